Context: an optimization exercise on an open-source flow, tuned for small area. The choices shown serve that exercise and are no tape-out recipe.
The RTL was checked by simulation tests, not by an equivalence proof against the original design.
Runs are listed by start time; runs that overlapped did not see each other's results, and the first one shown may already differ from the original design.
The series may have gaps, and a smaller design here may also do less where the tests do not look.
Power figures rest on the tool's default switching activity, not on a simulated workload. No driver is modelled on the clock port, so clocking that relies on it looks cheaper here than on a real chip.

`config.mk`:
```
export PLATFORM = sky130hd
export DESIGN_NAME = dot_driver_top
export DESIGN_NICKNAME = dot_driver_top
export VERILOG_FILES = /design/flow/design.v
export SDC_FILE = /design/flow/constraint.sdc
export NUM_CORES = 4
export LEC_CHECK = 0
export CAP_MARGIN = 40
export CORE_MARGIN = 2
export CORE_UTILIZATION = 40
export SLEW_MARGIN = 20
```
`constraint.sdc`:
```
create_clock -name core_clock -period 10.0 [get_ports {user_clock2_i}]
set_input_delay 2.0000 -clock core_clock [delete_from_list [all_inputs] [get_ports {user_clock2_i}]]
set_output_delay 2.0000 -clock core_clock [all_outputs]
set_load 0.01 [all_outputs]
```
`design.v`:
```
`timescale 1ns/1ps
package dot_driver_pkg;
  localparam int FRAME_BITS   = 12;
  localparam int DRV_IDX_BITS = 3;
  localparam int ADDR_BITS    = 6;
  localparam int DOT_BITS     = 2;
  typedef logic [ADDR_BITS-1:0]    mem_addr_t;
  typedef logic [DOT_BITS-1:0]     dot_data_t;
  typedef logic [DRV_IDX_BITS-1:0] drv_idx_t;
  typedef logic [FRAME_BITS-1:0]   frame_t;
  typedef enum logic {
    WR_PATTERN = 1'b0,
    WR_CONFIG  = 1'b1
  } wr_cmd_e;
  typedef struct packed {
    wr_cmd_e   cmd;
    drv_idx_t  idx;
    mem_addr_t addr;
    dot_data_t data;
  } mem_write_t;
  typedef struct packed {
    logic      active;
    logic      bank;
    mem_addr_t addr;
  } scan_t;
  typedef enum logic {
    SEQ_IDLE,
    SEQ_SCAN
  } seq_state_e;
  function automatic mem_write_t frame_to_write(frame_t frame);
    frame_to_write = {frame[FRAME_BITS-1],
                      frame[FRAME_BITS-2 -: DRV_IDX_BITS],
                      frame[FRAME_BITS-2-DRV_IDX_BITS -: ADDR_BITS],
                      frame[DOT_BITS-1:0]};
  endfunction
endpackage
`timescale 1ns/1ps
`default_nettype none
module spi_frame_receiver (
  input  logic        user_clock2_i,
  input  logic        arst_n_i,
  input  logic        sclk_i,
  input  logic        mosi_i,
  input  logic        ss_n_i,
  output logic        wr_valid_o,    
  output logic [11:0] frame_o        
);
  logic [2:0]  sclk_sync_q;
  logic [1:0]  mosi_sync_q;
  logic [1:0]  ss_n_sync_q;
  logic [3:0]  bit_cnt_q;
  logic [11:0] shift_q;
  logic        sclk_rise;
  logic        frame_done;
  always_ff @(posedge user_clock2_i or negedge arst_n_i) begin
    if (!arst_n_i) begin
      sclk_sync_q <= '0;
      ss_n_sync_q <= '1;
    end else begin
      sclk_sync_q <= {sclk_sync_q[1:0], sclk_i};
      ss_n_sync_q <= {ss_n_sync_q[0], ss_n_i};
    end
  end
  always_ff @(posedge user_clock2_i) begin
    mosi_sync_q <= {mosi_sync_q[0], mosi_i};
  end
  assign sclk_rise  = sclk_sync_q[1] && !sclk_sync_q[2];
  assign frame_done = sclk_rise && !ss_n_sync_q[1] && (bit_cnt_q == 4'd11);
  always_ff @(posedge user_clock2_i or negedge arst_n_i) begin
    if (!arst_n_i) begin
      bit_cnt_q <= '0;
    end else if (ss_n_sync_q[1]) begin
      bit_cnt_q <= '0;
    end else if (sclk_rise) begin
      bit_cnt_q <= (bit_cnt_q == 4'd11) ? 4'd0 : bit_cnt_q + 4'd1;
    end
  end
  always_ff @(posedge user_clock2_i) begin
    if (sclk_rise) shift_q <= {shift_q[10:0], mosi_sync_q[1]};
  end
  always_ff @(posedge user_clock2_i or negedge arst_n_i) begin
    if (!arst_n_i) wr_valid_o <= 1'b0;
    else           wr_valid_o <= frame_done;
  end
  assign frame_o = shift_q;
endmodule
`default_nettype wire
`timescale 1ns/1ps
`default_nettype none
module update_controller (
  input  logic       user_clock2_i,
  input  logic       arst_n_i,
  input  logic       wr_valid_i,
  input  logic [11:0] frame_i,
  input  logic       latch_data_i,
  input  logic       control_trigger_i,
  output logic       cfg_we_o,        
  output logic       bank_o,
  output logic       active_o,
  output logic [5:0] rd_pos_o,        
  output logic       lap0_o,
  output logic [2:0] slot_core_o,
  output logic       slot_bank_o,
  output logic [1:0] slot_data_o,
  output logic       ins47_o,         
  output logic       ins23_o,
  output logic       hit_o,           
  output logic       update_done_o
);
  logic       wr_apply_q;
  logic       bank_q;
  logic       done_q;
  logic       active_q;
  logic       k_h_q;
  logic [4:0] k_l_q;
  logic       t_h_q;
  logic [4:0] t_l_q;
  logic       lap0_q;
  logic       p_h_q;
  logic [4:0] p_l_q;
  logic       slot_v_q;
  logic [2:0] slot_core_q;
  logic       slot_bank_q;
  logic       slot_a_h_q;
  logic [4:0] slot_a_l_q;
  logic [1:0] slot_data_q;
  logic       req;
  logic       f_a_h;
  logic [4:0] f_a_l;
  logic       match;
  logic       k_last;
  always_ff @(posedge user_clock2_i or negedge arst_n_i) begin
    if (!arst_n_i) wr_apply_q <= 1'b0;
    else           wr_apply_q <= wr_valid_i;
  end
  assign req      = wr_apply_q && !frame_i[11] && !(frame_i[7] && frame_i[6]);
  assign cfg_we_o = wr_apply_q && frame_i[11];
  assign f_a_h    = frame_i[7] || (frame_i[6] && frame_i[5]);
  assign f_a_l    = f_a_h ? 5'(frame_i[7:2] - 6'd24) : frame_i[6:2];
  always_ff @(posedge user_clock2_i or negedge arst_n_i) begin
    if (!arst_n_i) begin
      t_h_q  <= 1'b0;
      t_l_q  <= '0;
      lap0_q <= 1'b1;
    end else begin
      if (t_l_q == 5'd23) begin
        t_l_q  <= '0;
        t_h_q  <= ~t_h_q;
        lap0_q <= 1'b0;
      end else begin
        t_l_q <= t_l_q + 5'd1;
      end
    end
  end
  assign match   = slot_v_q && (slot_a_l_q == t_l_q);
  assign ins47_o = match && (slot_a_h_q == t_h_q);
  assign ins23_o = match && (slot_a_h_q != t_h_q);
  always_ff @(posedge user_clock2_i or negedge arst_n_i) begin
    if (!arst_n_i) slot_v_q <= 1'b0;
    else if (req)  slot_v_q <= 1'b1;
    else if (match) slot_v_q <= 1'b0;
  end
  always_ff @(posedge user_clock2_i) begin
    if (req) begin
      slot_core_q <= frame_i[10:8];
      slot_bank_q <= ~bank_q;
      slot_a_h_q  <= f_a_h;
      slot_a_l_q  <= f_a_l;
      slot_data_q <= frame_i[1:0];
    end
  end
  always_ff @(posedge user_clock2_i or negedge arst_n_i) begin
    if (!arst_n_i) begin
      bank_q <= 1'b0;
    end else if (latch_data_i && !active_q) begin
      bank_q <= ~bank_q;
    end
  end
  assign k_last = k_h_q && (k_l_q == 5'd23);
  always_ff @(posedge user_clock2_i or negedge arst_n_i) begin
    if (!arst_n_i) begin
      active_q <= 1'b0;
      k_h_q    <= 1'b0;
      k_l_q    <= '0;
      done_q   <= 1'b0;
    end else begin
      done_q <= active_q && k_last;
      if (!active_q) begin
        if (control_trigger_i && !done_q) active_q <= 1'b1;
      end else if (k_l_q == 5'd23) begin
        k_l_q <= '0;
        k_h_q <= ~k_h_q;
        if (k_h_q) active_q <= 1'b0;
      end else begin
        k_l_q <= k_l_q + 5'd1;
      end
    end
  end
  always_ff @(posedge user_clock2_i) begin
    if (!active_q) begin
      p_h_q <= t_h_q;
      p_l_q <= t_l_q;
    end
  end
  assign hit_o = slot_v_q && (slot_bank_q == bank_q) &&
                 (slot_a_h_q == k_h_q) && (slot_a_l_q == k_l_q);
  assign bank_o        = bank_q;
  assign active_o      = active_q;
  assign rd_pos_o      = {p_h_q, p_l_q};
  assign lap0_o        = lap0_q;
  assign slot_core_o   = slot_core_q;
  assign slot_bank_o   = slot_bank_q;
  assign slot_data_o   = slot_data_q;
  assign update_done_o = done_q;
endmodule
`default_nettype wire
`timescale 1ns/1ps
`default_nettype none
module driver_core (
  input  logic        user_clock2_i,
  input  logic        arst_n_i,
  input  logic        lap0_i,       
  input  logic [1:0]  ins47_i,      
  input  logic [1:0]  ins23_i,      
  input  logic [1:0]  wd_i,         
  input  logic        cfg_we_i,
  input  logic        cfg_d_i,
  input  logic [95:0] rsel_i,       
  input  logic        hit_i,        
  input  logic        active_i,
  output logic [1:0]  driver_io_o
);
  logic [1:0] ring_q [2][48];
  logic       invert_q;
  logic [1:0] rd;
  logic [1:0] val;
  for (genvar b = 0; b < 2; b++) begin : g_bank
    for (genvar p = 0; p < 48; p++) begin : g_pos
      always_ff @(posedge user_clock2_i) begin
        if (p == 47) begin
          ring_q[b][p] <= ins47_i[b] ? wd_i : (ring_q[b][0] & {2{!lap0_i}});
        end else if (p == 23) begin
          ring_q[b][p] <= ins23_i[b] ? wd_i : (ring_q[b][24] & {2{!lap0_i}});
        end else begin
          ring_q[b][p] <= ring_q[b][p+1];
        end
      end
    end
  end
  always_ff @(posedge user_clock2_i or negedge arst_n_i) begin
    if (!arst_n_i)     invert_q <= 1'b0;
    else if (cfg_we_i) invert_q <= cfg_d_i;
  end
  always_comb begin
    rd = '0;
    for (int b = 0; b < 2; b++)
      for (int p = 0; p < 48; p++)
        rd = rd | (ring_q[b][p] & {2{rsel_i[b*48+p]}});
  end
  assign val = hit_i ? wd_i : rd;
  always_ff @(posedge user_clock2_i or negedge arst_n_i) begin
    if (!arst_n_i) driver_io_o <= '0;
    else           driver_io_o <= active_i ? (val ^ {2{invert_q}}) : 2'b00;
  end
endmodule
`default_nettype wire
`timescale 1ns/1ps
`default_nettype none
module dot_driver_top #(
  parameter int NUM_OF_DRIVERS = 8,
  parameter int MEM_LENGTH     = 48
) (
  input  logic                      user_clock2_i,
  input  logic                      arst_n_i,
  input  logic                      sclk_i,
  input  logic                      mosi_i,
  input  logic                      ss_n_i,
  input  logic                      latch_data_i,
  input  logic                      control_trigger_i,
  output logic [2*NUM_OF_DRIVERS-1:0] driver_io_o,   
  output logic                      update_done_o
);
  logic        wr_valid;
  logic [11:0] frame;
  logic        cfg_we;
  logic        bank;
  logic        active;
  logic [5:0]  rd_pos;
  logic        lap0;
  logic [2:0]  slot_core;
  logic        slot_bank;
  logic [1:0]  slot_data;
  logic        ins47;
  logic        ins23;
  logic        hit;
  logic [95:0] rsel;
  spi_frame_receiver u_spi_rx (
    .user_clock2_i (user_clock2_i),
    .arst_n_i      (arst_n_i),
    .sclk_i        (sclk_i),
    .mosi_i        (mosi_i),
    .ss_n_i        (ss_n_i),
    .wr_valid_o    (wr_valid),
    .frame_o       (frame)
  );
  update_controller u_ctrl (
    .user_clock2_i     (user_clock2_i),
    .arst_n_i          (arst_n_i),
    .wr_valid_i        (wr_valid),
    .frame_i           (frame),
    .latch_data_i      (latch_data_i),
    .control_trigger_i (control_trigger_i),
    .cfg_we_o          (cfg_we),
    .bank_o            (bank),
    .active_o          (active),
    .rd_pos_o          (rd_pos),
    .lap0_o            (lap0),
    .slot_core_o       (slot_core),
    .slot_bank_o       (slot_bank),
    .slot_data_o       (slot_data),
    .ins47_o           (ins47),
    .ins23_o           (ins23),
    .hit_o             (hit),
    .update_done_o     (update_done_o)
  );
  always_comb begin
    for (int b = 0; b < 2; b++)
      for (int ph = 0; ph < 2; ph++)
        for (int pl = 0; pl < 24; pl++)
          rsel[b*48 + ph*24 + pl] = active && (bank == b[0]) &&
                                    (rd_pos[5] == !ph[0]) && (rd_pos[4:0] == 5'(23 - pl));
  end
  for (genvar i = 0; i < NUM_OF_DRIVERS; i++) begin : g_core
    logic       sel;
    logic [1:0] ins47_c;
    logic [1:0] ins23_c;
    assign sel        = (slot_core == 3'(i));
    assign ins47_c[0] = ins47 && sel && !slot_bank;
    assign ins47_c[1] = ins47 && sel &&  slot_bank;
    assign ins23_c[0] = ins23 && sel && !slot_bank;
    assign ins23_c[1] = ins23 && sel &&  slot_bank;
    driver_core u_core (
      .user_clock2_i (user_clock2_i),
      .arst_n_i      (arst_n_i),
      .lap0_i        (lap0),
      .ins47_i       (ins47_c),
      .ins23_i       (ins23_c),
      .wd_i          (slot_data),
      .cfg_we_i      (cfg_we && frame[10:8] == 3'(i)),
      .cfg_d_i       (frame[0]),
      .rsel_i        (rsel),
      .hit_i         (hit && sel),
      .active_i      (active),
      .driver_io_o   (driver_io_o[2*i +: 2])
    );
  end
endmodule
`default_nettype wire
```
`run.sh`:
```
#!/bin/bash
# synth_recipe.tcl (not shown) runs the flow's synth.tcl, then flattens the netlist and writes it again
# the make line also repeats each setting of config.mk as NAME=value (left out here)
make -C /OpenROAD-flow-scripts/flow DESIGN_CONFIG=/design/flow/config.mk WORK_HOME=/design/flow/orfs CLKGATE_MAP_FILE= SYNTH_SCRIPT=/design/flow/synth_recipe.tcl finish
```
==> impl_metrics.toml, run 1 <==
[outcome]
status = "finished clean"

[global_route]
grt_pass1_vias = 37000
grt_antenna_before_repair = 28
grt_pass1_wl_um = 324000
grt-ovfl-total = 0
grt_start_max_net_pins = 52
track_usage = 0.382

[yosys]
ys_seq_elements = 1620
avgSynthCellArea_um2 = 12.5
netlist_area_um2 = 48800
synthCells = 3903
synthArstFlopShare = 0.0321
synth_nets = 3914
synth_cell_types = 106
synthFlopType = "dfxtp_1"
yosysSeqAreaShare = 0.676
synth-edff-count = 30
yosys_warnings = 5

[sta]
finalCriticalPeriod_ns = 4.70
hold_viol_final = 0
fin_skew_ns = 0.0333
hold_ws_ns = 0.331
rsz0062_at_grt = "false"
finalSetupViolCount = 0
drv_slew = 0
worst_pin_slew_ns = 1.05
tns_ns = 0
fmax_mhz = 213
post-route-period-util = 0.470
finalWorstSetupSlack_ns = 5.30
max_slew_margin = 0.301

[worst_setup_path]
cpPeakStageDelay_ns = 0.73
reg2reg_from = "u_ctrl.p_l_q[4]"
cp-startpoint = "u_ctrl.p_l_q[4]"
path_class = "reg2reg"
critPathArrivalTime_ns = 5.37
worstPathCellList = "buf_4 > buf_4 > and4bb_1 > buf_4 > and2_0 > buf_6 > buf_4 > a2111oi_0 > nand4_1 > nor4b_1 > a21oi_1 > mux2i_1"
startpoint_type = "register"
crit_top_cell = "buf_4"
crit_family = "buffers and inverters"
path_buf_inv = 5
worstSetupEndpointType = "register"
crit_fanout = 39
worst_ep_required_time_ns = 10.67
cp_slowest_cell = "nor4b_1"

[clock_network]
cts_sinks = 1620
cts_max_level = 4
clock_latency_ns = 0.79
cts_root_buf = "clkbuf_16"
cts_resized = 0
holdBufCountCts = 0
numCtsBuffers = 158
cts_tree = "built"
cts_setup_buffers = 0
cts_max_path_buffers = 3
clk_pin_slew_ns = 0.06

[cells_and_area]
layout_common_cells = "1,538 x dfxtp_1, 223 x a22oi_1, 211 x nand3_1"
finalNetCount = 4042
drive_gt1_frac = 0.160
final_common_cell = "dfxtp_1"
nFillCells = 11000
final_cells = 5818
ff_latch_area_um2 = 33000
syn_to_final_growth_pct = 17.6
multi_input_area_um2 = 14700

[placement]
place_inst = 5486
pre_cts_slack_ns = 5.55
portBuffers = 23
dp_hpwl_um = 166000
routabilityCongestion = 1.09

[floorplanning]
dieArea_um2 = 125000
die_x_um = 353
core_um2 = 121000
start_util = 0.402
rows = 128
dieHeight_um = 353
top_level_ports = 24

[routing]
routedWlPerCell_um = 42.2
wl_um = 246000
drt_iter0_drc = 7571
drtAntennaViolNets = 0
drt_pass1_iterations = 9
via_per_inst = 6.74
drcViolationCount = 0
vias = 39200

[job]
max_cap_violations = 0

[worst_hold_path]
hold_class = "reg2reg"
holdCritStartpoint = "g_core[3].u_core.ring_q[34][0]"
[path summary, 6_finish.rpt]
| check | endpoint | slack, ns | cells past startpoint |
|---|---|---|---|
| min in group asynchronous | u_spi_rx.bit_cnt_q[1] | 1.20 | 2 |
| min reg2reg | g_core[3].u_core.ring_q[33][0] | 0.33 | 0 |
| min | g_core[3].u_core.ring_q[33][0] | 0.33 | 0 |
| max | g_core[1].u_core.driver_io_o[0] | 5.30 | 12 |
| max in group asynchronous | u_ctrl.bank_q | 8.21 | 3 |
| max reg2reg | g_core[1].u_core.driver_io_o[0] | 5.30 | 12 |
[sequential cells by signal, indices dropped and copies added (netlist names), 2 cells and up]
register,flops
u_spi_rx.shift_q,12
u_ctrl.t_l_q,5
u_ctrl.slot_a_l_q,5
u_ctrl.p_l_q,5
u_spi_rx.ss_n_sync_q,2
g_core.u_core.invert_q,8
g_core.u_core.ring_q,1536
u_spi_rx.bit_cnt_q,4
u_ctrl.k_l_q,5
u_ctrl.slot_core_q,3
g_core.u_core.driver_io_o,16
u_spi_rx.mosi_sync_q,2
u_spi_rx.sclk_sync_q,3
u_ctrl.slot_data_q,2
[cells in the mapped netlist (80+ instances only)]
cell	instances	area (um2)
nand2_1	141	529
mux2_2	86	968
dfxtp_1	1538	30800
a32oi_1	86	753
nor2_1	134	503
a21oi_1	80	400
nand4_1	94	588
buf_2	80	400
a22oi_1	223	1670
clkbuf_1	98	368
nand3_1	211	1060
mux2i_1	119	1190
[layout make-up]
type,instances,share of cell area
multi-input combinational,2015,0.256
timing repair buffer,223,0.0352
clock buffer,240,0.0829
sequential,1620,0.575
inverter,13,0.000851
antenna,37,0.00161
clock inverter,45,0.0125
tap,1625,0.0354
[cell families (layout without fill, tap and decap cells)]
group	Yosys count	in the layout	share of synthesized area
adder cells (fa/ha/maj)	4	4	0.00103
AO/OA/AOI/OAI	778	778	0.123
AND/OR/NAND/NOR	993	993	0.117
buffers and inverters	268	521	0.0300
other	0	37	0
multiplexers	214	214	0.0477
XOR/XNOR	26	26	0.00467
flip-flops	1620	1620	0.676
[metrics by stage]
step | cell area [um2] | util
global placement | 51200 | 0.422
finish | 57400 | 0.473
CTS | 57200 | 0.471
floorplan | 48800 | -
global route | 57300 | 0.472
detailed placement | 51700 | 0.426
[layer usage]
metal / GRT usage / part of all wire / vias up
li1: - / - / 14800
met1: 0.464 / 0.36 / 19000
met2: 0.505 / 0.38 / 4085
met3: 0.199 / 0.16 / 1299
met4: 0.293 / 0.095 / 20
met5: 0.0113 / 0.0013 / -
[worst register-to-register path: stages, from the launching register on]
cell,delay (ns)
edfxtp_1,0.32
buf_4,0.53
buf_4,0.60
and4bb_1,0.54
buf_4,0.30
and2_0,0.27
buf_6,0.23
buf_4,0.21
a2111oi_0,0.43
nand4_1,0.14
nor4b_1,0.73
a21oi_1,0.11
mux2i_1,0.16
Power of run 1 is not shown: the default activity estimate is doubtful for this run.
==> run 2, diff against run 1 <==
==> design.v (replaced) <==
`timescale 1ns/1ps
package dot_driver_pkg;
  localparam int FRAME_BITS   = 12;
  localparam int DRV_IDX_BITS = 3;
  localparam int ADDR_BITS    = 6;
  localparam int DOT_BITS     = 2;
  typedef logic [ADDR_BITS-1:0]    mem_addr_t;
  typedef logic [DOT_BITS-1:0]     dot_data_t;
  typedef logic [DRV_IDX_BITS-1:0] drv_idx_t;
  typedef logic [FRAME_BITS-1:0]   frame_t;
  typedef enum logic {
    WR_PATTERN = 1'b0,
    WR_CONFIG  = 1'b1
  } wr_cmd_e;
  typedef struct packed {
    wr_cmd_e   cmd;
    drv_idx_t  idx;
    mem_addr_t addr;
    dot_data_t data;
  } mem_write_t;
  typedef struct packed {
    logic      active;
    logic      bank;
    mem_addr_t addr;
  } scan_t;
  typedef enum logic {
    SEQ_IDLE,
    SEQ_SCAN
  } seq_state_e;
  function automatic mem_write_t frame_to_write(frame_t frame);
    frame_to_write = {frame[FRAME_BITS-1],
                      frame[FRAME_BITS-2 -: DRV_IDX_BITS],
                      frame[FRAME_BITS-2-DRV_IDX_BITS -: ADDR_BITS],
                      frame[DOT_BITS-1:0]};
  endfunction
endpackage
`timescale 1ns/1ps
`default_nettype none
module rd_aoi3 (
  input  logic [2:0] d_i,
  input  logic [2:0] s_i,
  output logic       y_no
);
  assign y_no = ~|(d_i & s_i);
endmodule
`default_nettype wire
`timescale 1ns/1ps
`default_nettype none
module dot_driver_top #(
  parameter int NUM_OF_DRIVERS = 8,
  parameter int MEM_LENGTH     = 48
) (
  input  logic                      user_clock2_i,
  input  logic                      arst_n_i,
  input  logic                      sclk_i,
  input  logic                      mosi_i,
  input  logic                      ss_n_i,
  input  logic                      latch_data_i,
  input  logic                      control_trigger_i,
  output logic [2*NUM_OF_DRIVERS-1:0] driver_io_o,   
  output logic                      update_done_o
);
  logic [2:0]  sclk_sync_q;
  logic [1:0]  mosi_sync_q;
  logic [1:0]  ss_n_sync_q;
  logic [3:0]  bit_cnt_q;
  logic [11:0] shift_q;
  logic        sclk_rise;
  logic        frame_done;
  logic        wr_valid_q;
  logic        wr_apply_q;
  always_ff @(posedge user_clock2_i or negedge arst_n_i) begin
    if (!arst_n_i) begin
      sclk_sync_q <= '0;
      ss_n_sync_q <= '1;
    end else begin
      sclk_sync_q <= {sclk_sync_q[1:0], sclk_i};
      ss_n_sync_q <= {ss_n_sync_q[0], ss_n_i};
    end
  end
  always_ff @(posedge user_clock2_i) begin
    mosi_sync_q <= {mosi_sync_q[0], mosi_i};
  end
  assign sclk_rise  = sclk_sync_q[1] && !sclk_sync_q[2];
  assign frame_done = sclk_rise && !ss_n_sync_q[1] && (bit_cnt_q == 4'd11);
  always_ff @(posedge user_clock2_i or negedge arst_n_i) begin
    if (!arst_n_i) begin
      bit_cnt_q <= '0;
    end else if (ss_n_sync_q[1]) begin
      bit_cnt_q <= '0;
    end else if (sclk_rise) begin
      bit_cnt_q <= (bit_cnt_q == 4'd11) ? 4'd0 : bit_cnt_q + 4'd1;
    end
  end
  always_ff @(posedge user_clock2_i) begin
    if (sclk_rise) shift_q <= {shift_q[10:0], mosi_sync_q[1]};
  end
  always_ff @(posedge user_clock2_i or negedge arst_n_i) begin
    if (!arst_n_i) begin
      wr_valid_q <= 1'b0;
      wr_apply_q <= 1'b0;
    end else begin
      wr_valid_q <= frame_done;
      wr_apply_q <= wr_valid_q;
    end
  end
  logic       bank_q;
  logic       done_q;
  logic       active_q;
  logic       k_h_q;
  logic [4:0] k_l_q;
  logic       t_h_q;
  logic [4:0] t_l_q;
  logic       lap0_q;
  logic       p_h_q;
  logic [4:0] p_l_q;
  logic       k_last;
  logic       req;
  logic       cfg_we;
  logic       f_a_h;
  logic [4:0] f_a_l;
  assign req    = wr_apply_q && !shift_q[11] && !(shift_q[7] && shift_q[6]);
  assign cfg_we = wr_apply_q && shift_q[11];
  assign f_a_h  = shift_q[7] || (shift_q[6] && shift_q[5]);
  assign f_a_l  = f_a_h ? 5'(shift_q[7:2] - 6'd24) : shift_q[6:2];
  always_ff @(posedge user_clock2_i or negedge arst_n_i) begin
    if (!arst_n_i) begin
      t_h_q  <= 1'b0;
      t_l_q  <= '0;
      lap0_q <= 1'b1;
    end else if (t_l_q == 5'd23) begin
      t_l_q  <= '0;
      t_h_q  <= ~t_h_q;
      lap0_q <= 1'b0;
    end else begin
      t_l_q <= t_l_q + 5'd1;
    end
  end
  always_ff @(posedge user_clock2_i or negedge arst_n_i) begin
    if (!arst_n_i) begin
      bank_q <= 1'b0;
    end else if (latch_data_i && !active_q) begin
      bank_q <= ~bank_q;
    end
  end
  assign k_last = k_h_q && (k_l_q == 5'd23);
  always_ff @(posedge user_clock2_i or negedge arst_n_i) begin
    if (!arst_n_i) begin
      active_q <= 1'b0;
      k_h_q    <= 1'b0;
      k_l_q    <= '0;
      done_q   <= 1'b0;
    end else begin
      done_q <= active_q && k_last;
      if (!active_q) begin
        if (control_trigger_i && !done_q) active_q <= 1'b1;
      end else if (k_l_q == 5'd23) begin
        k_l_q <= '0;
        k_h_q <= ~k_h_q;
        if (k_h_q) active_q <= 1'b0;
      end else begin
        k_l_q <= k_l_q + 5'd1;
      end
    end
  end
  always_ff @(posedge user_clock2_i) begin
    if (!active_q) begin
      p_h_q <= t_h_q;
      p_l_q <= t_l_q;
    end
  end
  logic       slot_v_q;
  logic [2:0] slot_core_q;
  logic       slot_bank_q;
  logic       slot_a_h_q;
  logic [4:0] slot_a_l_q;
  logic [1:0] slot_data_q;
  logic       match;
  logic       ins47;
  logic       ins23;
  logic       hit;
  assign match = slot_v_q && (slot_a_l_q == t_l_q);
  assign ins47 = match && (slot_a_h_q == t_h_q);
  assign ins23 = match && (slot_a_h_q != t_h_q);
  assign hit   = slot_v_q && (slot_bank_q == bank_q) &&
                 (slot_a_h_q == k_h_q) && (slot_a_l_q == k_l_q);
  always_ff @(posedge user_clock2_i or negedge arst_n_i) begin
    if (!arst_n_i)  slot_v_q <= 1'b0;
    else if (req)   slot_v_q <= 1'b1;
    else if (match) slot_v_q <= 1'b0;
  end
  always_ff @(posedge user_clock2_i) begin
    if (req) begin
      slot_core_q <= shift_q[10:8];
      slot_bank_q <= ~bank_q;
      slot_a_h_q  <= f_a_h;
      slot_a_l_q  <= f_a_l;
      slot_data_q <= shift_q[1:0];
    end
  end
  logic [2*MEM_LENGTH-1:0] rsel;
  always_comb begin
    for (int b = 0; b < 2; b++)
      for (int ph = 0; ph < 2; ph++)
        for (int pl = 0; pl < 24; pl++)
          rsel[b*48 + ph*24 + pl] = active_q && (bank_q == b[0]) &&
                                    (p_h_q == !ph[0]) && (p_l_q == 5'(23 - pl));
  end
  logic [1:0] ring_q   [NUM_OF_DRIVERS][2][MEM_LENGTH];
  logic       invert_q [NUM_OF_DRIVERS];
  logic [1:0] dout_q   [NUM_OF_DRIVERS];
  for (genvar c = 0; c < NUM_OF_DRIVERS; c++) begin : g_core
    logic       sel;
    logic [1:0] ins47_b;
    logic [1:0] ins23_b;
    logic [1:0] rd;
    logic [1:0] val;
    assign sel = (slot_core_q == 3'(c));
    for (genvar b = 0; b < 2; b++) begin : g_bank
      assign ins47_b[b] = ins47 && sel && (slot_bank_q == b[0]);
      assign ins23_b[b] = ins23 && sel && (slot_bank_q == b[0]);
      for (genvar p = 0; p < MEM_LENGTH; p++) begin : g_pos
        always_ff @(posedge user_clock2_i) begin
          if (p == 47) begin
            ring_q[c][b][p] <= ins47_b[b] ? slot_data_q : (ring_q[c][b][0] & {2{!lap0_q}});
          end else if (p == 23) begin
            ring_q[c][b][p] <= ins23_b[b] ? slot_data_q : (ring_q[c][b][24] & {2{!lap0_q}});
          end else begin
            ring_q[c][b][p] <= ring_q[c][b][p+1];
          end
        end
      end
    end
    for (genvar j = 0; j < 2; j++) begin : g_bit
      logic [31:0] y_n;
      for (genvar g = 0; g < 32; g++) begin : g_grp
        rd_aoi3 u_aoi (
          .d_i  ({ring_q[c][(3*g+2)/48][(3*g+2)%48][j],
                  ring_q[c][(3*g+1)/48][(3*g+1)%48][j],
                  ring_q[c][(3*g)/48][(3*g)%48][j]}),
          .s_i  (rsel[3*g +: 3]),
          .y_no (y_n[g])
        );
      end
      assign rd[j] = ~&y_n;
    end
    assign val = (hit && sel) ? slot_data_q : rd;
    always_ff @(posedge user_clock2_i or negedge arst_n_i) begin
      if (!arst_n_i)                       invert_q[c] <= 1'b0;
      else if (cfg_we && shift_q[10:8] == 3'(c)) invert_q[c] <= shift_q[0];
    end
    always_ff @(posedge user_clock2_i or negedge arst_n_i) begin
      if (!arst_n_i) dout_q[c] <= '0;
      else           dout_q[c] <= active_q ? (val ^ {2{invert_q[c]}}) : 2'b00;
    end
    assign driver_io_o[2*c +: 2] = dout_q[c];
  end
  assign update_done_o = done_q;
endmodule
`default_nettype wire
--- a/config.mk
+++ b/config.mk
@@ -9,3 +9,4 @@
 export CORE_MARGIN = 2
 export CORE_UTILIZATION = 40
 export SLEW_MARGIN = 20
+export SYNTH_HIERARCHICAL = 1
==> run 2 against run 1 <==
Flip-flop and latch count unchanged. Fmax grew 13%. Design area down 12%. Critical path depth decreased by 1.
==> impl_metrics.toml, run 2 <==
[cells_and_area]
largest_register_ffs = 1536
final_cells = 4620
drive_gt1_frac = 0.143
finalNetCount = 3112
nFillCells = 8990
top_regs = "ring_q x1536, dout_q x16, shift_q x12"
final_common_cell = "dfxtp_1"
largest_register = "ring_q"
layout_common_cells = "1,538 x dfxtp_1, 512 x a222oi_1, 155 x clkbuf_16"
n_antenna_cell = 0
syn_to_final_growth_pct = 19.0

[sta]
max_slew_margin = 0.373
worst_pin_slew_ns = 0.931
rsz0062_at_grt = "false"
fmax_mhz = 241
drv_slew = 0
post-route-period-util = 0.416
tns_ns = 0
hold_viol_final = 0
fin_skew_ns = 0.0327
finalCriticalPeriod_ns = 4.16
finalSetupViolCount = 0

[yosys]
yosys.area.top_type = "dfxtp_1"
synth_cell_types = 41
synth_nets = 2839
ys_seq_elements = 1620
yosysSeqAreaShare = 0.777
synthFlopType = "dfxtp_1"
netlist_area_um2 = 42500
synth-edff-count = 30
synth_top_area_share = 0.725
synth_area_leaders = "dfxtp_1 73%, a222oi_1 12%, dfrtp_1 2.9%"
synthArstFlopShare = 0.0321
netlist_top_cells_count = "1,538 x dfxtp_1, 512 x a222oi_1, 136 x nor2_1"
avgSynthCellArea_um2 = 15.0
synthCells = 2828
synth.most_common_cell = "dfxtp_1"
yosys_warnings = 10

[placement]
dp_hpwl_um = 79500
portBuffers = 23
routabilityCongestion = 0.872
place_inst = 4333

[clock_network]
cts_root_buf = "clkbuf_16"
cts_max_level = 4
clock_latency_ns = 0.77
numCtsBuffers = 155
cts_setup_buffers = 0
cts_sinks = 1620
cts_max_path_buffers = 3
clk_pin_slew_ns = 0.06
cts_resized = 0
cts_tree = "built"
holdBufCountCts = 0

[floorplanning]
top_level_ports = 24
start_util = 0.403
rows = 119
core_um2 = 105000
dieHeight_um = 330
dieArea_um2 = 109000
die_x_um = 330

[worst_hold_path]
hold_class = "reg2reg"

[worst_setup_path]
ff2ff_path_depth = 11
cp-startpoint = "active_q"
crit_fanout = 25
critPathArrivalTime_ns = 4.82
r2r_end = "dout_q[4][1]"
path_class = "reg2reg"
reg2reg_slack_ns = 5.84
startpoint_type = "register"
cp-endpoint = "dout_q[4][1]"
reg2reg_from = "active_q"
worst_ep_required_time_ns = 10.67
worstSetupEndpointType = "register"

[global_route]
grt_antenna_before_repair = 4
grt-ovfl-total = 0
grt_pass1_wl_um = 176000
track_usage = 0.221
grt_start_max_net_pins = 53
grt_pass1_vias = 26000

[outcome]
status = "finished clean"

[routing]
vias = 26800
via_per_inst = 5.80
drcViolationCount = 0
drtAntennaViolNets = 0
drt_pass1_iterations = 10
routedWlPerCell_um = 26.5
wl_um = 122000
drt_iter0_drc = 5034

[job]
max_cap_violations = 0
-- run 2: changes by cell type in the layout (fill, tap and decap cells not counted), moves of 43 or more --
cell and change:
a22o_1 -54, a22oi_1 -222, nand3_1 -197, nand2_1 -72, buf_4 -59, a31oi_1 -43, a222oi_1 +500, a221oi_1 -47
a21oi_1 -78, a32oi_1 -86, nand3b_1 -43, mux2i_1 -86
-- run 2: through the flow --
step / cell area, um2 / setup WS [ns] / hold WS [ns] / utilization
6_report: 50500 / 5.84 / 0.330 / 0.480
3_3_place_gp: 45100 / 5.32 / 0.317 / 0.429
4_1_cts: 50500 / 5.51 / 0.330 / 0.480
2_1_floorplan: 42500 / 7.35 / 0.310 / -
5_1_grt: 50500 / 5.70 / 0.337 / 0.480
3_5_place_dp: 45400 / 5.51 / 0.322 / 0.431
-- run 2: final cells by class --
type                       count  area, um2  area share
inverter                       4       15.0    0.000297
multi-input combinational   1169       9380       0.186
clock inverter                55        731      0.0145
sequential                  1620      33000       0.653
timing repair buffer         151       1260      0.0250
clock buffer                 230       4420      0.0875
tap                         1391       1740      0.0344
-- run 2: modules after synthesis, one instance, submodules excluded --
module          flops+latches  cells inside
dot_driver_top           1620          2316
rd_aoi3                     0             1
-- run 2: cells by family after synthesis --
kind of cell | share of synthesized area
and+or+nand+nor | 0.0638
AOI/OAI and AO/OA | 0.122
buffers and inverters | 0.00348
adders and majority gates | 0.00118
xor gates and xnor gates | 0.00474
DFF | 0.777
muxes | 0.0274
-- run 2: worst min path at each step --
| stage | cells past startpoint | to | slack (ns) | start |
|---|---|---|---|---|
| after floorplan | 0 | mosi_sync_q[1] | 0.31 | mosi_sync_q[0] |
| after global placement | 0 | mosi_sync_q[1] | 0.32 | mosi_sync_q[0] |
| after detailed placement | 0 | mosi_sync_q[1] | 0.32 | mosi_sync_q[0] |
| after CTS | 0 | ring_q[753][0] | 0.33 | ring_q[754][0] |
| after global routing | 0 | ring_q[753][0] | 0.34 | ring_q[754][0] |
| final | 0 | ring_q[609][0] | 0.33 | ring_q[610][0] |
-- run 2: layer usage --
metal / wire [um] / GRT usage / vias up
met2: 51600 / 0.318 / 1324
met4: 2870 / 0.0687 / 4
li1: - / - / 11900
met5: 27 / 0 / -
met3: 13000 / 0.0564 / 165
met1: 54900 / 0.324 / 13400
-- run 2: worst max-delay path, cell delays in order (launching register included) --
cell and delay, ns:
dfrtp_1 0.67, inv_1 0.37, or3_1 0.21, buf_8 0.19, nor2_1 0.05, buf_4 0.27, a222oi_1 0.48, nand4_1 0.38
nor4_1 0.87, nand2_1 0.12, mux2i_1 0.23, mux2i_1 0.21
Power of run 2 is not shown: the default activity estimate is doubtful for this run.
==> run 3, diff against run 2 <==
--- a/design.v
+++ b/design.v
@@ -44,6 +44,16 @@
   assign y_no = ~|(d_i & s_i);
 endmodule
 `default_nettype wire
+`default_nettype none
+module ins_mux2i (
+  input  logic a_i,     
+  input  logic b_i,     
+  input  logic s_i,
+  output logic y_no
+);
+  assign y_no = ~(s_i ? b_i : a_i);
+endmodule
+`default_nettype wire
 `timescale 1ns/1ps
 `default_nettype none
 module dot_driver_top #(
@@ -147,20 +157,25 @@
   always_ff @(posedge user_clock2_i or negedge arst_n_i) begin
     if (!arst_n_i) begin
       active_q <= 1'b0;
-      k_h_q    <= 1'b0;
-      k_l_q    <= '0;
       done_q   <= 1'b0;
     end else begin
       done_q <= active_q && k_last;
       if (!active_q) begin
         if (control_trigger_i && !done_q) active_q <= 1'b1;
-      end else if (k_l_q == 5'd23) begin
-        k_l_q <= '0;
-        k_h_q <= ~k_h_q;
-        if (k_h_q) active_q <= 1'b0;
-      end else begin
-        k_l_q <= k_l_q + 5'd1;
-      end
+      end else if (k_last) begin
+        active_q <= 1'b0;
+      end
+    end
+  end
+  always_ff @(posedge user_clock2_i) begin
+    if (!active_q || k_last) begin
+      k_h_q <= 1'b0;
+      k_l_q <= '0;
+    end else if (k_l_q == 5'd23) begin
+      k_h_q <= 1'b1;
+      k_l_q <= '0;
+    end else begin
+      k_l_q <= k_l_q + 5'd1;
     end
   end
   always_ff @(posedge user_clock2_i) begin
@@ -176,12 +191,16 @@
   logic [4:0] slot_a_l_q;
   logic [1:0] slot_data_q;
   logic       match;
+  logic       hit;
+  assign match = slot_v_q && (slot_a_l_q == t_l_q);
+  logic [1:0] ins_d;
   logic       ins47;
   logic       ins23;
-  logic       hit;
-  assign match = slot_v_q && (slot_a_l_q == t_l_q);
   assign ins47 = match && (slot_a_h_q == t_h_q);
   assign ins23 = match && (slot_a_h_q != t_h_q);
+  logic [1:0] ins_d_n;
+  assign ins_d   = slot_data_q & {2{!lap0_q}};
+  assign ins_d_n = ~ins_d;
   assign hit   = slot_v_q && (slot_bank_q == bank_q) &&
                  (slot_a_h_q == k_h_q) && (slot_a_l_q == k_l_q);
   always_ff @(posedge user_clock2_i or negedge arst_n_i) begin
@@ -198,13 +217,11 @@
       slot_data_q <= shift_q[1:0];
     end
   end
-  logic [2*MEM_LENGTH-1:0] rsel;
+  logic [MEM_LENGTH-1:0] psel;
   always_comb begin
-    for (int b = 0; b < 2; b++)
-      for (int ph = 0; ph < 2; ph++)
-        for (int pl = 0; pl < 24; pl++)
-          rsel[b*48 + ph*24 + pl] = active_q && (bank_q == b[0]) &&
-                                    (p_h_q == !ph[0]) && (p_l_q == 5'(23 - pl));
+    for (int ph = 0; ph < 2; ph++)
+      for (int pl = 0; pl < 24; pl++)
+        psel[ph*24 + pl] = (p_h_q == !ph[0]) && (p_l_q == 5'(23 - pl));
   end
   logic [1:0] ring_q   [NUM_OF_DRIVERS][2][MEM_LENGTH];
   logic       invert_q [NUM_OF_DRIVERS];
@@ -217,14 +234,30 @@
     logic [1:0] val;
     assign sel = (slot_core_q == 3'(c));
     for (genvar b = 0; b < 2; b++) begin : g_bank
-      assign ins47_b[b] = ins47 && sel && (slot_bank_q == b[0]);
-      assign ins23_b[b] = ins23 && sel && (slot_bank_q == b[0]);
+      assign ins47_b[b] = lap0_q || (ins47 && sel && (slot_bank_q == b[0]));
+      assign ins23_b[b] = lap0_q || (ins23 && sel && (slot_bank_q == b[0]));
+      logic [1:0] d47_n;
+      logic [1:0] d23_n;
+      for (genvar j = 0; j < 2; j++) begin : g_ins
+        ins_mux2i u_ins47 (
+          .a_i  (ring_q[c][b][0][j]),
+          .b_i  (ins_d[j]),
+          .s_i  (ins47_b[b]),
+          .y_no (d47_n[j])
+        );
+        ins_mux2i u_ins23 (
+          .a_i  (ring_q[c][b][24][j]),
+          .b_i  (ins_d_n[j]),
+          .s_i  (ins23_b[b]),
+          .y_no (d23_n[j])
+        );
+      end
       for (genvar p = 0; p < MEM_LENGTH; p++) begin : g_pos
         always_ff @(posedge user_clock2_i) begin
           if (p == 47) begin
-            ring_q[c][b][p] <= ins47_b[b] ? slot_data_q : (ring_q[c][b][0] & {2{!lap0_q}});
+            ring_q[c][b][p] <= d47_n;
           end else if (p == 23) begin
-            ring_q[c][b][p] <= ins23_b[b] ? slot_data_q : (ring_q[c][b][24] & {2{!lap0_q}});
+            ring_q[c][b][p] <= d23_n;
           end else begin
             ring_q[c][b][p] <= ring_q[c][b][p+1];
           end
@@ -232,19 +265,21 @@
       end
     end
     for (genvar j = 0; j < 2; j++) begin : g_bit
-      logic [31:0] y_n;
-      for (genvar g = 0; g < 32; g++) begin : g_grp
-        rd_aoi3 u_aoi (
-          .d_i  ({ring_q[c][(3*g+2)/48][(3*g+2)%48][j],
-                  ring_q[c][(3*g+1)/48][(3*g+1)%48][j],
-                  ring_q[c][(3*g)/48][(3*g)%48][j]}),
-          .s_i  (rsel[3*g +: 3]),
-          .y_no (y_n[g])
-        );
-      end
-      assign rd[j] = ~&y_n;
-    end
-    assign val = (hit && sel) ? slot_data_q : rd;
+      logic [1:0] rb;
+      for (genvar b = 0; b < 2; b++) begin : g_rb
+        logic [15:0] y_n;
+        for (genvar g = 0; g < 16; g++) begin : g_grp
+          rd_aoi3 u_aoi (
+            .d_i  ({ring_q[c][b][3*g+2][j], ring_q[c][b][3*g+1][j], ring_q[c][b][3*g][j]}),
+            .s_i  (psel[3*g +: 3]),
+            .y_no (y_n[g])
+          );
+        end
+        assign rb[b] = ~&y_n;
+      end
+      assign rd[j] = bank_q ? rb[1] : rb[0];
+    end
+    assign val = (hit && sel) ? slot_data_q : (rd ^ {2{!p_h_q}});
     always_ff @(posedge user_clock2_i or negedge arst_n_i) begin
       if (!arst_n_i)                       invert_q[c] <= 1'b0;
       else if (cfg_we && shift_q[10:8] == 3'(c)) invert_q[c] <= shift_q[0];
--- a/config.mk
+++ b/config.mk
@@ -5,8 +5,12 @@
 export SDC_FILE = /design/flow/constraint.sdc
 export NUM_CORES = 4
 export LEC_CHECK = 0
-export CAP_MARGIN = 40
+export CAP_MARGIN = 20
 export CORE_MARGIN = 2
-export CORE_UTILIZATION = 40
+export CORE_UTILIZATION = 70
+export CTS_BUF_LIST = sky130_fd_sc_hd__clkbuf_16
+export CTS_CLUSTER_DIAMETER = 70
+export CTS_CLUSTER_SIZE = 28
+export PLACE_DENSITY = 0.8
 export SLEW_MARGIN = 20
 export SYNTH_HIERARCHICAL = 1
==> run 3 against run 2 <==
Largest cell class unchanged. Routed wire length is 5.1% higher. Register-to-register slack worse by 0.02 ns. Critical path depth is 1 lower. Still clean on timing, DRC and antenna.
==> impl_metrics.toml, run 3 <==
[outcome]
status = "finished clean"

[global_route]
grt-ovfl-total = 0
grt_pass1_vias = 28300
grt_start_max_net_pins = 47
grtUsageMet1 = 0.525
grt_busiest_layer = "met2"
track_usage = 0.402
gr-usage-met2 = 0.597
grt.met3_usage = 0.123
grt_antenna_before_repair = 4
grt_pass1_wl_um = 184000

[routing]
drt_pass1_iterations = 15
drcViolationCount = 0
wl_um = 129000
routedWlPerCell_um = 34.4
via_per_inst = 7.54
drtAntennaViolNets = 0
drt_iter0_drc = 6573
vias = 28200

[yosys]
ys_seq_elements = 1620
synth_nets = 2818
yosys.area.top_type = "dfxtp_1"
synth_top_area_share = 0.727
synthFlopType = "dfxtp_1"
yosys_warnings = 13
synth_cell_types = 47
synthArstFlopShare = 0.0284
yosysSeqAreaShare = 0.775
avgSynthCellArea_um2 = 15.1
synthCells = 2807
netlist_area_um2 = 42500
netlist_top_cells_count = "1,544 x dfxtp_1, 512 x a222oi_1, 95 x nand4_1"
synth_area_leaders = "dfxtp_1 73%, a222oi_1 12%, dfrtp_1 2.5%"
synth-edff-count = 30
synth.most_common_cell = "dfxtp_1"

[sta]
max_slew_margin = 0.152
hold_ws_ns = 0.337
fin_skew_ns = 0.0317
post-route-period-util = 0.418
finalCriticalPeriod_ns = 4.18
finalSetupViolCount = 0
drv_slew = 0
hold_viol_final = 0
rsz0062_at_grt = "false"
fmax_mhz = 239
tns_ns = 0
worst_pin_slew_ns = 1.27

[floorplanning]
dieArea_um2 = 62700
die_x_um = 250
core_um2 = 60200
rows = 90
start_util = 0.706
dieHeight_um = 250
top_level_ports = 24

[clock_network]
clock_latency_ns = 0.66
cts_setup_buffers = 0
clk_pin_slew_ns = 0.11
cts_tree = "built"
cts_sinks = 1620
holdBufCountCts = 0
numCtsBuffers = 68
cts_max_level = 3
cts_root_buf = "clkbuf_16"
cts_resized = 0
cts_max_path_buffers = 3

[worst_setup_path]
path_class = "reg2reg"
critPathArrivalTime_ns = 4.71
startpoint_type = "register"
cp_slowest_cell = "nor2_2"
crit_top_cell = "nand4_1"
cpPeakStageDelay_ns = 0.91
crit_fanout = 19
path_buf_inv = 1
worst_ep_required_time_ns = 10.53
crit_family = "simple AND/OR/NAND/NOR gates"
worstSetupEndpointType = "register"
cp.depth = 10
worstPathCellList = "nand2b_1 > or2_2 > nor2_2 > buf_4 > a222oi_1 > nand4_1 > nor4_1 > a22oi_1 > a211o_1 > nand4_1"
ff2ff_path_depth = 10

[worst_hold_path]
hold_class = "reg2reg"
min_path_cells = 0

[cells_and_area]
final_common_cell = "dfxtp_1"
layout_common_cells = "1,544 x dfxtp_1, 512 x a222oi_1, 95 x nand4_1"
largest_register = "ring_q"
drive_gt1_frac = 0.0804
syn_to_final_growth_pct = 8.76
top_regs = "ring_q x1536, dout_q x16, shift_q x12"
finalNetCount = 2953
nFillCells = 3486
largest_register_ffs = 1536

[power]
power_leakage_nw = 17.0
power_density_nw_per_um2 = 223
ir_worst_vdd_mv = 0.156

[job]
max_cap_violations = 0

[placement]
portBuffers = 23
dp_hpwl_um = 77100
routabilityCongestion = 0.951
==> run 3: Yosys stat by module, one instance, submodules excluded <==
module          times used  cell area [um2]  cells inside  flops+latches
ins_mux2i               64             10.0             1              0
rd_aoi3                512             10.0             1              0
dot_driver_top           1            36700          2231           1620
==> run 3: final cells by class <==
| type | count | area, um2 | area share |
|---|---|---|---|
| Clock inverter | 19 | 138 | 0.00298 |
| Timing Repair Buffer | 97 | 781 | 0.0169 |
| Tap cell | 782 | 978 | 0.0212 |
| Multi-Input combinational cell | 1147 | 9570 | 0.207 |
| Clock buffer | 71 | 1780 | 0.0384 |
| Antenna cell | 1 | 2.50 | 0.0000541 |
| Sequential cell | 1620 | 33000 | 0.713 |
| Inverter | 8 | 30.0 | 0.000649 |
==> run 3: worst register-to-register path: stages, from the launching register on <==
cell and delay (ns):
edfxtp_1 0.55, nand2b_1 0.32, or2_2 0.46, nor2_2 0.91
buf_4 0.58, a222oi_1 0.21, nand4_1 0.25, nor4_1 0.11
a22oi_1 0.42, a211o_1 0.18, nand4_1 0.07
==> run 3: metal layers <==
metal | wire length, um | part of all wire | up-vias
li1 | - | - | 11600
met1 | 45800 | 0.36 | 13900
met2 | 55500 | 0.43 | 2312
met3 | 19100 | 0.15 | 498
met4 | 8220 | 0.064 | 4
met5 | 53 | 0.00041 | -
==> run 3: report_power, final <==
part	leakage, nW	switching, mW	internal (mW)
sequential	13.4	0.0595	6.52
clock	0.991	1.88	1.34
combinational	2.65	0.313	0.188
==> run 3: final timing paths <==
kind / from / end / slack (ns)
min in group asynchronous: arst_n_i / bit_cnt_q[0] / 1.46
worst max-delay path: p_l_q[0] / dout_q[1][1] / 5.82
max in group asynchronous: arst_n_i / dout_q[2][1] / 8.04
worst min register to register: mosi_sync_q[0] / mosi_sync_q[1] / 0.34
worst min-delay path: mosi_sync_q[0] / mosi_sync_q[1] / 0.34
worst max register to register: p_l_q[0] / dout_q[1][1] / 5.82
==> run 3: cells by family after synthesis <==
| family | share of synthesized area |
|---|---|
| AND/OR/NAND/NOR | 0.0589 |
| AO/OA/AOI/OAI | 0.138 |
| adder cells (fa/ha/maj) | 0.00118 |
| XOR/XNOR | 0.00471 |
| multiplexers | 0.0177 |
| flip-flops | 0.775 |
| buffers and inverters | 0.00391 |
==> run 3: through the flow <==
step / instances / power (mW) / util / area, um2 / setup WS (ns)
3_3_place_gp: 3654 / 7.18 / 0.735 / 44300 / 6.21
2_1_floorplan: 2807 / 6.95 / - / 42500 / 6.47
3_5_place_dp: 3654 / 7.20 / 0.735 / 44300 / 6.15
5_1_grt: 3744 / 10.5 / 0.767 / 46200 / 5.84
4_1_cts: 3744 / 10.3 / 0.767 / 46200 / 6.07
6_report: 3745 / 10.3 / 0.767 / 46200 / 5.82
==> run 4, diff against run 3 <==
--- a/config.mk
+++ b/config.mk
@@ -7,10 +7,10 @@
 export LEC_CHECK = 0
 export CAP_MARGIN = 20
 export CORE_MARGIN = 2
-export CORE_UTILIZATION = 70
+export CORE_UTILIZATION = 80
 export CTS_BUF_LIST = sky130_fd_sc_hd__clkbuf_16
-export CTS_CLUSTER_DIAMETER = 70
-export CTS_CLUSTER_SIZE = 28
-export PLACE_DENSITY = 0.8
+export CTS_CLUSTER_DIAMETER = 80
+export CTS_CLUSTER_SIZE = 30
+export PLACE_DENSITY = 0.88
 export SLEW_MARGIN = 20
 export SYNTH_HIERARCHICAL = 1
==> run 4 against run 3 <==
Synthesized area is the same. Setup slack gained 0.022 ns. Still clean on timing, DRC and antenna. First-iteration DRC count grew 15%. Critical path type unchanged. Flip-flop and latch count is the same. Largest cell class unchanged. Utilization grew 10 points. Die area shrank 12%. Cell count shrank 2.8%. Clock power shrank 8.4%. Sequential share of layout area grew 0.61 points. Clock skew shrank 0.0056 ns.
==> impl_metrics.toml, run 4 <==
[global_route]
grt_pass1_wl_um = 191000
grt_pass1_vias = 29500
grt-ovfl-total = 0
grt_antenna_before_repair = 3
track_usage = 0.481
grt_start_max_net_pins = 47

[routing]
vias = 29400
drt_pass1_iterations = 14
wl_um = 134000
drcViolationCount = 0
routedWlPerCell_um = 36.9
drtAntennaViolNets = 0
drt_iter0_drc = 7542
via_per_inst = 8.09

[placement]
dp_hpwl_um = 79400
portBuffers = 23
routabilityCongestion = 1.02
pre_cts_slack_ns = 6.15
place_inst = 3559

[yosys]
yosys.area.top_type = "dfxtp_1"
synthArstFlopShare = 0.0284
synth_top_area_share = 0.727
netlist_top_cells_count = "1,544 x dfxtp_1, 512 x a222oi_1, 95 x nand4_1"
synth_nets = 2818
yosysSeqAreaShare = 0.775
synth-edff-count = 30
synthCells = 2807
ys_seq_elements = 1620
yosys_warnings = 13
synth.most_common_cell = "dfxtp_1"
synthFlopType = "dfxtp_1"
avgSynthCellArea_um2 = 15.1
netlist_area_um2 = 42500
synth_area_leaders = "dfxtp_1 73%, a222oi_1 12%, dfrtp_1 2.5%"
synth_cell_types = 47

[sta]
post-route-period-util = 0.416
hold_viol_final = 0
finalWorstSetupSlack_ns = 5.84
max_slew_margin = 0.0924
worst_pin_slew_ns = 1.36
drv_slew = 0
finalCriticalPeriod_ns = 4.16
rsz0062_at_grt = "false"
fmax_mhz = 241
fin_skew_ns = 0.0261
tns_ns = 0
hold_ws_ns = 0.332
finalSetupViolCount = 0

[floorplanning]
rows = 84
die_x_um = 235
start_util = 0.809
top_level_ports = 24
dieArea_um2 = 55000
core_um2 = 52600
dieHeight_um = 235

[cells_and_area]
top_regs = "ring_q x1536, dout_q x16, shift_q x12"
final_common_cell = "dfxtp_1"
largest_register_ffs = 1536
syn_to_final_growth_pct = 7.83
finalNetCount = 2945
drive_gt1_frac = 0.0749
ff_latch_area_um2 = 33000
multi_input_area_um2 = 9560
final_cells = 3639
largest_register = "ring_q"
layout_common_cells = "1,544 x dfxtp_1, 512 x a222oi_1, 95 x nand4_1"
nFillCells = 2311

[power]
pwr-share-seq = 0.657
p_sw_mw = 2.21
pwr-share-comb = 0.049
clkPwrFrac = 0.294
ir_worst_vdd_mv = 0.215
netSwitchingFraction = 0.221
p_int_mw = 7.81
power_density_nw_per_um2 = 219
power_leakage_nw = 16.9

[clock_network]
cts_sinks = 1620
holdBufCountCts = 0
numCtsBuffers = 59
cts_setup_buffers = 0
cts_max_path_buffers = 3
cts_resized = 0
clock_latency_ns = 0.70
cts_max_level = 2
clk_pin_slew_ns = 0.12
cts_tree = "built"
cts_root_buf = "clkbuf_16"

[worst_hold_path]
hold_class = "reg2reg"

[worst_setup_path]
crit_fanout = 18
path_class = "reg2reg"
startpoint_type = "register"
critPathArrivalTime_ns = 4.73
worstSetupEndpointType = "register"
worst_ep_required_time_ns = 10.57

[job]
max_cap_violations = 0

[outcome]
status = "finished clean"
[run 4: cell count changes in the layout (fill, tap and decap cells not counted), moves of 2 or more]
| cell | delta |
|---|---|
| buf_4 | -3 |
| clkbuf_16 | -10 |
| inv_1 | +2 |
| nand2b_1 | +2 |
| nand2b_2 | -2 |
| nor2_2 | -2 |
| nor3_2 | -2 |
[run 4: path summary, 6_finish.rpt]
check / cells after the start / slack (ns) / end / startpoint
worst max-delay path: 10 / 5.84 / dout_q[2][1] / p_l_q[1]
worst min-delay path: 0 / 0.33 / ring_q[702][0] / ring_q[703][0]
worst max register to register: 10 / 5.84 / dout_q[2][1] / p_l_q[1]
worst min register to register: 0 / 0.33 / ring_q[702][0] / ring_q[703][0]
max in group asynchronous: 2 / 8.07 / dout_q[2][0] / arst_n_i
min in group asynchronous: 2 / 1.44 / bit_cnt_q[0] / arst_n_i
[run 4: kinds of logic after synthesis]
logic type,Yosys count,share of synthesized area
multiplexers,74,0.0177
adder cells (fa/ha/maj),4,0.00118
AO/OA/AOI/OAI,608,0.138
buffers and inverters,40,0.00391
XOR/XNOR,22,0.00471
flip-flops,1620,0.775
AND/OR/NAND/NOR,439,0.0589
[run 4: power groups by stage]
stage / logic, mW / clock network (mW) / registers (mW)
after global routing: 0.504 / 3.12 / 6.58
after detailed placement: 0.460 / 0 / 6.72
after global placement: 0.445 / 0 / 6.72
after floorplan: 0.256 / 0 / 6.70
final: 0.490 / 2.95 / 6.58
after CTS: 0.466 / 2.91 / 6.57
[run 4: final cells by class]
class | instances | area share
diodes | 1 | 0.0000546
clock buffers | 61 | 0.0333
clock inverters | 16 | 0.00131
inverters | 8 | 0.000655
multi-input cells | 1147 | 0.209
flip-flops and latches | 1620 | 0.719
well taps | 688 | 0.0188
repair buffers | 98 | 0.0182
[run 4: per-layer routing]
layer | track usage | routed length (um) | up-vias
li1 | - | - | 11600
met1 | 0.606 | 45000 | 14200
met2 | 0.698 | 57100 | 2881
met3 | 0.184 | 21800 | 782
met4 | 0.313 | 10500 | 2
met5 | 0 | 17 | -
[run 4: metrics by stage]
stage	power, mW	util	area, um2
finish	10.0	0.872	45800
global route	10.2	0.872	45800
CTS	9.95	0.871	45800
detailed placement	7.18	0.841	44200
global placement	7.16	0.840	44200
floorplan	6.95	-	42500
[run 4: critical path: stages, from the launching register on]
cell,delay [ns]
edfxtp_1,0.57
nand2_1,0.28
or2_2,0.49
nor2_2,1.08
buf_4,0.54
a222oi_1,0.21
nand4_1,0.15
nor4_1,0.10
a22oi_1,0.32
a211o_1,0.16
nand4_1,0.10
[run 4: Yosys stat by module (local to each module, per instance)]
module / times used / cells
ins_mux2i: 64 / 1
rd_aoi3: 512 / 1
dot_driver_top: 1 / 2231
==> run 5, diff against run 4 <==
--- a/design.v
+++ b/design.v
@@ -54,6 +54,14 @@
   assign y_no = ~(s_i ? b_i : a_i);
 endmodule
 `default_nettype wire
+`default_nettype none
+module rd_nand4 (
+  input  logic [3:0] y_ni,
+  output logic       o_o
+);
+  assign o_o = ~&y_ni;
+endmodule
+`default_nettype wire
 `timescale 1ns/1ps
 `default_nettype none
 module dot_driver_top #(
@@ -275,7 +283,11 @@
             .y_no (y_n[g])
           );
         end
-        assign rb[b] = ~&y_n;
+        logic [3:0] o;
+        for (genvar q = 0; q < 4; q++) begin : g_q
+          rd_nand4 u_n4 (.y_ni (y_n[4*q +: 4]), .o_o (o[q]));
+        end
+        assign rb[b] = |o;
       end
       assign rd[j] = bank_q ? rb[1] : rb[0];
     end
==> run 5 against run 4 <==
Still clean on timing, DRC and antenna. Combinational power is 59% lower. Synthesized area is 1.1% lower. Global-route usage is 3.3 points lower. Non-clock buffer count is 38 lower. Die area is 1.1% lower. Sequential power is 0.8% lower. Clock power hardly changed. Setup slack worse by 0.61 ns. Design area is 1.4% lower.
==> impl_metrics.toml, run 5 <==
[outcome]
status = "finished clean"

[routing]
dr_wl_met3_um = 16200
via_per_inst = 7.74
drcViolationCount = 0
drtAntennaViolNets = 0
wl_met1_um = 42300
wl_um = 123000
drt_iter0_drc = 6619
vias = 27100
drt_pass1_iterations = 14
routedWlPerCell_um = 35.0
routed-wl-met2_um = 53900
maxUsedRoutingLayer = "met5"

[worst_setup_path]
cp_slowest_cell = "edfxtp_1"
reg2reg_slack_ns = 5.23
r2r_end = "dout_q[2][0]"
path_class = "reg2reg"
cp-endpoint = "dout_q[2][0]"
crit_fanout = 32
worstPathCellList = "nor2_1 > nand2_1 > nor2_4 > buf_4 > a222oi_1 > nand4_1 > o41ai_1 > o21ai_0 > xnor2_1 > mux2i_1 > mux2i_1"
startpoint_type = "register"
path_buf_inv = 1
crit_top_cell = "mux2i_1"
crit_family = "compound AO/OA/AOI/OAI gates"
cp.depth = 11
cp-startpoint = "p_h_q"
worst_ep_required_time_ns = 10.62
worstSetupEndpointType = "register"
ff2ff_path_depth = 11
cpPeakStageDelay_ns = 1.11
reg2reg_from = "p_h_q"
critPathArrivalTime_ns = 5.39

[sta]
fmax_mhz = 210
hold_ws_ns = 0.321
post-route-period-util = 0.477
finalSetupViolCount = 0
hold_viol_final = 0
drv_slew = 0
worst_pin_slew_ns = 1.25
finalWorstSetupSlack_ns = 5.23
max_slew_margin = 0.161
finalCriticalPeriod_ns = 4.77
tns_ns = 0
rsz0062_at_grt = "false"
fin_skew_ns = 0.0419

[cells_and_area]
fin_util = 0.865
layout_common_cells = "1,544 x dfxtp_1, 512 x a222oi_1, 137 x nand4_1"
final_common_cell = "dfxtp_1"
design_area_um2 = 45200
largest_register_ffs = 1536
nFillCells = 2318
top_regs = "ring_q x1536, dout_q x16, shift_q x12"
syn_to_final_growth_pct = 7.48
final_cells = 3505
largest_register = "ring_q"
drive_gt1_frac = 0.0633
finalNetCount = 2814

[power]
power_density_nw_per_um2 = 213
p_total_mw = 9.64
power_leakage_nw = 16.8
ir_worst_vdd_mv = 0.245

[yosys]
yosys.area.top_type = "dfxtp_1"
synthFlopType = "dfxtp_1"
synth_compound_area_frac = 0.131
synth-edff-count = 30
synthArstFlopShare = 0.0284
synthMuxAreaShare = 0.0284
netlist_top_cells_count = "1,544 x dfxtp_1, 512 x a222oi_1, 137 x nand4_1"
yosysSeqAreaShare = 0.784
synth_cell_types = 43
synth_area_leaders = "dfxtp_1 74%, a222oi_1 12%, mux2i_1 2.6%"
netlist_area_um2 = 42100
synth_top_area_share = 0.735
synth_comb_area_leader = "compound AO/OA/AOI/OAI gates"
avgSynthCellArea_um2 = 15.5
synthCells = 2707
yosys_warnings = 13
synth-simple-area-share = 0.0444
synth_nets = 2718
synthAdderAreaFrac = 0.00119
ys_seq_elements = 1620
synth.most_common_cell = "dfxtp_1"
synthXorXnorAreaFrac = 0.00791

[job]
max_cap_violations = 0

[placement]
place_inst = 3430
routabilityCongestion = 1.00
portBuffers = 23
dp_hpwl_um = 78400
placed_area_um2 = 43600
pre_cts_slack_ns = 5.53

[clock_network]
cts_sinks = 1620
cts_tree = "built"
numCtsBuffers = 59
cts_root_buf = "clkbuf_16"
clock_latency_ns = 0.71
clk_pin_slew_ns = 0.12
cts_resized = 0
cts_max_path_buffers = 3
holdBufCountCts = 0
cts_max_level = 2
cts_setup_buffers = 0

[global_route]
grt_start_max_net_pins = 47
grt_pass1_vias = 26500
grt_antenna_before_repair = 15
grt_pass1_wl_um = 176000
track_usage = 0.448
grt-ovfl-total = 0

[floorplanning]
rows = 84
die_x_um = 233
core_um2 = 52200
top_level_ports = 24
start_util = 0.805
dieHeight_um = 233
dieArea_um2 = 54400

[worst_hold_path]
hold_class = "reg2reg"
holdCritStartpoint = "ring_q[204][0]"
run 5: changes by cell type in the layout (fill, tap and decap cells not counted), moves of 30 or more:
cell | previous run | this run
and3_1 | 33 | 2
buf_4 | 71 | 38
mux2i_1 | 65 | 109
nand2_1 | 62 | 27
nand4_1 | 95 | 137
nand4b_1 | 33 | 3
nor2_4 | 5 | 36
run 5: cell families (layout without fill, tap and decap cells):
family	count (synthesis)	after routing
flops	1620	1620
compound gates	564	564
simple gates	330	330
mux	118	118
xor+xnor	38	38
buf+inv	33	138
fa+ha+maj	4	4
other cells	0	5
run 5: worst min path at each step:
stage	endpoint	cells past startpoint
3_3_place_gp	mosi_sync_q[1]	0
3_5_place_dp	mosi_sync_q[1]	0
2_1_floorplan	mosi_sync_q[1]	0
6_report	ring_q[203][0]	0
5_1_grt	ring_q[203][0]	0
4_1_cts	ring_q[203][0]	0
run 5: power breakdown:
part | leakage [nW] | internal [mW] | switching [mW]
Sequential | 13.4 | 6.49 | 0.0301
Combinational | 2.58 | 0.0688 | 0.132
Clock | 0.799 | 1.09 | 1.83
Total | 16.8 | 7.65 | 1.99
run 5: routing by layer:
metal  GRT usage  vias up
met1       0.568    13300
li1            -    11100
met5           0        -
met3       0.136      513
met4       0.302       10
met2       0.667     2181
run 5: layout make-up:
| cell class | instances | area (um2) | share of cell area |
|---|---|---|---|
| Timing Repair Buffer | 60 | 505 | 0.0112 |
| Clock buffer | 60 | 1500 | 0.0332 |
| Sequential cell | 1620 | 33000 | 0.729 |
| Multi-Input combinational cell | 1054 | 9260 | 0.205 |
| Antenna cell | 5 | 12.5 | 0.000277 |
| Inverter | 8 | 30.0 | 0.000664 |
| Clock inverter | 10 | 63.8 | 0.00141 |
| Tap cell | 688 | 861 | 0.0190 |
run 5: per-module statistics from Yosys (local to each module, per instance):
module,flip-flops and latches,cells,copies in the design
ins_mux2i,0,1,64
dot_driver_top,1620,2003,1
rd_aoi3,0,1,512
rd_nand4,0,1,128
==> run 6, diff against run 5 <==
--- a/design.v
+++ b/design.v
@@ -132,7 +132,10 @@
   logic       lap0_q;
   logic       p_h_q;
   logic [4:0] p_l_q;
-  logic       k_last;
+  logic       k_end;
+  logic       active_d_q;
+  logic       t_h_d;
+  logic [4:0] t_l_d;
   logic       req;
   logic       cfg_we;
   logic       f_a_h;
@@ -141,17 +144,17 @@
   assign cfg_we = wr_apply_q && shift_q[11];
   assign f_a_h  = shift_q[7] || (shift_q[6] && shift_q[5]);
   assign f_a_l  = f_a_h ? 5'(shift_q[7:2] - 6'd24) : shift_q[6:2];
+  assign t_l_d = (t_l_q == 5'd23) ? 5'd0 : t_l_q + 5'd1;
+  assign t_h_d = t_h_q ^ (t_l_q == 5'd23);
   always_ff @(posedge user_clock2_i or negedge arst_n_i) begin
     if (!arst_n_i) begin
       t_h_q  <= 1'b0;
       t_l_q  <= '0;
       lap0_q <= 1'b1;
-    end else if (t_l_q == 5'd23) begin
-      t_l_q  <= '0;
-      t_h_q  <= ~t_h_q;
-      lap0_q <= 1'b0;
     end else begin
-      t_l_q <= t_l_q + 5'd1;
+      t_l_q  <= t_l_d;
+      t_h_q  <= t_h_d;
+      if (t_l_q == 5'd23) lap0_q <= 1'b0;
     end
   end
   always_ff @(posedge user_clock2_i or negedge arst_n_i) begin
@@ -161,26 +164,28 @@
       bank_q <= ~bank_q;
     end
   end
-  assign k_last = k_h_q && (k_l_q == 5'd23);
+  assign k_end = active_q && active_d_q && k_h_q && (k_l_q == 5'd22);
   always_ff @(posedge user_clock2_i or negedge arst_n_i) begin
     if (!arst_n_i) begin
-      active_q <= 1'b0;
-      done_q   <= 1'b0;
+      active_q   <= 1'b0;
+      active_d_q <= 1'b0;
+      done_q     <= 1'b0;
     end else begin
-      done_q <= active_q && k_last;
+      active_d_q <= active_q;
+      done_q     <= k_end;
       if (!active_q) begin
         if (control_trigger_i && !done_q) active_q <= 1'b1;
-      end else if (k_last) begin
+      end else if (k_end) begin
         active_q <= 1'b0;
       end
     end
   end
   always_ff @(posedge user_clock2_i) begin
-    if (!active_q || k_last) begin
+    if (!active_d_q) begin
       k_h_q <= 1'b0;
       k_l_q <= '0;
     end else if (k_l_q == 5'd23) begin
-      k_h_q <= 1'b1;
+      k_h_q <= ~k_h_q;
       k_l_q <= '0;
     end else begin
       k_l_q <= k_l_q + 5'd1;
@@ -188,8 +193,8 @@
   end
   always_ff @(posedge user_clock2_i) begin
     if (!active_q) begin
-      p_h_q <= t_h_q;
-      p_l_q <= t_l_q;
+      p_h_q <= t_h_d;
+      p_l_q <= t_l_d;
     end
   end
   logic       slot_v_q;
@@ -216,8 +221,13 @@
     else if (req)   slot_v_q <= 1'b1;
     else if (match) slot_v_q <= 1'b0;
   end
+  logic cfg_p_q;
+  always_ff @(posedge user_clock2_i or negedge arst_n_i) begin
+    if (!arst_n_i) cfg_p_q <= 1'b0;
+    else           cfg_p_q <= cfg_we;
+  end
   always_ff @(posedge user_clock2_i) begin
-    if (req) begin
+    if (req || cfg_we) begin
       slot_core_q <= shift_q[10:8];
       slot_bank_q <= ~bank_q;
       slot_a_h_q  <= f_a_h;
@@ -233,7 +243,6 @@
   end
   logic [1:0] ring_q   [NUM_OF_DRIVERS][2][MEM_LENGTH];
   logic       invert_q [NUM_OF_DRIVERS];
-  logic [1:0] dout_q   [NUM_OF_DRIVERS];
   for (genvar c = 0; c < NUM_OF_DRIVERS; c++) begin : g_core
     logic       sel;
     logic [1:0] ins47_b;
@@ -294,13 +303,9 @@
     assign val = (hit && sel) ? slot_data_q : (rd ^ {2{!p_h_q}});
     always_ff @(posedge user_clock2_i or negedge arst_n_i) begin
       if (!arst_n_i)                       invert_q[c] <= 1'b0;
-      else if (cfg_we && shift_q[10:8] == 3'(c)) invert_q[c] <= shift_q[0];
-    end
-    always_ff @(posedge user_clock2_i or negedge arst_n_i) begin
-      if (!arst_n_i) dout_q[c] <= '0;
-      else           dout_q[c] <= active_q ? (val ^ {2{invert_q[c]}}) : 2'b00;
+      else if (cfg_p_q && slot_core_q == 3'(c)) invert_q[c] <= slot_data_q[0];
     end
-    assign driver_io_o[2*c +: 2] = dout_q[c];
+    assign driver_io_o[2*c +: 2] = active_d_q ? (val ^ {2{invert_q[c]}}) : 2'b00;
   end
   assign update_done_o = done_q;
 endmodule
--- a/config.mk
+++ b/config.mk
@@ -9,8 +9,8 @@
 export CORE_MARGIN = 2
 export CORE_UTILIZATION = 80
 export CTS_BUF_LIST = sky130_fd_sc_hd__clkbuf_16
-export CTS_CLUSTER_DIAMETER = 80
-export CTS_CLUSTER_SIZE = 30
+export CTS_CLUSTER_DIAMETER = 70
+export CTS_CLUSTER_SIZE = 28
 export PLACE_DENSITY = 0.88
 export SLEW_MARGIN = 20
 export SYNTH_HIERARCHICAL = 1
==> run 6 against run 5 <==
Synthesized cell count shrank 0.59%. Design area shrank 0.44%. Fmax shrank 38%. Sequential share of layout area shrank 0.46 points. Setup slack lost 2.9 ns. Routed wire length grew 6.9%. Global-route usage grew 3.6 points. Die area shrank 0.76%. Highest routed layer unchanged.
==> impl_metrics.toml, run 6 <==
[outcome]
status = "finished clean"

[yosys]
yosys_warnings = 11
yosys.area.top_type = "dfxtp_1"
synth-simple-area-share = 0.0450
synthAdderAreaFrac = 0.00150
synth_cell_types = 44
avgSynthCellArea_um2 = 15.5
ys_seq_elements = 1606
synthMuxAreaShare = 0.0276
yosysSeqAreaShare = 0.782
synth_top_area_share = 0.741
netlist_top_cells_count = "1,544 x dfxtp_1, 512 x a222oi_1, 137 x nand4_1"
synthCells = 2691
synth_comb_area_leader = "compound AO/OA/AOI/OAI gates"
synth-edff-count = 30
synth.most_common_cell = "dfxtp_1"
netlist_area_um2 = 41700
synthXorXnorAreaFrac = 0.00798
synth_area_leaders = "dfxtp_1 74%, a222oi_1 12%, mux2i_1 2.5%"
synth_nets = 2703
synthFlopType = "dfxtp_1"
synthArstFlopShare = 0.0199
synth_compound_area_frac = 0.133

[worst_setup_path]
worst_ep_required_time_ns = 8.00
crit_fanout = 32
reg2reg_slack_ns = 6.69
worstSetupEndpointType = "primary output"
startpoint_type = "register"
critPathArrivalTime_ns = 5.66
path_class = "reg2out"

[floorplanning]
start_util = 0.812
dieHeight_um = 232
rows = 83
dieArea_um2 = 54000
top_level_ports = 24
core_um2 = 51400
die_x_um = 232

[clock_network]
cts_max_level = 3
clk_pin_slew_ns = 0.10
cts_tree = "built"
numCtsBuffers = 67
holdBufCountCts = 0
cts_setup_buffers = 0
clock_latency_ns = 0.66
cts_max_path_buffers = 3
cts_root_buf = "clkbuf_16"
cts_sinks = 1606
cts_resized = 0

[routing]
drcViolationCount = 0
drt_pass1_iterations = 22
drtAntennaViolNets = 0
vias = 27700
via_per_inst = 7.95
drt_iter0_drc = 6443
routedWlPerCell_um = 37.7
wl_um = 131000

[job]
max_cap_violations = 0

[cells_and_area]
largest_register_ffs = 1536
multi_input_area_um2 = 9240
syn_to_final_growth_pct = 7.83
layout_common_cells = "1,544 x dfxtp_1, 512 x a222oi_1, 137 x nand4_1"
design_area_um2 = 45000
largest_register = "ring_q"
nFillCells = 2149
top_regs = "ring_q x1536, shift_q x12, invert_q x8"
drive_gt1_frac = 0.0622
final_common_cell = "dfxtp_1"
ff_latch_area_um2 = 32600
finalNetCount = 2800
final_cells = 3481

[placement]
place_inst = 3398
dp_hpwl_um = 78900
routabilityCongestion = 0.963
portBuffers = 23
placed_area_um2 = 43200

[worst_hold_path]
hold_class = "reg2reg"

[sta]
hold_viol_final = 0
fmax_mhz = 131
drv_slew = 0
tns_ns = 0
rsz0062_at_grt = "false"
finalSetupViolCount = 0
worst_pin_slew_ns = 1.18
post-route-period-util = 0.766
finalCriticalPeriod_ns = 7.66
max_slew_margin = 0.210
fin_skew_ns = 0.0363

[global_route]
grt_antenna_before_repair = 13
track_usage = 0.485
grt-ovfl-total = 0
grt_pass1_wl_um = 188000
grt_pass1_vias = 27000
grt_start_max_net_pins = 36
run 6: critical path, cell delays in order, from the launching register on:
cell,delay (ns)
edfxtp_1,0.56
nand2b_1,0.40
or2_2,0.53
nor2_4,0.91
a222oi_1,0.27
nand4_1,0.44
nor4_1,0.08
o21ai_0,0.36
xnor2_1,0.15
mux2i_1,0.30
mux2i_1,0.39
clkdlybuf4s50_1,0.61
run 6: area by class of cell:
class,instances,area share
multi-input combinational,1052,0.205
sequential,1606,0.725
timing repair buffer,53,0.0105
clock inverter,11,0.00145
clock buffer,69,0.0384
inverter,8,0.000667
antenna,2,0.000111
tap,680,0.0189
run 6: modules after synthesis, one instance, submodules excluded:
module	cell area, um2	flops+latches	copies in the design
dot_driver_top	35200	1606	1
ins_mux2i	10.0	0	64
rd_aoi3	10.0	0	512
rd_nand4	6.26	0	128
run 6: layer usage:
metal | vias to the layer above | GRT usage | part of all wire
li1 | 11000 | - | -
met1 | 13500 | 0.598 | 0.33
met2 | 2480 | 0.715 | 0.43
met3 | 607 | 0.173 | 0.14
met4 | 16 | 0.338 | 0.089
met5 | - | 0 | 0.00078
run 6: metrics by stage:
stage	util	hold slack, ns	setup WS [ns]
floorplan	-	0.310	4.22
global placement	0.840	0.321	3.43
detailed placement	0.840	0.336	3.33
CTS	0.875	0.344	2.56
global route	0.875	0.344	2.28
finish	0.875	0.336	2.34
run 6: kinds of logic after synthesis:
group | count (synthesis)
muxes | 114
AOI/OAI and AO/OA | 571
buffers and inverters | 33
xor gates and xnor gates | 38
DFF | 1606
adders and majority gates | 5
and+or+nand+nor | 324
run 6: final timing paths:
kind	from	to	depth (start not counted)
setup reg to reg	lap0_q	ring_q[239][1]	3
hold / removal	ring_q[632][1]	ring_q[631][1]	0
max in group asynchronous	arst_n_i	invert_q[5]	1
hold reg to reg	ring_q[632][1]	ring_q[631][1]	0
min in group asynchronous	arst_n_i	sclk_sync_q[0]	1
setup / recovery	p_l_q[0]	driver_io_o[9]	11
Power of run 6 is not shown: the default activity estimate is doubtful for this run.
==> run 7, diff against run 6 <==
==> flow/run.sh (new file) <==
#!/bin/bash
# Layout flow: the standard layout (standard.sh, unchanged synthesis,
# floorplan, power grid, placement, routing), with two arguments changed:
#  - clock tree synthesis clusters about 28 flip-flops per clkbuf_16 leaf
#    buffer (within 70 um) and inserts no dummy loads;
#  - the port buffers that placement adds on every input and output are
#    sky130_fd_sc_hd__buf_1 cells.
# The full output of the standard flow goes to standard.log in this folder;
# ORFS keeps each step's own log under orfs/logs/.
set -euo pipefail
export CTS_ARGS="-sink_clustering_enable -repair_clock_nets -sink_clustering_size 28 -sink_clustering_max_diameter 70 -buf_list sky130_fd_sc_hd__clkbuf_16 -dont_use_dummy_load"
export BUFFER_PORTS_ARGS="-buffer_cell sky130_fd_sc_hd__buf_1"
bash standard.sh > standard.log 2>&1
==> standard.sh (new file) <==
#!/bin/bash
# synth_recipe.tcl (not shown) runs the flow's synth.tcl, then flattens the netlist and writes it again
# the make line also repeats each setting of config.mk as NAME=value (left out here)
make -C /OpenROAD-flow-scripts/flow DESIGN_CONFIG=/design/flow/config.mk WORK_HOME=/design/flow/orfs CLKGATE_MAP_FILE= SYNTH_SCRIPT=/design/flow/synth_recipe.tcl "${@:-finish}"
--- a/config.mk
+++ b/config.mk
@@ -8,9 +8,6 @@
 export CAP_MARGIN = 20
 export CORE_MARGIN = 2
 export CORE_UTILIZATION = 80
-export CTS_BUF_LIST = sky130_fd_sc_hd__clkbuf_16
-export CTS_CLUSTER_DIAMETER = 70
-export CTS_CLUSTER_SIZE = 28
 export PLACE_DENSITY = 0.88
 export SLEW_MARGIN = 20
 export SYNTH_HIERARCHICAL = 1
removed: run.sh
==> run 7 against run 6 <==
Still clean on timing, DRC and antenna. Setup slack gained 0.32 ns. Die area did not move. Critical path depth rose by 1. Global-route usage rose by 0.61 points. Largest cell class unchanged. First-iteration DRC count up 12%. Critical endpoint is now driver_io_o[4]. Non-clock buffer count increased by 6. Clock-buffer cell count fell by 2. Via count rose by 1.0%. Register-to-register slack improved by 0.26 ns. Synthesized cell count did not move.
==> impl_metrics.toml, run 7 <==
[outcome]
status = "finished clean"

[clock_network]
cts_max_path_buffers = 3
cts_max_level = 3
cts_tree = "built"
clk_pin_slew_ns = 0.10
clock_latency_ns = 0.65
numCtsBuffers = 67
cts_root_buf = "clkbuf_16"
holdBufCountCts = 0
cts_setup_buffers = 0
cts_resized = 0
cts_sinks = 1606

[yosys]
synth-edff-count = 30
yosys_warnings = 11
avgSynthCellArea_um2 = 15.5
synthFlopType = "dfxtp_1"
netlist_area_um2 = 41700
netlist_top_cells_count = "1,544 x dfxtp_1, 512 x a222oi_1, 137 x nand4_1"
yosys.area.top_type = "dfxtp_1"
synth_compound_area_frac = 0.133
synthMuxAreaShare = 0.0276
yosysSeqAreaShare = 0.782
ys_seq_elements = 1606
synthXorXnorAreaFrac = 0.00798
synth_nets = 2703
synth.most_common_cell = "dfxtp_1"
synth_comb_area_leader = "compound AO/OA/AOI/OAI gates"
synth-simple-area-share = 0.0450
synthCells = 2691
synthArstFlopShare = 0.0199
synth_top_area_share = 0.741
synthAdderAreaFrac = 0.00150
synth_area_leaders = "dfxtp_1 74%, a222oi_1 12%, mux2i_1 2.5%"
synth_cell_types = 44

[worst_setup_path]
path_buf_inv = 2
cp-startpoint = "p_l_q[1]"
startpoint_type = "register"
worstSetupEndpointType = "primary output"
r2r_end = "ring_q[479][1]"
crit_family = "compound AO/OA/AOI/OAI gates"
cp_slowest_cell = "o41ai_1"
crit_top_cell = "mux2i_1"
worstPathCellList = "nand2b_1 > or2_2 > nor2_2 > buf_4 > a222oi_1 > nand4_1 > o41ai_1 > o21ai_0 > xnor2_1 > mux2i_1 > mux2i_1 > buf_1"
path_class = "reg2out"
worst_ep_required_time_ns = 8.00
reg2reg_from = "t_l_q[2]"
cpPeakStageDelay_ns = 0.69
ff2ff_path_depth = 5
crit_fanout = 32
cp.depth = 12
reg2reg_slack_ns = 6.95
critPathArrivalTime_ns = 5.34

[global_route]
grt_pass1_vias = 27500
track_usage = 0.491
grt_antenna_before_repair = 12
grt_start_max_net_pins = 36
grt-ovfl-total = 0
grt_pass1_wl_um = 190000

[cells_and_area]
finalNetCount = 2806
largest_register_ffs = 1536
fin_util = 0.871
top_regs = "ring_q x1536, shift_q x12, invert_q x8"
syn_to_final_growth_pct = 7.32
layout_common_cells = "1,544 x dfxtp_1, 512 x a222oi_1, 137 x nand4_1"
drive_gt1_frac = 0.0627
final_common_cell = "dfxtp_1"
nFillCells = 2250
largest_register = "ring_q"

[sta]
max_slew_margin = 0.180
finalSetupViolCount = 0
finalCriticalPeriod_ns = 7.34
worst_pin_slew_ns = 1.23
drv_slew = 0
rsz0062_at_grt = "false"
fmax_mhz = 136
fin_skew_ns = 0.0651
tns_ns = 0
hold_viol_final = 0
post-route-period-util = 0.734

[placement]
portBuffers = 23
routabilityCongestion = 0.948
dp_hpwl_um = 79200

[routing]
drt_iter0_drc = 7246
routedWlPerCell_um = 38.1
drt_pass1_iterations = 14
vias = 27900
wl_um = 133000
drcViolationCount = 0
via_per_inst = 8.03
drtAntennaViolNets = 0

[floorplanning]
start_util = 0.812
die_x_um = 232
dieHeight_um = 232
core_um2 = 51400
rows = 83
top_level_ports = 24
dieArea_um2 = 54000

[worst_hold_path]
hold-path-endpoint = "sclk_sync_q[1]"
holdCritStartpoint = "sclk_sync_q[0]"
min_path_cells = 0
hold_class = "reg2reg"

[job]
max_cap_violations = 0
-- run 7: cell count changes in the layout (fill, tap and decap cells not counted), moves of 2 or more --
cell / previous run / this run
clkbuf_16: 69 / 67
inv_6: 2 / 0
clkdlybuf4s50_1: 22 / 0
inv_1: 15 / 8
buf_4: 29 / 36
diode_2: 2 / 6
buf_1: 0 / 22
-- run 7: cells by family after synthesis --
family,count (synthesis)
buf+inv,33
xor+xnor,38
simple gates,324
flops,1606
fa+ha+maj,5
mux,114
compound gates,571
-- run 7: area by class of cell --
cell class                      instances  area, um2  share of cell area
Clock buffer                           67       1680              0.0374
Antenna cell                            6       15.0            0.000335
Inverter                                8       30.0            0.000671
Tap cell                              680        851              0.0190
Multi-Input combinational cell       1052       9240               0.206
Sequential cell                      1606      32600               0.728
Timing Repair Buffer                   59        358             0.00799
-- run 7: worst max-delay path by stage --
stage / end / slack [ns]
finish: driver_io_o[4] / 2.66
global route: driver_io_o[13] / 2.72
CTS: driver_io_o[3] / 2.92
detailed placement: driver_io_o[13] / 3.73
global placement: driver_io_o[14] / 3.85
floorplan: driver_io_o[2] / 4.22
-- run 7: per-layer routing --
layer | GRT usage | part of all wire | vias up
li1 | - | - | 11000
met1 | 0.607 | 0.34 | 13700
met2 | 0.733 | 0.43 | 2602
met3 | 0.152 | 0.14 | 637
met4 | 0.354 | 0.096 | 6
met5 | 0 | 0.00032 | -
-- run 7: worst register-to-register path, cell delays in order (launching register included) --
cell     delay [ns]
dfrtp_1        0.49
xnor2_1        0.20
nand4_2        0.31
nor4_4         0.98
a21o_1         0.33
mux2i_1        0.58
-- run 7: modules after synthesis, one instance, submodules excluded --
module	copies in the design	cell area, um2
ins_mux2i	64	10.0
rd_nand4	128	6.26
dot_driver_top	1	35200
rd_aoi3	512	10.0
-- run 7: per-stage QoR --
step | hold WS [ns] | cell area [um2] | std cells | setup slack, ns
floorplan | 0.310 | 41700 | 2691 | 4.22
global placement | 0.321 | 43100 | 3405 | 3.85
detailed placement | 0.316 | 43100 | 3405 | 3.73
CTS | 0.314 | 44800 | 3472 | 2.92
global route | 0.311 | 44800 | 3472 | 2.72
finish | 0.315 | 44800 | 3478 | 2.66
Power of run 7 is not shown: the default activity estimate is doubtful for this run.
==> run 8, diff against run 7 <==
--- a/design.v
+++ b/design.v
@@ -62,6 +62,15 @@
   assign o_o = ~&y_ni;
 endmodule
 `default_nettype wire
+`default_nettype none
+module rd_sel_and (
+  input  logic a_i,
+  input  logic b_i,
+  output logic y_o
+);
+  assign y_o = a_i & b_i;
+endmodule
+`default_nettype wire
 `timescale 1ns/1ps
 `default_nettype none
 module dot_driver_top #(
@@ -236,10 +245,19 @@
     end
   end
   logic [MEM_LENGTH-1:0] psel;
+  logic [23:0] lsel;
   always_comb begin
-    for (int ph = 0; ph < 2; ph++)
-      for (int pl = 0; pl < 24; pl++)
-        psel[ph*24 + pl] = (p_h_q == !ph[0]) && (p_l_q == 5'(23 - pl));
+    for (int pl = 0; pl < 24; pl++)
+      lsel[pl] = (p_l_q == 5'(23 - pl));
+  end
+  for (genvar ph = 0; ph < 2; ph++) begin : g_ph
+    for (genvar pl = 0; pl < 24; pl++) begin : g_pl
+      rd_sel_and u_sel (
+        .a_i (p_h_q == (ph == 0)),
+        .b_i (lsel[pl]),
+        .y_o (psel[ph*24 + pl])
+      );
+    end
   end
   logic [1:0] ring_q   [NUM_OF_DRIVERS][2][MEM_LENGTH];
   logic       invert_q [NUM_OF_DRIVERS];
==> flow/run.sh (replaced) <==
#!/bin/bash
# Layout flow: the standard layout (standard.sh, unchanged synthesis,
# floorplan, power grid, placement, routing), with two arguments changed:
#  - clock tree synthesis clusters about 30 flip-flops per clkbuf_16 leaf
#    buffer (within 80 um) and inserts no dummy loads;
#  - the port buffers that placement adds on every input and output are
#    sky130_fd_sc_hd__buf_1 cells.
# The full output of the standard flow goes to standard.log in this folder;
# ORFS keeps each step's own log under orfs/logs/.
set -euo pipefail
export CTS_ARGS="-sink_clustering_enable -repair_clock_nets -sink_clustering_size 30 -sink_clustering_max_diameter 80 -buf_list sky130_fd_sc_hd__clkbuf_16 -dont_use_dummy_load"
export BUFFER_PORTS_ARGS="-buffer_cell sky130_fd_sc_hd__buf_1"
bash standard.sh > standard.log 2>&1
==> run 8 against run 7 <==
Largest cell class unchanged. Critical path depth shrank 1. Critical path type unchanged. Hold slack better by 0.0061 ns. First-iteration DRC count down 17%. Non-clock buffer count did not move. Global-route usage down 6.7 points.
==> impl_metrics.toml, run 8 <==
[worst_setup_path]
worst_ep_required_time_ns = 8.00
critPathArrivalTime_ns = 4.85
startpoint_type = "register"
ff2ff_path_depth = 4
crit_top_cell = "mux2i_1"
crit_family = "simple AND/OR/NAND/NOR gates"
crit_fanout = 41
r2r_end = "ring_q[143][0]"
worstSetupEndpointType = "primary output"
reg2reg_from = "lap0_q"
path_class = "reg2out"
worstPathCellList = "buf_4 > inv_1 > and2_2 > a222oi_1 > nand4_1 > nor4_1 > mux2i_1 > xnor2_1 > mux2i_1 > mux2i_1 > buf_1"
cp_slowest_cell = "and2_2"
path_buf_inv = 3
cpPeakStageDelay_ns = 0.64
reg2reg_slack_ns = 7.11

[routing]
drt_iter0_drc = 5997
wl_um = 116000
via_per_inst = 7.69
drcViolationCount = 0
drt_pass1_iterations = 15
drtAntennaViolNets = 0
routedWlPerCell_um = 33.3
vias = 26800

[global_route]
grt_pass1_vias = 26900
grt_start_max_net_pins = 42
grt-ovfl-total = 0
grt_pass1_wl_um = 169000
grt_antenna_before_repair = 18
track_usage = 0.423

[yosys]
synth_cell_types = 44
synth_area_leaders = "dfxtp_1 74%, a222oi_1 12%, mux2i_1 2.6%"
yosys.area.top_type = "dfxtp_1"
synth_top_area_share = 0.739
synth.most_common_cell = "dfxtp_1"
synth_nets = 2715
synthCells = 2703
netlist_area_um2 = 41800
synthArstFlopShare = 0.0199
yosys_warnings = 11
yosysSeqAreaShare = 0.780
avgSynthCellArea_um2 = 15.5
ys_seq_elements = 1606
netlist_top_cells_count = "1,544 x dfxtp_1, 512 x a222oi_1, 137 x nand4_1"
synthFlopType = "dfxtp_1"
synth-edff-count = 30

[floorplanning]
core_um2 = 51500
dieArea_um2 = 54100
start_util = 0.812
dieHeight_um = 233
top_level_ports = 24
die_x_um = 233
rows = 83

[worst_hold_path]
min_path_cells = 0
hold_class = "reg2reg"
hold-path-endpoint = "ring_q[548][1]"
holdCritStartpoint = "ring_q[549][1]"

[sta]
max_slew_margin = 0.290
post-route-period-util = 0.685
finalSetupViolCount = 0
finalCriticalPeriod_ns = 6.85
rsz0062_at_grt = "false"
drv_slew = 0
tns_ns = 0
fmax_mhz = 146
hold_viol_final = 0
fin_skew_ns = 0.0664
worst_pin_slew_ns = 1.06
hold_ws_ns = 0.321

[clock_network]
numCtsBuffers = 59
cts_max_level = 2
holdBufCountCts = 0
cts_resized = 0
cts_max_path_buffers = 3
cts_sinks = 1606
cts_root_buf = "clkbuf_16"
cts_tree = "built"
clock_latency_ns = 0.70
clk_pin_slew_ns = 0.12
cts_setup_buffers = 0

[cells_and_area]
finalNetCount = 2813
top_regs = "ring_q x1536, shift_q x12, invert_q x8"
layout_common_cells = "1,544 x dfxtp_1, 512 x a222oi_1, 137 x nand4_1"
multi_input_area_um2 = 9110
syn_to_final_growth_pct = 6.24
nFillCells = 2323
design_area_um2 = 44400
largest_register_ffs = 1536
ff_latch_area_um2 = 32600
largest_register = "ring_q"
final_common_cell = "dfxtp_1"
drive_gt1_frac = 0.0475

[outcome]
status = "finished clean"

[placement]
routabilityCongestion = 0.912
dp_hpwl_um = 70700
portBuffers = 23
placed_area_um2 = 43000

[job]
max_cap_violations = 0
## run 8: cell families after synthesis
| group | Yosys count | synth area share |
|---|---|---|
| and+or+nand+nor | 342 | 0.0480 |
| xor gates and xnor gates | 38 | 0.00796 |
| DFF | 1606 | 0.780 |
| AOI/OAI and AO/OA | 565 | 0.132 |
| buffers and inverters | 30 | 0.00308 |
| adders and majority gates | 5 | 0.00150 |
| muxes | 117 | 0.0283 |
## run 8: how the worst max path moves through the flow
| stage | depth (start not counted) | start | slack [ns] | end |
|---|---|---|---|---|
| 2_1_floorplan | 11 | p_h_q | 4.72 | driver_io_o[10] |
| 3_3_place_gp | 11 | p_l_q[2] | 4.21 | driver_io_o[7] |
| 3_5_place_dp | 11 | p_h_q | 4.01 | driver_io_o[6] |
| 4_1_cts | 11 | p_h_q | 3.28 | driver_io_o[6] |
| 5_1_grt | 11 | p_h_q | 2.95 | driver_io_o[6] |
| 6_report | 11 | p_h_q | 3.15 | driver_io_o[6] |
## run 8: area by class of cell
cell class                      count  share of cell area
Multi-Input combinational cell   1067               0.205
Inverter                            8            0.000676
Clock buffer                       59              0.0332
Antenna cell                        1           0.0000563
Timing Repair Buffer               59             0.00805
Sequential cell                  1606               0.734
Tap cell                          680              0.0191
## run 8: modules after synthesis (local to each module, per instance)
| module | cells inside | flops+latches |
|---|---|---|
| rd_nand4 | 1 | 0 |
| rd_aoi3 | 1 | 0 |
| ins_mux2i | 1 | 0 |
| dot_driver_top | 1951 | 1606 |
| rd_sel_and | 1 | 0 |
## run 8: metal layers
metal,part of all wire,GRT usage
met2,0.46,0.652
met4,0.037,0.167
met1,0.36,0.552
met3,0.14,0.151
met5,0.0010,0
## run 8: per-stage QoR
stage | setup slack, ns | utilization | cells
2_1_floorplan | 4.72 | - | 2703
3_3_place_gp | 4.21 | 0.834 | 3420
3_5_place_dp | 4.01 | 0.834 | 3420
4_1_cts | 3.28 | 0.863 | 3479
5_1_grt | 2.95 | 0.863 | 3479
6_report | 3.15 | 0.863 | 3480
Power of run 8 is not shown: the default activity estimate is doubtful for this run.
==> run 9, diff against run 8 <==
==> flow/run.sh (replaced) <==
#!/bin/bash
# Layout flow: the standard layout (standard.sh, unchanged synthesis,
# floorplan, power grid, placement, routing), with two arguments changed:
#  - clock tree synthesis clusters about 32 flip-flops per clkbuf_16 leaf
#    buffer (within 85 um) and inserts no dummy loads;
#  - the port buffers that placement adds on every input and output are
#    sky130_fd_sc_hd__buf_1 cells.
# The full output of the standard flow goes to standard.log in this folder;
# ORFS keeps each step's own log under orfs/logs/.
set -euo pipefail
export CTS_ARGS="-sink_clustering_enable -repair_clock_nets -sink_clustering_size 32 -sink_clustering_max_diameter 85 -buf_list sky130_fd_sc_hd__clkbuf_16 -dont_use_dummy_load"
export BUFFER_PORTS_ARGS="-buffer_cell sky130_fd_sc_hd__buf_1"
bash standard.sh > standard.log 2>&1
==> run 9 against run 8 <==
Critical path type unchanged. Sequential share of layout area up 0.12 points. Still clean. Utilization down 0.15 points. Register-to-register slack better by 0.04 ns. Via count up 0.39%. Routed wire length up 1.3%. Fmax down 0.42%. Clock skew up 0.030 ns. Die area unchanged. Hold slack worse by 0.0077 ns. Global-route usage up 0.62 points. Clock-buffer cell count down 3. First-iteration DRC count up 2.3%.
==> impl_metrics.toml, run 9 <==
[worst_setup_path]
crit_fanout = 41
startpoint_type = "register"
critPathArrivalTime_ns = 4.88
worst_ep_required_time_ns = 8.00
worstSetupEndpointType = "primary output"
path_class = "reg2out"

[sta]
fmax_mhz = 145
post-route-period-util = 0.688
tns_ns = 0
max_slew_margin = 0.280
rsz0062_at_grt = "false"
finalCriticalPeriod_ns = 6.88
finalSetupViolCount = 0
worst_pin_slew_ns = 1.08
drv_slew = 0
fin_skew_ns = 0.0960
hold_viol_final = 0

[floorplanning]
core_um2 = 51500
rows = 83
start_util = 0.812
top_level_ports = 24
dieHeight_um = 233
dieArea_um2 = 54100
die_x_um = 233

[yosys]
yosys_warnings = 11
synth-edff-count = 30
synthCells = 2703
netlist_area_um2 = 41800
ys_seq_elements = 1606
synthArstFlopShare = 0.0199
netlist_top_cells_count = "1,544 x dfxtp_1, 512 x a222oi_1, 137 x nand4_1"
synthFlopType = "dfxtp_1"
synth.most_common_cell = "dfxtp_1"
synth_nets = 2715
synth_top_area_share = 0.739
yosys.area.top_type = "dfxtp_1"
avgSynthCellArea_um2 = 15.5
synth_cell_types = 44
synth_area_leaders = "dfxtp_1 74%, a222oi_1 12%, mux2i_1 2.6%"
yosysSeqAreaShare = 0.780

[cells_and_area]
nFillCells = 2360
top_regs = "ring_q x1536, shift_q x12, invert_q x8"
syn_to_final_growth_pct = 6.07
design_area_um2 = 44400
finalNetCount = 2810
final_common_cell = "dfxtp_1"
drive_gt1_frac = 0.0465
largest_register_ffs = 1536
layout_common_cells = "1,544 x dfxtp_1, 512 x a222oi_1, 137 x nand4_1"
largest_register = "ring_q"

[global_route]
grt_antenna_before_repair = 11
grt_pass1_vias = 27200
track_usage = 0.430
grt_pass1_wl_um = 172000
grt-ovfl-total = 0
grt_start_max_net_pins = 42

[placement]
portBuffers = 23
placed_area_um2 = 43000
routabilityCongestion = 0.912
dp_hpwl_um = 70700

[routing]
drtAntennaViolNets = 0
vias = 26900
drt_iter0_drc = 6137
via_per_inst = 7.72
drcViolationCount = 0
routedWlPerCell_um = 33.7
wl_um = 117000
drt_pass1_iterations = 13

[clock_network]
numCtsBuffers = 56
holdBufCountCts = 0
cts_resized = 0
cts_max_path_buffers = 3
cts_sinks = 1606
cts_max_level = 2
cts_setup_buffers = 0
cts_tree = "built"
cts_root_buf = "clkbuf_16"
clk_pin_slew_ns = 0.11
clock_latency_ns = 0.69

[outcome]
status = "finished clean"

[job]
max_cap_violations = 0

[worst_hold_path]
hold_class = "reg2reg"
-- run 9: changes by cell type in the layout (fill, tap and decap cells not counted), sizes merged --
cell / previous run / this run
clkbuf: 60 / 57
-- run 9: through the flow --
step                cells   util  hold WS, ns  worst slack (ns)
detailed placement   3420  0.834        0.322              4.01
global route         3476  0.861        0.321              2.92
global placement     3420  0.834        0.321              4.21
finish               3477  0.861        0.313              3.12
floorplan            2703      -        0.310              4.72
CTS                  3476  0.861        0.320              3.27
-- run 9: logic make-up after synthesis --
family / count (synthesis) / synth area share
adders and majority gates: 5 / 0.00150
DFF: 1606 / 0.780
buffers and inverters: 30 / 0.00308
AOI/OAI and AO/OA: 565 / 0.132
and+or+nand+nor: 342 / 0.0480
muxes: 117 / 0.0283
xor gates and xnor gates: 38 / 0.00796
-- run 9: layout make-up --
type / instances / area, um2 / area share
clock buffer: 56 / 1400 / 0.0316
inverter: 8 / 30.0 / 0.000677
timing repair buffer: 59 / 358 / 0.00806
multi-input combinational: 1067 / 9110 / 0.205
antenna: 1 / 2.50 / 0.0000564
sequential: 1606 / 32600 / 0.735
tap: 680 / 851 / 0.0192
-- run 9: metal layers --
layer | global-route usage | vias to the layer above | share of wire
met5 | 0 | - | 0.00081
met4 | 0.191 | 16 | 0.043
met3 | 0.134 | 427 | 0.13
met2 | 0.666 | 2099 | 0.46
met1 | 0.560 | 13300 | 0.36
li1 | - | 11000 | -
-- run 9: worst paths after layout --
path | endpoint | depth (start not counted) | from | slack [ns]
min reg2reg | ring_q[622][1] | 0 | ring_q[623][1] | 0.31
max in group asynchronous | wr_valid_q | 1 | arst_n_i | 7.92
min | ring_q[622][1] | 0 | ring_q[623][1] | 0.31
min in group asynchronous | invert_q[2] | 1 | arst_n_i | 1.46
max | driver_io_o[6] | 11 | p_h_q | 3.12
max reg2reg | ring_q[431][1] | 6 | slot_a_l_q[0] | 7.15
-- run 9: Yosys stat by module (local to each module, per instance) --
module | copies in the design | cell area, um2 | cells inside | flops+latches
rd_sel_and | 48 | 6.26 | 1 | 0
rd_nand4 | 128 | 6.26 | 1 | 0
dot_driver_top | 1 | 35000 | 1951 | 1606
rd_aoi3 | 512 | 10.0 | 1 | 0
ins_mux2i | 64 | 10.0 | 1 | 0
-- run 9: worst max-delay path, stage by stage (launching register included) --
cell and delay, ns:
edfxtp_1 0.34, buf_4 0.42, inv_1 0.40, and2_2 0.67, a222oi_1 0.51, nand4_1 0.17, nor4_1 0.45, mux2i_1 0.30
xnor2_1 0.21, mux2i_1 0.28, mux2i_1 0.26, buf_1 0.17
Power of run 9 is not shown: the default activity estimate is doubtful for this run.
==> run 10, diff against run 9 <==
--- a/config.mk
+++ b/config.mk
@@ -7,7 +7,7 @@
 export LEC_CHECK = 0
 export CAP_MARGIN = 20
 export CORE_MARGIN = 2
-export CORE_UTILIZATION = 80
-export PLACE_DENSITY = 0.88
+export CORE_UTILIZATION = 85
+export PLACE_DENSITY = 0.92
 export SLEW_MARGIN = 20
 export SYNTH_HIERARCHICAL = 1
==> run 10 against run 9 <==
Routed wire length rose by 16%. Cell count up 0.23%. Critical path type unchanged. Critical endpoint is now driver_io_o[5]. Via count grew 7.9%. First-iteration DRC count up 21%.
==> impl_metrics.toml, run 10 <==
[sta]
drv_slew = 0
rsz0062_at_grt = "false"
worst_pin_slew_ns = 1.18
fin_skew_ns = 0.0923
finalSetupViolCount = 0
post-route-period-util = 0.744
tns_ns = 0
max_slew_margin = 0.211
hold_viol_final = 0
fmax_mhz = 134
finalCriticalPeriod_ns = 7.44

[cells_and_area]
top_regs = "ring_q x1536, shift_q x12, invert_q x8"
final_common_cell = "dfxtp_1"
finalNetCount = 2829
drive_gt1_frac = 0.0465
largest_register = "ring_q"
largest_register_ffs = 1536
syn_to_final_growth_pct = 6.34
layout_common_cells = "1,544 x dfxtp_1, 512 x a222oi_1, 137 x nand4_1"

[global_route]
grt_antenna_before_repair = 18
gr-usage-met2 = 0.785
grt-ovfl-total = 0
grt_start_max_net_pins = 42
grt_pass1_vias = 28800
track_usage = 0.526
grt_pass1_wl_um = 193000
grt.met3_usage = 0.207
grtUsageMet1 = 0.633
grt_busiest_layer = "met2"

[routing]
vias = 29000
drtAntennaViolNets = 0
drt_iter0_drc = 7449
via_per_inst = 8.32
routedWlPerCell_um = 39.0
drcViolationCount = 0
drt_pass1_iterations = 17
wl_um = 136000

[worst_setup_path]
crit_fanout = 41
crit_family = "buffers and inverters"
path_class = "reg2out"
startpoint_type = "register"
worstPathCellList = "buf_4 > inv_1 > and2_1 > buf_4 > a222oi_1 > nand4_1 > nor4_1 > mux2i_1 > xnor2_1 > mux2i_1 > mux2i_1 > buf_1"
path_buf_inv = 4
cpPeakStageDelay_ns = 0.64
worstSetupEndpointType = "primary output"
crit_top_cell = "mux2i_1"
critPathArrivalTime_ns = 5.44
worst_ep_required_time_ns = 8.00
cp_slowest_cell = "and2_1"

[yosys]
synthArstFlopShare = 0.0199
ys_seq_elements = 1606
synth_comb_area_leader = "compound AO/OA/AOI/OAI gates"
synth_top_area_share = 0.739
synthCells = 2703
synth_cell_types = 44
avgSynthCellArea_um2 = 15.5
netlist_top_cells_count = "1,544 x dfxtp_1, 512 x a222oi_1, 137 x nand4_1"
synth_nets = 2715
synthAdderAreaFrac = 0.00150
synth-edff-count = 30
yosys_warnings = 11
synthFlopType = "dfxtp_1"
synthMuxAreaShare = 0.0283
synth_compound_area_frac = 0.132
synth_area_leaders = "dfxtp_1 74%, a222oi_1 12%, mux2i_1 2.6%"
synth.most_common_cell = "dfxtp_1"
synthXorXnorAreaFrac = 0.00796
yosysSeqAreaShare = 0.780
netlist_area_um2 = 41800
synth-simple-area-share = 0.0480
yosys.area.top_type = "dfxtp_1"

[placement]
portBuffers = 23
routabilityCongestion = 1.02
dp_hpwl_um = 79000

[floorplanning]
dieArea_um2 = 51000
start_util = 0.858
core_um2 = 48700
top_level_ports = 24
rows = 81
dieHeight_um = 226
die_x_um = 226

[clock_network]
holdBufCountCts = 0
cts_root_buf = "clkbuf_16"
cts_max_path_buffers = 3
cts_max_level = 2
numCtsBuffers = 56
cts_tree = "built"
cts_resized = 0
clk_pin_slew_ns = 0.12
clock_latency_ns = 0.70
cts_setup_buffers = 0
cts_sinks = 1606

[outcome]
status = "finished clean"

[job]
max_cap_violations = 0

[worst_hold_path]
hold_class = "reg2reg"
==> run 10: changes by cell type in the layout (fill, tap and decap cells not counted), sizes merged <==
cell,before,now
diode,1,6
buf,58,77
==> run 10: final cells by class <==
class | count | area [um2]
diodes | 6 | 15.0
clock buffers | 56 | 1400
fillers | 1672 | 4260
inverters | 8 | 30.0
multi-input cells | 1067 | 9100
flip-flops and latches | 1606 | 32600
well taps | 664 | 831
repair buffers | 78 | 498
==> run 10: final timing paths <==
path                                      from              to  slack, ns  cells after the start
worst max-delay path                     p_h_q  driver_io_o[5]       2.56                     12
worst min-delay path            ring_q[703][0]  ring_q[702][0]       0.30                      0
worst max register to register   slot_a_l_q[0]  ring_q[239][0]       6.48                      6
worst min register to register  ring_q[703][0]  ring_q[702][0]       0.30                      0
max in group asynchronous             arst_n_i     invert_q[0]       7.93                      1
min in group asynchronous             arst_n_i     invert_q[1]       1.45                      1
==> run 10: logic make-up after synthesis <==
kind of cell,Yosys count
AOI/OAI and AO/OA,565
xor gates and xnor gates,38
adders and majority gates,5
buffers and inverters,30
DFF,1606
muxes,117
and+or+nand+nor,342
==> run 10: routing by layer <==
metal  routed length (um)  vias to the layer above
li1                     -                    11100
met1                43100                    13800
met2                58900                     3129
met3                22100                      938
met4                11500                       22
met5                  236                        -
==> run 10: per-stage QoR <==
step / instances / util / hold slack [ns] / instance area (um2) / setup WS, ns
floorplan: 2703 / - / 0.310 / 41800 / 4.72
global placement: 3422 / 0.883 / 0.324 / 43100 / 3.88
detailed placement: 3422 / 0.883 / 0.334 / 43100 / 3.54
CTS: 3478 / 0.912 / 0.303 / 44500 / 2.86
global route: 3483 / 0.912 / 0.294 / 44500 / 2.56
finish: 3485 / 0.913 / 0.302 / 44500 / 2.56
==> run 10: modules after synthesis (local to each module, per instance) <==
module | cells inside | copies in the design | flops+latches | cell area, um2
dot_driver_top | 1951 | 1 | 1606 | 35000
ins_mux2i | 1 | 64 | 0 | 10.0
rd_aoi3 | 1 | 512 | 0 | 10.0
rd_nand4 | 1 | 128 | 0 | 6.26
rd_sel_and | 1 | 48 | 0 | 6.26
Power of run 10 is not shown: the default activity estimate is doubtful for this run.

==> separate check: timing with driven ports <==
How much do the figures lean on ideal ports? The routed layouts below were timed once more, with nothing changed but the port constraints. Step 1 sets driving cells, clkbuf_16 on the clock port and buf_2 on the other inputs (assumed; they add their load-dependent delay and slew). Step 2 adds t to the input delays and takes it off the output delays; t is the mean of the earliest and latest rising clock arrival at the registers after step 1. Input paths then give back, and output paths get back, about the clock's delay inside the block. a / b / c = no drivers / after step 1 / after step 2; a / b = the first two.
run | t, ns | setup WS [ns] | slew at the worst register clock pin (ns)
run 1 | 0.859 | 5.301 / 5.301 / 5.301 | 0.07 / 0.07
run 2 | 0.824 | 5.844 / 5.844 / 5.844 | 0.07 / 0.07
run 3 | 0.711 | 5.823 / 5.823 / 5.823 | 0.12 / 0.12
run 4 | 0.762 | 5.845 / 5.845 / 5.845 | 0.12 / 0.12
run 5 | 0.754 | 5.234 / 5.234 / 5.234 | 0.12 / 0.12
run 6 | 0.710 | 2.339 / 2.273 / 2.983 | 0.11 / 0.11
run 7 | 0.685 | 2.656 / 2.589 / 3.274 | 0.11 / 0.11
run 8 | 0.726 | 3.153 / 3.090 / 3.816 | 0.12 / 0.12
run 9 | 0.704 | 3.125 / 3.060 / 3.764 | 0.12 / 0.12
run 10 | 0.718 | 2.558 / 2.491 / 3.209 | 0.12 / 0.12
After both steps setup and hold are still met in every run listed.
